This is an optimization exercise on Yosys and OpenROAD, whose aim is small area and a short achievable clock period, not a production implementation.
RTL that was checked went through simulation tests only; none was proved equivalent to the original.
Runs are listed by start time; runs that overlapped did not see each other's results, and the first one shown may already differ from the original design.
Some runs may be left out. An edit can pass the tests and still lose a function that they never use.
The RTL of runs 3 and 4 was laid out without a check of its function.
Power figures rest on the tool's default switching activity, not on a simulated workload.

==> flow/design.v <==
package cnn_pkg;
	localparam int N_TAPS  = 9;
	localparam int REG_LSB = 2;
	localparam int PIX_LSB = 6;
	localparam logic [3:0] REG_WIDTH_HEIGHT = 4'd0;
	localparam logic [3:0] REG_DELAY        = 4'd1;
	localparam logic [3:0] REG_LAYER_CFG    = 4'd2;
	localparam logic [3:0] REG_WEIGHT       = 4'd3;
	localparam logic [3:0] REG_PARAM        = 4'd4;
	localparam logic [3:0] REG_IMAGE        = 4'd5;
	localparam logic [3:0] REG_START        = 4'd6;
	localparam logic [3:0] REG_DONE         = 4'd7;
endpackage
`timescale 1ns/100ps
module ahb_cfg_slave (
	input  logic        clk,
	input  logic        rstn,
	input  logic        hsel_i,
	input  logic        hready_i,
	input  logic [1:0]  htrans_i,
	input  logic        hwrite_i,
	input  logic [31:0] haddr_i,
	input  logic [31:0] hwdata_i,
	input  logic        busy_i,
	input  logic        busy_n_i,
	input  logic        frame_last_i,
	output logic        start_o,
	output logic        hreadyout_o,
	output logic        hresp_o,
	output logic [31:0] hrdata_o,
	output logic [11:0] width_o,
	output logic [11:0] height_o,
	output logic [11:0] startup_dly_o,
	output logic [11:0] hsync_dly_o,
	output logic        is_conv3x3_o,
	output logic        act_linear_o,
	output logic [4:0]  bias_shift_o,
	output logic [4:0]  out_shift_o,
	output logic [15:0] scale_o,
	output logic [15:0] bias_o,
	output logic [71:0] weights_o,
	output logic        img_we_o,
	output logic [7:0]  img_addr_o,
	output logic [7:0]  img_data_o
);
	logic [3:0]  sel_q;
	logic        wr_q;
	logic [7:0]  pix_idx_q;
	logic        done_q;
	logic [31:0] rdata_q;
	logic        we_dim, we_dly, we_cfg, we_wgt, we_par;
	logic [11:0] width_n, height_n, startup_n, hsync_n;
	logic        conv3_n, linear_n;
	logic [4:0]  bsh_n, osh_n;
	logic [15:0] scale_n, bias_n;
	logic        busy_n, done_n;
	assign hreadyout_o = 1'b1;
	assign hresp_o     = 1'b0;
	always_ff @(posedge clk or negedge rstn) begin
		if (!rstn)
			wr_q <= 1'b0;
		else
			wr_q <= hsel_i && hready_i && htrans_i[1] && hwrite_i;
	end
	always_ff @(posedge clk) begin
		sel_q     <= haddr_i[5:2];
		pix_idx_q <= haddr_i[13:6];
	end
	assign we_dim = wr_q && (sel_q == cnn_pkg::REG_WIDTH_HEIGHT);
	assign we_dly = wr_q && (sel_q == cnn_pkg::REG_DELAY);
	assign we_cfg = wr_q && (sel_q == cnn_pkg::REG_LAYER_CFG);
	assign we_wgt = wr_q && (sel_q == cnn_pkg::REG_WEIGHT);
	assign we_par = wr_q && (sel_q == cnn_pkg::REG_PARAM);
	assign width_n   = we_dim ? hwdata_i[11:0]  : width_o;
	assign height_n  = we_dim ? hwdata_i[27:16] : height_o;
	assign startup_n = we_dly ? hwdata_i[11:0]  : startup_dly_o;
	assign hsync_n   = we_dly ? hwdata_i[23:12] : hsync_dly_o;
	assign conv3_n   = we_cfg ? hwdata_i[0]     : is_conv3x3_o;
	assign linear_n  = we_cfg ? hwdata_i[1]     : act_linear_o;
	assign bsh_n     = we_cfg ? hwdata_i[12:8]  : bias_shift_o;
	assign osh_n     = we_cfg ? hwdata_i[20:16] : out_shift_o;
	assign scale_n   = we_par ? hwdata_i[15:0]  : scale_o;
	assign bias_n    = we_par ? hwdata_i[31:16] : bias_o;
	always_ff @(posedge clk or negedge rstn) begin
		if (!rstn) begin
			width_o       <= 12'd16;
			height_o      <= 12'd16;
			startup_dly_o <= 12'd4;
			hsync_dly_o   <= 12'd2;
			is_conv3x3_o  <= 1'b1;
			act_linear_o  <= 1'b0;
			bias_shift_o  <= '0;
			out_shift_o   <= '0;
			scale_o       <= 16'd1;
			bias_o        <= '0;
		end else begin
			width_o       <= width_n;
			height_o      <= height_n;
			startup_dly_o <= startup_n;
			hsync_dly_o   <= hsync_n;
			is_conv3x3_o  <= conv3_n;
			act_linear_o  <= linear_n;
			bias_shift_o  <= bsh_n;
			out_shift_o   <= osh_n;
			scale_o       <= scale_n;
			bias_o        <= bias_n;
		end
	end
	always_ff @(posedge clk or negedge rstn) begin
		if (!rstn) begin
			weights_o <= '0;
		end else if (we_wgt) begin
			if (hwdata_i[3:0] < 4'd9)
				weights_o[hwdata_i[3:0]*8 +: 8] <= hwdata_i[15:8];
		end
	end
	assign img_we_o   = wr_q && (sel_q == cnn_pkg::REG_IMAGE);
	assign img_addr_o = pix_idx_q;
	assign img_data_o = hwdata_i[7:0];
	assign done_n = start_o ? 1'b0 : (frame_last_i ? 1'b1 : done_q);
	always_ff @(posedge clk or negedge rstn) begin
		if (!rstn) begin
			start_o <= 1'b0;
			done_q  <= 1'b0;
		end else begin
			start_o <= wr_q && (sel_q == cnn_pkg::REG_START) && hwdata_i[0] && !busy_i;
			done_q  <= done_n;
		end
	end
	assign busy_n = busy_n_i;
	always_ff @(posedge clk) begin
		case (haddr_i[5:2])
			cnn_pkg::REG_WIDTH_HEIGHT: rdata_q <= {4'b0, height_n, 4'b0, width_n};
			cnn_pkg::REG_DELAY:        rdata_q <= {8'b0, hsync_n, startup_n};
			cnn_pkg::REG_LAYER_CFG:    rdata_q <= {11'b0, osh_n, 3'b0, bsh_n,
						6'b0, linear_n, conv3_n};
			cnn_pkg::REG_PARAM:        rdata_q <= {bias_n, scale_n};
			cnn_pkg::REG_START:        rdata_q <= {31'b0, busy_n};
			cnn_pkg::REG_DONE:         rdata_q <= {31'b0, done_n};
			default:                   rdata_q <= 32'h0;
		endcase
	end
	assign hrdata_o = rdata_q;
endmodule
`timescale 1ns/100ps
module conv_frame_ctrl (
	input  logic        clk,
	input  logic        rstn,
	input  logic        start_i,
	input  logic [7:0]  width_i,
	input  logic [7:0]  height_i,
	input  logic [11:0] startup_dly_i,
	input  logic [11:0] hsync_dly_i,
	input  logic        is_conv3x3_i,
	output logic [7:0]  rd_addr_o,
	output logic        pad_o,
	output logic [1:0]  tap_r_o,
	output logic [1:0]  tap_c_o,
	output logic        tap_vld_o,
	output logic        first_tap_o,
	output logic        last_tap_o,
	output logic        frame_end_o
);
	logic        run;       
	logic        data;      
	logic [12:0] cnt;       
	logic [7:0]  rows_left;
	logic        first_row;
	logic        first_col;
	logic [1:0]  tr;
	logic [1:0]  tc;
	logic [7:0]  addr;
	logic        cnt_zero;
	logic        last_row;
	logic        tap_last;
	logic        tap_first;
	logic [1:0]  t_init;
	logic [7:0]  step;
	assign cnt_zero  = (cnt == '0);
	assign last_row  = (rows_left == '0);
	assign tap_last  = !is_conv3x3_i || (tr == 2'd2 && tc == 2'd2);
	assign tap_first = !is_conv3x3_i || (tr == 2'd0 && tc == 2'd0);
	assign t_init    = is_conv3x3_i ? 2'd0 : 2'd1;
	always_comb begin
		if (!is_conv3x3_i || tc != 2'd2)
			step = 8'd1;
		else if (tr != 2'd2)
			step = width_i - 8'd2;
		else
			step = ~(width_i << 1);    
	end
	always_ff @(posedge clk or negedge rstn) begin
		if (!rstn) begin
			run       <= 1'b0;
			data      <= 1'b0;
			cnt       <= '0;
			rows_left <= '0;
			first_row <= 1'b0;
			first_col <= 1'b0;
			tr        <= '0;
			tc        <= '0;
			addr      <= '0;
		end else if (!run) begin
			if (start_i) begin
				run       <= 1'b1;
				cnt       <= {1'b0, startup_dly_i} + {1'b0, hsync_dly_i};
				rows_left <= height_i - 8'd1;
				first_row <= 1'b1;
				addr      <= is_conv3x3_i ? ~width_i : 8'd0;    
			end
		end else if (!data) begin
			if (cnt_zero) begin
				data      <= 1'b1;
				cnt       <= {5'b0, width_i - 8'd1};
				first_col <= 1'b1;
				tr        <= t_init;
				tc        <= t_init;
			end else begin
				cnt <= cnt - 13'd1;
			end
		end else begin
			addr <= addr + step;
			if (!tap_last) begin
				if (tc == 2'd2) begin
					tc <= 2'd0;
					tr <= tr + 2'd1;
				end else begin
					tc <= tc + 2'd1;
				end
			end else begin
				tr        <= t_init;
				tc        <= t_init;
				first_col <= 1'b0;
				if (!cnt_zero) begin
					cnt <= cnt - 13'd1;
				end else if (last_row) begin
					run  <= 1'b0;
					data <= 1'b0;
				end else begin
					data      <= 1'b0;
					cnt       <= {1'b0, hsync_dly_i};
					rows_left <= rows_left - 8'd1;
					first_row <= 1'b0;
				end
			end
		end
	end
	assign pad_o = (tr == 2'd0 && first_row) || (tr == 2'd2 && last_row) ||
		       (tc == 2'd0 && first_col) || (tc == 2'd2 && cnt_zero);
	assign rd_addr_o   = addr;
	assign tap_r_o     = tr;
	assign tap_c_o     = tc;
	assign tap_vld_o   = data;
	assign first_tap_o = data && tap_first;
	assign last_tap_o  = data && tap_last;
	assign frame_end_o = data && tap_last && cnt_zero && last_row;
endmodule
`timescale 1ns/100ps
module window_fetch (
	input  logic       clk,
	input  logic       img_we_i,
	input  logic [7:0] img_addr_i,
	input  logic [7:0] img_data_i,
	input  logic [7:0] rd_addr_i,
	input  logic       pad_i,
	output logic [7:0] px_o
);
	logic [7:0] mem [256];
	always_ff @(posedge clk) begin
		if (img_we_i)
			mem[img_addr_i] <= img_data_i;
	end
	always_ff @(posedge clk) begin
		px_o <= pad_i ? 8'd0 : mem[rd_addr_i];
	end
endmodule
`timescale 1ns/100ps
module conv_mac (
	input  logic        clk,
	input  logic        rstn,
	input  logic [7:0]  px_i,
	input  logic [1:0]  tap_r_i,
	input  logic [1:0]  tap_c_i,
	input  logic        tap_vld_i,
	input  logic        first_tap_i,
	input  logic        last_tap_i,
	input  logic        frame_end_i,
	input  logic [71:0] weights_i,
	input  logic [15:0] scale_i,
	input  logic [15:0] bias_i,
	input  logic [4:0]  bias_shift_i,
	input  logic [4:0]  out_shift_i,
	input  logic        act_linear_i,
	input  logic        start_i,
	output logic        busy_o,
	output logic        busy_n_o,
	output logic        pix_vld_o,
	output logic [7:0]  pix_o,
	output logic        frame_last_o
);
	logic [7:0]         wsel;
	logic signed [23:0] m_q;
	logic signed [31:0] prod_q;
	logic signed [47:0] acc_q;
	logic signed [47:0] bias_ext;
	logic               first1, first2;
	logic               last1, last2, last3;
	logic               fend1, fend2, fend3;
	always_comb begin
		case ({tap_r_i, tap_c_i})
			4'b0000: wsel = weights_i[0*8 +: 8];
			4'b0001: wsel = weights_i[1*8 +: 8];
			4'b0010: wsel = weights_i[2*8 +: 8];
			4'b0100: wsel = weights_i[3*8 +: 8];
			4'b0101: wsel = weights_i[4*8 +: 8];
			4'b0110: wsel = weights_i[5*8 +: 8];
			4'b1000: wsel = weights_i[6*8 +: 8];
			4'b1001: wsel = weights_i[7*8 +: 8];
			default: wsel = weights_i[8*8 +: 8];
		endcase
	end
	assign bias_ext = $signed({{32{bias_i[15]}}, bias_i}) <<< bias_shift_i;
	always_ff @(posedge clk) begin
		m_q    <= $signed(wsel) * $signed(scale_i);
		first1 <= first_tap_i;
		prod_q <= $signed({1'b0, px_i}) * m_q;
		first2 <= first1;
		acc_q  <= (first2 ? bias_ext : acc_q) + {{16{prod_q[31]}}, prod_q};
	end
	always_ff @(posedge clk or negedge rstn) begin
		if (!rstn) begin
			last1 <= 1'b0; last2 <= 1'b0; last3 <= 1'b0;
			fend1 <= 1'b0; fend2 <= 1'b0; fend3 <= 1'b0;
			pix_vld_o    <= 1'b0;
			frame_last_o <= 1'b0;
			busy_o       <= 1'b0;
		end else begin
			last1 <= last_tap_i;  fend1 <= frame_end_i;
			last2 <= last1;       fend2 <= fend1;
			last3 <= last2;       fend3 <= fend2;
			pix_vld_o    <= last3;
			frame_last_o <= fend3;
			busy_o       <= busy_n_o;
		end
	end
	assign busy_n_o = start_i | (busy_o & !fend1);
	logic               sgn;
	logic [47:0]        mag;
	logic [47:0]        mask;
	logic               ovf;
	logic signed [47:0] sh;
	logic [7:0]         act;
	assign sgn = acc_q[47];
	assign mag = acc_q ^ {48{sgn}};
	always_comb begin
		for (int i = 0; i < 48; i++)
			mask[i] = (i >= ({1'b0, out_shift_i} + 6'd8 - {5'b0, act_linear_i}));
	end
	assign ovf = |(mag & mask);
	assign sh  = acc_q >>> out_shift_i;
	always_comb begin
		if (act_linear_i)
			act = ovf ? (sgn ? 8'h80 : 8'h7f) : sh[7:0];
		else
			act = sgn ? 8'h00 : (ovf ? 8'hff : sh[7:0]);
	end
	always_ff @(posedge clk)
		pix_o <= act;
endmodule
`timescale 1ns/100ps
module cnn_conv_top #(
	parameter int MAX_W          = 16,
	parameter int MAX_H          = 16,
	parameter int START_UP_DELAY = 4,
	parameter int HSYNC_DELAY    = 2
) (
	input  logic          clk,
	input  logic          rstn,
	input  logic          hsel_i,
	input  logic          hready_i,
	input  logic [1:0]    htrans_i,
	input  logic          hwrite_i,
	input  logic [31:0]   haddr_i,
	input  logic [31:0]   hwdata_i,
	output logic          hreadyout_o,
	output logic          hresp_o,
	output logic [31:0]   hrdata_o,
	output logic [7:0]    pix_o,
	output logic          pix_vld_o,
	output logic          frame_last_o
);
	logic [11:0]       width;
	logic [11:0]       height;
	logic [11:0]       startup_dly;
	logic [11:0]       hsync_dly;
	logic              is_conv3x3;
	logic              act_linear;
	logic [4:0]        bias_shift;
	logic [4:0]        out_shift;
	logic [15:0]       scale;
	logic [15:0]       bias;
	logic [71:0]       weights;
	logic              img_we;
	logic [7:0]        img_addr;
	logic [7:0]        img_data;
	logic              start;
	logic              busy;
	logic              busy_n;
	logic [7:0]        rd_addr;
	logic              pad;
	logic [1:0]        tap_r;
	logic [1:0]        tap_c;
	logic              tap_vld;
	logic              first_tap;
	logic              last_tap;
	logic              frame_end;
	logic [7:0]        px;
	ahb_cfg_slave u_slave (
		.clk(clk), .rstn(rstn),
		.hsel_i(hsel_i), .hready_i(hready_i), .htrans_i(htrans_i),
		.hwrite_i(hwrite_i), .haddr_i(haddr_i), .hwdata_i(hwdata_i),
		.busy_i(busy), .busy_n_i(busy_n), .frame_last_i(frame_last_o), .start_o(start),
		.hreadyout_o(hreadyout_o), .hresp_o(hresp_o), .hrdata_o(hrdata_o),
		.width_o(width), .height_o(height),
		.startup_dly_o(startup_dly), .hsync_dly_o(hsync_dly),
		.is_conv3x3_o(is_conv3x3), .act_linear_o(act_linear),
		.bias_shift_o(bias_shift), .out_shift_o(out_shift),
		.scale_o(scale), .bias_o(bias), .weights_o(weights),
		.img_we_o(img_we), .img_addr_o(img_addr), .img_data_o(img_data)
	);
	conv_frame_ctrl u_ctrl (
		.clk(clk), .rstn(rstn), .start_i(start),
		.width_i(width[7:0]), .height_i(height[7:0]),
		.startup_dly_i(startup_dly), .hsync_dly_i(hsync_dly),
		.is_conv3x3_i(is_conv3x3),
		.rd_addr_o(rd_addr), .pad_o(pad), .tap_r_o(tap_r), .tap_c_o(tap_c),
		.tap_vld_o(tap_vld), .first_tap_o(first_tap), .last_tap_o(last_tap),
		.frame_end_o(frame_end)
	);
	window_fetch u_fetch (
		.clk(clk),
		.img_we_i(img_we), .img_addr_i(img_addr), .img_data_i(img_data),
		.rd_addr_i(rd_addr), .pad_i(pad), .px_o(px)
	);
	conv_mac u_mac (
		.clk(clk), .rstn(rstn),
		.px_i(px), .tap_r_i(tap_r), .tap_c_i(tap_c),
		.tap_vld_i(tap_vld), .first_tap_i(first_tap), .last_tap_i(last_tap),
		.frame_end_i(frame_end),
		.weights_i(weights), .scale_i(scale), .bias_i(bias),
		.bias_shift_i(bias_shift), .out_shift_i(out_shift),
		.act_linear_i(act_linear),
		.busy_o(busy), .busy_n_o(busy_n), .start_i(start),
		.pix_vld_o(pix_vld_o), .pix_o(pix_o), .frame_last_o(frame_last_o)
	);
endmodule
==> flow/run.sh <==
#!/bin/bash
# synth_recipe.tcl (not shown) runs the flow's synth.tcl, then flattens the netlist and writes it again
# the make line also repeats each setting of config.mk as NAME=value (left out here)
make -C /OpenROAD-flow-scripts/flow DESIGN_CONFIG=/design/flow/config.mk WORK_HOME=/design/flow/orfs CLKGATE_MAP_FILE= SYNTH_SCRIPT=/design/flow/synth_recipe.tcl finish
==> flow/config.mk <==
export PLATFORM = sky130hd
export DESIGN_NAME = cnn_conv_top
export DESIGN_NICKNAME = cnn_conv_top
export VERILOG_FILES = /design/flow/design.v
export SDC_FILE = /design/flow/constraint.sdc
export NUM_CORES = 4
export LEC_CHECK = 0
export CAP_MARGIN = 20
export CORE_MARGIN = 2
export CORE_UTILIZATION = 45
export PLACE_DENSITY = 0.6
export SLEW_MARGIN = 20
==> flow/constraint.sdc <==
create_clock -name core_clock -period 12.0 [get_ports {clk}]
set_input_delay 2.4000 -clock core_clock [delete_from_list [all_inputs] [get_ports {clk}]]
set_output_delay 2.4000 -clock core_clock [all_outputs]
set_load 0.01 [all_outputs]
==> flow_metrics.tcl, run 1 <==
set metrics [dict create \
    relSlewSlack_pct 26.62 \
    die_area_um2 250400 \
    synthCells 6649 \
    hp-class "register to register" \
    cts_max_level 5 \
    drt_pass1_iterations 6 \
    wirelength_um 271700 \
    setup_ws_ns 4.495 \
    mappedNetlistArea_um2 110900 \
    dp_slack_ns 4.655 \
    grt_max_degree 209 \
    whs_endpoint "u_mac.first2$_DFF_P_" \
    ys_ff_latch 2427 \
    grt_usage_pct 21.73 \
    maxSlewViolCount 0 \
    rsz0062_at_grt "no" \
    antenna_found_initial 17 \
    ys_seq_area_share_pct 63.26 \
    portBuffers 91 \
    yosys.area.top_type_share_pct 55.45 \
    drt-vias-per-instance 5.870 \
    cts.reportedPaths.clkPinSlew_ns 0.06 \
    synth_area_leaders "edfxtp_1 (55%), mux4_2 (15%), dfrtp_1 (4.7%)" \
    first_global_vias 61350 \
    io-pin-count 115 \
    fin_tns_setup_ns 0 \
    seq_area_um2 70180 \
    wl_per_cell_um 26.70 \
    initial_core_util_pct 45.18 \
    fillCellCount 20130 \
    cp-start-kind "register" \
    multi_input_area_um2 37980 \
    irDropWorstVdd_mv 0.1865 \
    synth_ff_type "edfxtp_1" \
    synth_common_cells "edfxtp_1 (2048), mux4_2 (724), nor2_1 (446), inv_1 (394), nand2_1 (287)" \
    powerDensity_nw_per_um2 201.5 \
    tightestPinTransition_ns 1.099 \
    yosysMostFrequentCell "edfxtp_1" \
    grt_pass1_wl_um 406200 \
    yosysTopAreaCell "edfxtp_1" \
    post-cts-setup-buffer-count 0 \
    drtIter0Drc 5511 \
    ys_warn_count 4 \
    crit_required_ns 12.75 \
    hold_depth 0 \
    crit_arrival_ns 8.26 \
    nNetsFinal 7283 \
    status "no timing/DRC/antenna violations" \
    cts_tree "done" \
    p_leak_nw 42.91 \
    synth-edff-count 2048 \
    syn2layout_area_growth_pct 11.86 \
    crit_type "register to register" \
    route.detailed.drc 0 \
    ctsResizeCount 0 \
    clk-insertion-delay-late_ns 0.93 \
    clock_sinks 2427 \
    drive_gt1_share_pct 19.69 \
    fp-row-count 182 \
    cp_max_fo 18 \
    num_vias 59740 \
    setup_viol 0 \
    end_kind "register" \
    reg2regPathDepth 25 \
    timing.final.crit_share_pct 62.54 \
    finalHoldViolCount 0 \
    syn_avg_cell_area_um2 16.68 \
    cap_violations 0 \
    cts_hold_buf 0 \
    rr_startpoint "u_ctrl.tr[0]$_DFFE_PN0P_" \
    cts_buffers 276 \
    hp-start "u_mac.first1$_DFF_P_" \
    reg2reg_to "u_mac.m_q[22]$_DFF_P_" \
    async_flop_share_pct 8.776 \
    die_x_um 500.4 \
    place_hpwl_um 176600 \
    place_congestion 0.8843 \
    core_um2 245500 \
    grt_overflow 0 \
    fmax_mhz 133.2 \
    ant_nets 0 \
    r2r_slack_ns 4.50 \
    cts_buffer_depth 4 \
    min_period_ns 7.505 \
    die_h_um 500.4 \
    cts_root_buf "clkbuf_16" \
    synth_cell_types 85 \
    clock_skew_ns 0.1142 \
]
[per-layer routing]
layer | share of wire (%) | GRT usage, % | up-vias | wire length, um
met5 | 0.014 | 0 | - | 39
met4 | 2.8 | 6.336 | 8 | 7710
met3 | 6.0 | 3.481 | 430 | 16390
met2 | 49 | 35.73 | 1921 | 133700
met1 | 42 | 30.03 | 31530 | 113900
li1 | - | - | 25850 | -
[cells by family after synthesis]
logic type | count (synthesis) | share of synthesized area, %
buffers and inverters | 738 | 2.561
muxes | 900 | 16.43
other | 2 | 0.006772
xor gates and xnor gates | 159 | 1.256
and+or+nand+nor | 1253 | 5.342
AOI/OAI and AO/OA | 723 | 4.386
adders and majority gates | 447 | 6.762
DFF | 2427 | 63.26
[worst max-delay path: stages, from the launching register on]
cell	delay, ns
dfrtp_1	0.38
inv_1	0.12
ha_1	0.57
buf_4	0.37
o31ai_1	0.11
buf_4	0.18
a211o_1	0.56
and2_1	0.30
fa_1	0.53
inv_1	0.05
fa_1	0.48
inv_1	0.06
fa_1	0.53
inv_1	0.06
fa_1	0.52
inv_1	0.04
ha_1	0.31
o21ai_0	0.14
a21o_1	0.22
a31oi_1	0.27
a41oi_1	0.20
a2111oi_0	0.69
o21a_1	0.21
o21a_1	0.15
o41a_1	0.14
xor2_1	0.14
[worst max-delay path by stage]
stage / from / endpoint / cells after the start
global placement: u_ctrl.tr[0]$_DFFE_PN0P_ / u_mac.m_q[22]$_DFF_P_ / 25
global route: u_ctrl.tr[0]$_DFFE_PN0P_ / u_mac.m_q[22]$_DFF_P_ / 24
finish: u_ctrl.tr[0]$_DFFE_PN0P_ / u_mac.m_q[22]$_DFF_P_ / 25
detailed placement: u_ctrl.tr[0]$_DFFE_PN0P_ / u_mac.m_q[22]$_DFF_P_ / 24
floorplan: u_ctrl.tr[0]$_DFFE_PN0P_ / u_mac.m_q[22]$_DFF_P_ / 26
CTS: u_ctrl.tr[0]$_DFFE_PN0P_ / u_mac.m_q[22]$_DFF_P_ / 25
[cell usage in the layout, fill, tap and decap left out, drive strengths merged, types with 15 or more instances in the layout]
| cell | n |
|---|---|
| or3 | 15 |
| a211oi | 39 |
| dfxtp | 166 |
| ha | 193 |
| o21bai | 16 |
| clkinv | 82 |
| buf | 95 |
| nor2b | 123 |
| edfxtp | 2048 |
| or2 | 15 |
| xnor2 | 103 |
| inv | 403 |
| mux2i | 57 |
| nor2 | 446 |
| bufinv | 26 |
| a21oi | 194 |
| clkdlybuf4s50 | 82 |
| clkbuf | 344 |
| o21ai | 120 |
| o22ai | 15 |
| nand3 | 59 |
| fa | 254 |
| nor3 | 55 |
| xor2 | 56 |
| a31oi | 27 |
| and2 | 155 |
| nand2b | 27 |
| o21a | 21 |
| dfrtp | 207 |
| a21o | 49 |
| nand2 | 287 |
| a22o | 45 |
| mux2 | 119 |
| a22oi | 25 |
| mux4 | 724 |
| o211ai | 28 |
| a32oi | 21 |
[report_power, final]
part | internal (mW) | total [mW] | switching (mW)
Sequential | 9.33 | 9.84 | 0.502
Combinational | 3.28 | 7.00 | 3.72
Clock | 4.89 | 8.16 | 3.27
Total | 17.5 | 25.0 | 7.49
[through the flow]
step / utilization [%] / instances / instance area, um2 / hold slack, ns / power (mW)
finish: 50.54 / 10180 / 124100 / 0.3260 / 25.00
global route: 50.53 / 10170 / 124000 / 0.3273 / 25.94
CTS: 50.53 / 10170 / 124000 / 0.3233 / 25.27
detailed placement: 47.00 / 9707 / 115400 / 0.3255 / 17.12
global placement: 46.98 / 9706 / 115300 / 0.3152 / 17.07
floorplan: - / 6649 / 110900 / 0.3096 / 14.58
[layout make-up]
class	count	share of cell area, %
multi-input combinational	3484	30.61
antenna	4	0.008069
inverter	399	1.207
timing repair buffer	177	1.361
clock inverter	121	1.053
tap	3220	3.248
sequential	2427	56.57
clock buffer	344	5.940
[flip-flops by register name, summed over array words and instances (netlist names), 4 cells and up]
register / cells
u_slave.out_shift_o: 5
u_slave.height_o: 12
u_ctrl.rows_left: 8
u_mac.m_q: 24
u_slave.width_o: 12
u_slave.startup_dly_o: 12
u_slave.bias_shift_o: 5
u_slave.weights_o: 72
u_ctrl.cnt: 13
u_slave.scale_o: 16
u_ctrl.addr: 8
u_fetch.px_o: 8
u_slave.pix_idx_q: 8
u_slave.rdata_q: 32
u_slave.sel_q: 4
u_mac.pix_o: 8
u_slave.bias_o: 16
u_slave.hsync_dly_o: 12
u_mac.prod_q: 32
u_fetch.mem: 2048
u_mac.acc_q: 48
==> run 2: changes to the inputs <==
--- a/flow/config.mk
+++ b/flow/config.mk
@@ -6,7 +6,9 @@
 export NUM_CORES = 4
 export LEC_CHECK = 0
+export ABC_CLOCK_PERIOD_IN_PS = 4000
 export CAP_MARGIN = 20
 export CORE_MARGIN = 2
 export CORE_UTILIZATION = 45
 export PLACE_DENSITY = 0.6
+export SETUP_SLACK_MARGIN = 5
 export SLEW_MARGIN = 20
==> flow_metrics.tcl, run 2 <==
set metrics [dict create \
    status "no timing/DRC/antenna violations" \
    fillCellCount 20110 \
    critPathTopFamily "adder cells" \
    core_um2 245500 \
    wirelength_um 272000 \
    yosys.area.top_type_share_pct 55.45 \
    cts.reportedPaths.clkPinSlew_ns 0.06 \
    synth_ff_type "edfxtp_1" \
    fmax_mhz 148.5 \
    drt_pass1_iterations 6 \
    drive_gt1_share_pct 19.94 \
    grt_usage_pct 21.73 \
    syn_avg_cell_area_um2 16.68 \
    ys_warn_count 4 \
    relSlewSlack_pct 25.06 \
    min_period_ns 6.734 \
    cts_max_level 5 \
    pwr-share-seq_pct 39.3 \
    finalHoldViolCount 0 \
    cap_violations 0 \
    crit_required_ns 12.72 \
    antenna_found_initial 18 \
    portBuffers 91 \
    largest-register "u_fetch.mem" \
    wl_per_cell_um 26.71 \
    cp-start-kind "register" \
    fp-row-count 182 \
    ys_ff_latch 2427 \
    syn2layout_area_growth_pct 11.99 \
    place_hpwl_um 176600 \
    timing.final.crit_share_pct 56.12 \
    clk-insertion-delay-late_ns 0.93 \
    crit_type "register to register" \
    switchingPower_mw 7.505 \
    die_h_um 500.4 \
    final_cell_mix "edfxtp_1 (2048), mux4_2 (724), nor2_1 (444)" \
    yosysTopAreaCell "edfxtp_1" \
    end_kind "register" \
    synth_common_cells "edfxtp_1 (2048), mux4_2 (724), nor2_1 (446), inv_1 (394), nand2_1 (287)" \
    cp_max_fo 26 \
    cts_hold_buf 0 \
    setup_ws_ns 5.266 \
    ys_seq_area_share_pct 63.26 \
    tightestPinTransition_ns 1.123 \
    hp-class "register to register" \
    powerDensity_nw_per_um2 201.5 \
    first_global_vias 61350 \
    grt_overflow 0 \
    cts_tree "done" \
    placed_cell_area_um2 115400 \
    clock_sinks 2427 \
    max_stage_delay_ns 0.57 \
    cts_buffer_depth 4 \
    final_common_cell "edfxtp_1" \
    die_area_um2 250400 \
    cts_buffers 276 \
    ant_nets 0 \
    yosysMostFrequentCell "edfxtp_1" \
    nNetsFinal 7291 \
    async_flop_share_pct 8.776 \
    crit_arrival_ns 7.46 \
    fin_tns_setup_ns 0 \
    num_vias 59760 \
    layout_top_registers "u_fetch.mem x2048, u_slave.weights_o x72, u_mac.acc_q x48" \
    initial_core_util_pct 45.18 \
    die_x_um 500.4 \
    critPathBufInv 5 \
    drt-vias-per-instance 5.867 \
    synth_area_leaders "edfxtp_1 (55%), mux4_2 (15%), dfrtp_1 (4.7%)" \
    pwr-share-clk_pct 32.6 \
    irDropWorstVdd_mv 0.1866 \
    drtIter0Drc 5655 \
    rsz0062_at_grt "no" \
    grt_max_degree 209 \
    place_congestion 0.8843 \
    maxSlewViolCount 0 \
    p_sw_share_pct 29.99 \
    design_area_um2 124200 \
    total_power_mw 25.02 \
    largest_reg_flops 2048 \
    crit_top_cell "fa_1" \
    mappedNetlistArea_um2 110900 \
    dp_slack_ns 4.655 \
    p_int_mw 17.52 \
    io-pin-count 115 \
    synth_cell_types 85 \
    combPwrFrac_pct 28.1 \
    synth-edff-count 2048 \
    route.detailed.drc 0 \
    p_leak_nw 42.95 \
    cpMaxStageDelayCell "fa_1" \
    cts_root_buf "clkbuf_16" \
    setup_viol 0 \
    grt_pass1_wl_um 406300 \
    synthCells 6649 \
    clock_skew_ns 0.1068 \
]
run 2: cell counts after synthesis:
Identical to the previous run, type by type.
run 2: area by class of cell:
class | count | area, um2 | area share [%]
Multi-Input combinational cell | 3484 | 38050 | 30.64
Timing Repair Buffer | 185 | 1753 | 1.411
Antenna cell | 5 | 12.51 | 0.01007
Inverter | 399 | 1498 | 1.206
Clock buffer | 344 | 7368 | 5.932
Sequential cell | 2427 | 70180 | 56.51
Clock inverter | 121 | 1306 | 1.052
Tap cell | 3220 | 4029 | 3.244
run 2: cell families (layout without fill, tap and decap cells):
kind of cell,count (synthesis),count (layout),synth area share [%]
adders and majority gates,447,447,6.762
AOI/OAI and AO/OA,723,723,4.386
and+or+nand+nor,1253,1253,5.342
buffers and inverters,738,1049,2.561
muxes,900,900,16.43
xor gates and xnor gates,159,159,1.256
DFF,2427,2427,63.26
other,2,7,0.006772
run 2: power groups by stage:
stage / Sequential, mW / Combinational, mW / Clock (mW)
6_report: 9.84 / 7.02 / 8.17
3_5_place_dp: 10.0 / 7.11 / 0
3_3_place_gp: 10.0 / 7.06 / 0
5_1_grt: 9.87 / 7.46 / 8.63
2_1_floorplan: 9.66 / 4.92 / 0
4_1_cts: 9.84 / 7.13 / 8.30
run 2: final timing paths:
kind | endpoint | from | cells after the start | slack (ns)
max | u_mac.m_q[22]$_DFF_P_ | u_ctrl.tr[1]$_DFFE_PN0P_ | 25 | 5.27
min | u_mac.first2$_DFF_P_ | u_mac.first1$_DFF_P_ | 0 | 0.33
max reg2reg | u_mac.m_q[22]$_DFF_P_ | u_ctrl.tr[1]$_DFFE_PN0P_ | 25 | 5.27
min reg2reg | u_mac.first2$_DFF_P_ | u_mac.first1$_DFF_P_ | 0 | 0.33
max in group asynchronous | u_slave.weights_o[68]$_DFFE_PN0P_ | rstn | 3 | 8.31
min in group asynchronous | u_slave.wr_q$_DFF_PN0_ | rstn | 1 | 1.48
run 2: per-layer routing:
metal,GRT usage (%),vias to the layer above,share of wire (%)
met3,3.481,422,6.0
met5,0,-,0.019
met4,6.336,10,2.8
met1,30.02,31590,42
met2,35.75,1876,49
li1,-,25870,-
run 2: worst reg2reg max path, stage by stage (launching register included):
cell	delay [ns]
dfrtp_1	0.41
inv_1	0.15
ha_1	0.19
buf_6	0.24
nor2_1	0.08
o21ai_0	0.14
o31ai_1	0.09
buf_4	0.18
a211o_2	0.50
and2_1	0.24
fa_1	0.55
fa_1	0.44
fa_1	0.54
inv_1	0.05
fa_1	0.57
inv_1	0.05
ha_1	0.33
or2_2	0.32
a21oi_2	0.16
a31oi_2	0.07
a41oi_2	0.27
a2111oi_4	0.12
o21a_1	0.20
o21a_1	0.19
o41a_1	0.32
xor2_1	0.15
run 2: per-stage QoR:
stage,util (%),hold slack (ns),std cells
3_3_place_gp,46.98,0.3152,9706
3_5_place_dp,47.00,0.3255,9707
5_1_grt,50.59,0.3273,10180
2_1_floorplan,-,0.3096,6649
6_report,50.60,0.3269,10190
4_1_cts,50.54,0.3233,10170
run 2: repair_timing:
item	in CTS	in global routing
gates resized for setup	6	14
endpoints found under the hold margin	0	0
cloned	0	1
endpoints found under the setup margin	5	4
pin swaps	0	3
setup buffers	2	5
==> run 3: changes to the inputs <==
--- a/flow/design.v
+++ b/flow/design.v
@@ -157,4 +157,6 @@
 	output logic [1:0]  tap_r_o,
 	output logic [1:0]  tap_c_o,
+	output logic [1:0]  tap_r_n_o,
+	output logic [1:0]  tap_c_n_o,
 	output logic        tap_vld_o,
 	output logic        first_tap_o,
@@ -248,4 +250,13 @@
 	assign pad_o = (tr == 2'd0 && first_row) || (tr == 2'd2 && last_row) ||
 		       (tc == 2'd0 && first_col) || (tc == 2'd2 && cnt_zero);
+	always_comb begin
+		if (data && !tap_last) begin
+			tap_r_n_o = (tc == 2'd2) ? tr + 2'd1 : tr;
+			tap_c_n_o = (tc == 2'd2) ? 2'd0 : tc + 2'd1;
+		end else begin
+			tap_r_n_o = t_init;
+			tap_c_n_o = t_init;
+		end
+	end
 	assign rd_addr_o   = addr;
 	assign tap_r_o     = tr;
@@ -280,6 +291,6 @@
 	input  logic        rstn,
 	input  logic [7:0]  px_i,
-	input  logic [1:0]  tap_r_i,
-	input  logic [1:0]  tap_c_i,
+	input  logic [1:0]  tap_r_n_i,
+	input  logic [1:0]  tap_c_n_i,
 	input  logic        tap_vld_i,
 	input  logic        first_tap_i,
@@ -299,32 +310,97 @@
 	output logic        frame_last_o
 );
-	logic [7:0]         wsel;
-	logic signed [23:0] m_q;
-	logic signed [31:0] prod_q;
-	logic signed [47:0] acc_q;
-	logic signed [47:0] bias_ext;
+	logic [7:0]         wsel_n;
+	logic [23:0]        m_n;
+	logic [23:0]        m_q;
+	logic [41:0]        ps_n, pc_n;
+	logic [41:0]        ps_q, pc_q;
+	logic [41:0]        acc_q;
+	logic [41:0]        be_q;
+	logic [47:0]        be_full;
+	logic [41:0]        be_n;
+	assign be_full = {{32{bias_i[15]}}, bias_i} << bias_shift_i;
+	assign be_n    = (&be_full[47:40] || !(|be_full[47:40])) ? be_full[41:0] :
+			 {be_full[47], 1'b1, 40'd0};
 	logic               first1, first2;
 	logic               last1, last2, last3;
 	logic               fend1, fend2, fend3;
 	always_comb begin
-		case ({tap_r_i, tap_c_i})
-			4'b0000: wsel = weights_i[0*8 +: 8];
-			4'b0001: wsel = weights_i[1*8 +: 8];
-			4'b0010: wsel = weights_i[2*8 +: 8];
-			4'b0100: wsel = weights_i[3*8 +: 8];
-			4'b0101: wsel = weights_i[4*8 +: 8];
-			4'b0110: wsel = weights_i[5*8 +: 8];
-			4'b1000: wsel = weights_i[6*8 +: 8];
-			4'b1001: wsel = weights_i[7*8 +: 8];
-			default: wsel = weights_i[8*8 +: 8];
+		case ({tap_r_n_i, tap_c_n_i})
+			4'b0000: wsel_n = weights_i[0*8 +: 8];
+			4'b0001: wsel_n = weights_i[1*8 +: 8];
+			4'b0010: wsel_n = weights_i[2*8 +: 8];
+			4'b0100: wsel_n = weights_i[3*8 +: 8];
+			4'b0101: wsel_n = weights_i[4*8 +: 8];
+			4'b0110: wsel_n = weights_i[5*8 +: 8];
+			4'b1000: wsel_n = weights_i[6*8 +: 8];
+			4'b1001: wsel_n = weights_i[7*8 +: 8];
+			default: wsel_n = weights_i[8*8 +: 8];
 		endcase
 	end
-	assign bias_ext = $signed({{32{bias_i[15]}}, bias_i}) <<< bias_shift_i;
+	logic [8:0]  wx;
+	logic [3:0][3:0] bsel_n;
+	logic [3:0][3:0] bsel_q;
+	logic [16:0] nscale_q;
+	logic [23:0] brow [4];
+	logic [23:0] bs1, bc1, bs2, bc2;
+	assign wx = {wsel_n, 1'b0};
+	always_comb begin
+		for (int j = 0; j < 4; j++) begin
+			logic [2:0] b;
+			b = wx[2*j +: 3];
+			bsel_n[j][0] = (b == 3'b001) || (b == 3'b010);    
+			bsel_n[j][1] = (b == 3'b011);                     
+			bsel_n[j][2] = (b == 3'b101) || (b == 3'b110);    
+			bsel_n[j][3] = (b == 3'b100);                     
+		end
+	end
+	always_comb begin
+		for (int j = 0; j < 4; j++) begin
+			logic [17:0] bmag;
+			bmag    = ({18{bsel_q[j][0]}} & {{2{scale_i[15]}}, scale_i}) |
+				  ({18{bsel_q[j][1]}} & {scale_i[15], scale_i, 1'b0}) |
+				  ({18{bsel_q[j][2]}} & {nscale_q[16], nscale_q}) |
+				  ({18{bsel_q[j][3]}} & {nscale_q, 1'b0});
+			brow[j] = 24'({{6{bmag[17]}}, bmag} << (2*j));
+		end
+	end
+	assign bs1 = brow[0] ^ brow[1] ^ brow[2];
+	assign bc1 = {(brow[0] & brow[1] | brow[0] & brow[2] | brow[1] & brow[2]), 1'b0};
+	assign bs2 = bs1 ^ bc1 ^ brow[3];
+	assign bc2 = {(bs1 & bc1 | bs1 & brow[3] | bc1 & brow[3]), 1'b0};
+	assign m_n = bs2 + bc2;
+	logic [41:0] pr [8];
+	logic [41:0] s1a, c1a, s1b, c1b, s2a, c2a, s2b, c2b, s3, c3;
+	always_comb begin
+		for (int j = 0; j < 8; j++)
+			pr[j] = px_i[j] ? ({{18{m_q[23]}}, m_q} << j) : 42'd0;
+	end
+	assign s1a = pr[0] ^ pr[1] ^ pr[2];
+	assign c1a = {(pr[0] & pr[1] | pr[0] & pr[2] | pr[1] & pr[2]), 1'b0};
+	assign s1b = pr[3] ^ pr[4] ^ pr[5];
+	assign c1b = {(pr[3] & pr[4] | pr[3] & pr[5] | pr[4] & pr[5]), 1'b0};
+	assign s2a = s1a ^ c1a ^ s1b;
+	assign c2a = {(s1a & c1a | s1a & s1b | c1a & s1b), 1'b0};
+	assign s2b = c1b ^ pr[6] ^ pr[7];
+	assign c2b = {(c1b & pr[6] | c1b & pr[7] | pr[6] & pr[7]), 1'b0};
+	assign s3 = s2a ^ c2a ^ s2b;
+	assign c3 = {(s2a & c2a | s2a & s2b | c2a & s2b), 1'b0};
+	assign ps_n = s3 ^ c3 ^ c2b;
+	assign pc_n = {(s3 & c3 | s3 & c2b | c3 & c2b), 1'b0};
+	logic [41:0] as_n, ac_n;
+	logic [41:0] base;
+	assign base = first2 ? be_q : acc_q;
+	assign as_n = base ^ ps_q ^ pc_q;
+	assign ac_n = {(base[40:0] & ps_q[40:0]) | (base[40:0] & pc_q[40:0]) | (ps_q[40:0] & pc_q[40:0]), 1'b0};
 	always_ff @(posedge clk) begin
-		m_q    <= $signed(wsel) * $signed(scale_i);
+		bsel_q   <= bsel_n;
+		nscale_q <= -{scale_i[15], scale_i};
+		be_q   <= be_n;
+		m_q    <= m_n;
 		first1 <= first_tap_i;
-		prod_q <= $signed({1'b0, px_i}) * m_q;
+		ps_q   <= ps_n;
+		pc_q   <= pc_n;
 		first2 <= first1;
-		acc_q  <= (first2 ? bias_ext : acc_q) + {{16{prod_q[31]}}, prod_q};
+		acc_q  <= as_n + ac_n;
 	end
 	always_ff @(posedge clk or negedge rstn) begin
@@ -346,17 +422,25 @@
 	assign busy_n_o = start_i | (busy_o & !fend1);
 	logic               sgn;
-	logic [47:0]        mag;
-	logic [47:0]        mask;
+	logic [47:0]        x;
+	logic [5:0]         thr_q;
+	logic [5:0]         blk;
+	logic [7:0]         xb;
+	logic [7:0]         lomask;
 	logic               ovf;
-	logic signed [47:0] sh;
+	logic [41:0]        sh;
 	logic [7:0]         act;
-	assign sgn = acc_q[47];
-	assign mag = acc_q ^ {48{sgn}};
+	always_ff @(posedge clk)
+		thr_q <= {1'b0, out_shift_i} + 6'd8 - {5'b0, act_linear_i};
+	assign sgn = acc_q[41];
+	assign x   = {6'd0, acc_q ^ {42{sgn}}};
 	always_comb begin
-		for (int i = 0; i < 48; i++)
-			mask[i] = (i >= ({1'b0, out_shift_i} + 6'd8 - {5'b0, act_linear_i}));
+		for (int a = 0; a < 6; a++)
+			blk[a] = (|x[8*a +: 8]) && (3'(a) > thr_q[5:3]);
+		xb = x[8*thr_q[5:3] +: 8];
+		for (int b = 0; b < 8; b++)
+			lomask[b] = (3'(b) >= thr_q[2:0]);
 	end
-	assign ovf = |(mag & mask);
-	assign sh  = acc_q >>> out_shift_i;
+	assign ovf = (|blk) || (|(xb & lomask));
+	assign sh  = $signed(acc_q) >>> out_shift_i;
 	always_comb begin
 		if (act_linear_i)
@@ -411,4 +495,6 @@
 	logic [1:0]        tap_r;
 	logic [1:0]        tap_c;
+	logic [1:0]        tap_r_n;
+	logic [1:0]        tap_c_n;
 	logic              tap_vld;
 	logic              first_tap;
@@ -434,5 +520,5 @@
 		.startup_dly_i(startup_dly), .hsync_dly_i(hsync_dly),
 		.is_conv3x3_i(is_conv3x3),
-		.rd_addr_o(rd_addr), .pad_o(pad), .tap_r_o(tap_r), .tap_c_o(tap_c),
+		.rd_addr_o(rd_addr), .pad_o(pad), .tap_r_o(tap_r), .tap_c_o(tap_c), .tap_r_n_o(tap_r_n), .tap_c_n_o(tap_c_n),
 		.tap_vld_o(tap_vld), .first_tap_o(first_tap), .last_tap_o(last_tap),
 		.frame_end_o(frame_end)
@@ -445,5 +531,5 @@
 	conv_mac u_mac (
 		.clk(clk), .rstn(rstn),
-		.px_i(px), .tap_r_i(tap_r), .tap_c_i(tap_c),
+		.px_i(px), .tap_r_n_i(tap_r_n), .tap_c_n_i(tap_c_n),
 		.tap_vld_i(tap_vld), .first_tap_i(first_tap), .last_tap_i(last_tap),
 		.frame_end_i(frame_end),
==> flow/flow/run.sh (new file) <==
#!/bin/bash
# Standard layout, with the timing repair steps aiming at a larger setup margin.
set -euo pipefail
bash standard.sh SETUP_SLACK_MARGIN=8 finish > standard_flow.log 2>&1
==> flow/standard.sh (new file) <==
#!/bin/bash
# synth_recipe.tcl (not shown) runs the flow's synth.tcl, then flattens the netlist and writes it again
# the make line also repeats each setting of config.mk as NAME=value (left out here)
make -C /OpenROAD-flow-scripts/flow DESIGN_CONFIG=/design/flow/config.mk WORK_HOME=/design/flow/orfs CLKGATE_MAP_FILE= SYNTH_SCRIPT=/design/flow/synth_recipe.tcl "${@:-finish}"
==> flow/config.mk (replaced) <==
export PLATFORM = sky130hd
export DESIGN_NAME = cnn_conv_top
export DESIGN_NICKNAME = cnn_conv_top
export VERILOG_FILES = /design/flow/design.v
export SDC_FILE = /design/flow/constraint.sdc
export NUM_CORES = 4
export LEC_CHECK = 0
export CAP_MARGIN = 20
export CORE_MARGIN = 2
export CORE_UTILIZATION = 50
export PLACE_DENSITY = 0.62
export SLEW_MARGIN = 20
removed: flow/run.sh
==> flow_metrics.tcl, run 3 <==
set metrics [dict create \
    status "no timing/DRC/antenna violations" \
    place_hpwl_um 164800 \
    wirelength_um 266500 \
    end_kind "register" \
    grt_overflow 0 \
    drt-vias-per-instance 6.052 \
    rsz0062_at_grt "yes" \
    max_stage_delay_ns 0.94 \
    fillCellCount 16780 \
    cp-endpoint "u_fetch.mem[234][2]$_DFFE_PP_" \
    cts_buffer_depth 4 \
    cts_root_buf "clkbuf_16" \
    synth-edff-count 2048 \
    ys_seq_area_share_pct 65.30 \
    route.detailed.drc 0 \
    synth_ff_type "edfxtp_1" \
    crit_top_cell "nor2_1" \
    maxSlewViolCount 0 \
    syn_avg_cell_area_um2 17.32 \
    cp_max_fo 16 \
    p_leak_nw 42.05 \
    nNetsFinal 6915 \
    path_depth 6 \
    drt_pass1_iterations 8 \
    synth_area_leaders "edfxtp_1 (56%), mux4_2 (15%), dfxtp_1 (4.9%)" \
    ant_nets 0 \
    async_flop_share_pct 8.422 \
    cts_tree "done" \
    fp-row-count 172 \
    relSlewSlack_pct 23.03 \
    ys_ff_latch 2529 \
    ys_warn_count 6 \
    antenna_found_initial 5 \
    portBuffers 91 \
    tightestPinTransition_ns 1.153 \
    synth_common_cells "edfxtp_1 (2048), mux4_2 (716), nor2_1 (421), nand2_1 (269), dfxtp_1 (268)" \
    crit_type "register to register" \
    timing.final.crit_share_pct 34.43 \
    rr_startpoint "u_slave.sel_q[0]$_DFF_P_" \
    clock_skew_ns 0.06697 \
    crit_required_ns 12.51 \
    grt_usage_pct 23.79 \
    syn2layout_area_growth_pct 12.72 \
    reg2regPathDepth 6 \
    critPathBufInv 0 \
    layout_top_registers "u_fetch.mem x2048, u_slave.weights_o x72" \
    cp-start-kind "register" \
    hold_depth 0 \
    yosysTopAreaCell "edfxtp_1" \
    synthCells 6384 \
    synth_cell_types 84 \
    yosysMostFrequentCell "edfxtp_1" \
    num_vias 58490 \
    clock_sinks 2529 \
    die_x_um 474.2 \
    die_area_um2 224900 \
    cts_buffers 282 \
    fmax_mhz 242.0 \
    hp-class "register to register" \
    r2r_slack_ns 7.87 \
    cap_violations 0 \
    crit_arrival_ns 4.64 \
    min_period_ns 4.132 \
    cts_max_level 5 \
    drive_gt1_share_pct 24.40 \
    dp_slack_ns 6.323 \
    design_area_um2 124600 \
    finalHoldViolCount 0 \
    setup_viol 0 \
    final_cell_mix "edfxtp_1 (2048), mux4_2 (716), nor2_1 (386)" \
    irDropWorstVdd_mv 0.1512 \
    crit_path_cell_trace "nor2b_1 > and2_1 > nand2_1 > nor2_1 > nand3_1 > nor2_1" \
    utilization_pct 56.72 \
    yosys.area.top_type_share_pct 55.62 \
    fin_tns_setup_ns 0 \
    wl_per_cell_um 27.58 \
    reg2reg_to "u_fetch.mem[234][2]$_DFFE_PP_" \
    first_global_vias 59010 \
    cts.reportedPaths.clkPinSlew_ns 0.06 \
    crit_start "u_slave.sel_q[0]$_DFF_P_" \
    core_um2 219700 \
    clk-insertion-delay-late_ns 0.92 \
    largest-register "u_fetch.mem" \
    mappedNetlistArea_um2 110600 \
    drtIter0Drc 6300 \
    critPathTopFamily "simple AND/OR/NAND/NOR gates" \
    whs_ns 0.2961 \
    initial_core_util_pct 50.32 \
    place_congestion 0.8486 \
    grt_max_degree 140 \
    setup_ws_ns 7.868 \
    placed_cell_area_um2 114400 \
    largest_reg_flops 2048 \
    io-pin-count 115 \
    grt_pass1_wl_um 395700 \
    cpMaxStageDelayCell "nor2_1" \
    final_common_cell "edfxtp_1" \
    powerDensity_nw_per_um2 209.6 \
    die_h_um 474.2 \
]
==> run 3: area by class of cell <==
type | count | area (um2) | area share, %
Antenna cell | 5 | 12.51 | 0.01004
Clock buffer | 372 | 7702 | 6.180
Clock inverter | 106 | 865.8 | 0.6947
Inverter | 258 | 979.7 | 0.7861
Multi-Input combinational cell | 3212 | 36520 | 29.30
Sequential cell | 2529 | 72300 | 58.01
Tap cell | 2958 | 3701 | 2.970
Timing Repair Buffer | 224 | 2552 | 2.048
==> run 3: layer usage <==
| metal | routed length (um) | vias up | GRT usage [%] |
|---|---|---|---|
| met4 | 7608 | 4 | 6.824 |
| met5 | 21 | - | 0 |
| met2 | 131300 | 1902 | 38.93 |
| li1 | - | 25130 | - |
| met3 | 15210 | 427 | 3.393 |
| met1 | 112300 | 31030 | 33.50 |
==> run 3: per-stage QoR <==
| stage | cells | total power [mW] |
|---|---|---|
| after floorplan | 6384 | 15.43 |
| after global placement | 9127 | 17.76 |
| after detailed placement | 9127 | 17.80 |
| after CTS | 9652 | 26.30 |
| after global routing | 9661 | 27.13 |
| final | 9664 | 26.12 |
==> run 3: logic make-up (layout without fill, tap and decap cells) <==
kind of cell / Yosys count / after routing / synth area share, %
other: 2 / 7 / 0.006792
xor gates and xnor gates: 131 / 131 / 1.038
AOI/OAI and AO/OA: 666 / 666 / 4.133
DFF: 2529 / 2529 / 65.30
muxes: 992 / 992 / 17.31
and+or+nand+nor: 1084 / 1084 / 4.538
buffers and inverters: 643 / 960 / 2.331
adders and majority gates: 337 / 337 / 5.341
==> run 3: worst min path at each step <==
stage                           from                     to  slack (ns)
6_report       u_mac.last2$_DFF_PN0_  u_mac.last3$_DFF_PN0_        0.30
3_3_place_gp    u_mac.first1$_DFF_P_   u_mac.first2$_DFF_P_        0.32
2_1_floorplan   u_mac.first1$_DFF_P_   u_mac.first2$_DFF_P_        0.31
4_1_cts        u_mac.last2$_DFF_PN0_  u_mac.last3$_DFF_PN0_        0.29
3_5_place_dp    u_mac.first1$_DFF_P_   u_mac.first2$_DFF_P_        0.33
5_1_grt        u_mac.last2$_DFF_PN0_  u_mac.last3$_DFF_PN0_        0.33
==> run 3: worst reg2reg max path: stages, from the launching register on <==
cell and delay (ns):
dfxtp_1 0.50, nor2b_1 0.81, and2_1 0.29, nand2_1 0.07, nor2_1 0.44, nand3_1 0.66
nor2_1 0.95
==> run 3: where the power goes <==
part / internal (mW) / switching [mW] / leakage, nW
Sequential: 9.79 / 0.589 / 23.3
Combinational: 3.67 / 3.94 / 14.6
Clock: 4.77 / 3.37 / 4.18
==> run 3: timing repair <==
item | CTS | global route
endpoints found under the setup margin | 274 | 425
resized for setup | 218 | 77
setup buffers | 37 | 4
pin swaps | 30 | 14
cloned | 10 | 2
hold buffers | 0 | 0
hold endpoints to repair | 0 | 0
==> run 4: changes to the inputs <==
--- a/flow/config.mk
+++ b/flow/config.mk
@@ -8,5 +8,7 @@
 export CAP_MARGIN = 20
 export CORE_MARGIN = 2
-export CORE_UTILIZATION = 50
-export PLACE_DENSITY = 0.62
+export CORE_UTILIZATION = 60
+export CTS_CLUSTER_DIAMETER = 150
+export CTS_CLUSTER_SIZE = 30
+export PLACE_DENSITY = 0.68
 export SLEW_MARGIN = 20
==> flow_metrics.tcl, run 4 <==
set metrics [dict create \
    final_cell_mix "edfxtp_1 (2048), mux4_2 (716), nor2_1 (405)" \
    yosysMostFrequentCell "edfxtp_1" \
    cts_buffers 94 \
    mappedNetlistArea_um2 110600 \
    ys_ff_latch 2529 \
    maxSlewViolCount 0 \
    timing.final.crit_share_pct 33.73 \
    design_area_um2 117700 \
    drtIter0Drc 6122 \
    io-pin-count 115 \
    finalHoldViolCount 0 \
    irDropWorstVdd_mv 0.1510 \
    fmax_mhz 247.1 \
    drive_gt1_share_pct 20.65 \
    fin_tns_setup_ns 0 \
    core_um2 183100 \
    cts_buffer_depth 3 \
    cp-start-kind "register" \
    placed_cells 8637 \
    status "no timing/DRC/antenna violations" \
    nNetsFinal 6730 \
    cap_violations 0 \
    cts_hold_buf 0 \
    reg2regPathDepth 5 \
    final_common_cell "edfxtp_1" \
    setup_viol 0 \
    clock_skew_ns 0.06176 \
    min_period_ns 4.047 \
    initial_core_util_pct 60.39 \
    stdcell_count 8844 \
    synth_ff_type "edfxtp_1" \
    largest-register "u_fetch.mem" \
    synth-edff-count 2048 \
    antenna_found_initial 4 \
    gr-usage-met3_pct 3.248 \
    drt_pass1_iterations 9 \
    r2r_slack_ns 7.95 \
    synth_area_leaders "edfxtp_1 (56%), mux4_2 (15%), dfxtp_1 (4.9%)" \
    grt-busiest-layer "met2" \
    powerDensity_nw_per_um2 185.5 \
    crit_required_ns 12.42 \
    num_vias 57190 \
    ys_warn_count 6 \
    cts_root_buf "clkbuf_16" \
    async_flop_share_pct 8.422 \
    use_met2_pct 45.40 \
    route.detailed.drc 0 \
    syn2layout_area_growth_pct 6.421 \
    cpMaxStageDelayCell "nor3b_1" \
    grt_max_degree 152 \
    die_h_um 433.3 \
    crit_arrival_ns 4.46 \
    cts_max_level 3 \
    end_kind "register" \
    hp-class "register to register" \
    wl_per_cell_um 29.00 \
    largest_reg_flops 2048 \
    place_congestion 0.9305 \
    ant_nets 0 \
    yosysTopAreaCell "edfxtp_1" \
    p_leak_nw 39.09 \
    grt_overflow 0 \
    synthCells 6384 \
    cts.reportedPaths.clkPinSlew_ns 0.12 \
    clock_sinks 2529 \
    cp_max_fo 16 \
    ys_seq_area_share_pct 65.30 \
    cp-endpoint "u_fetch.mem[153][6]$_DFFE_PP_" \
    total_power_mw 21.82 \
    max_stage_delay_ns 0.96 \
    whs_ns 0.3593 \
    die_x_um 433.3 \
    portBuffers 91 \
    synth_common_cells "edfxtp_1 (2048), mux4_2 (716), nor2_1 (421), nand2_1 (269), dfxtp_1 (268)" \
    fp-row-count 157 \
    cts_tree "done" \
    grt_pass1_wl_um 379600 \
    drt-vias-per-instance 6.467 \
    grt_use_met1_pct 38.81 \
    crit_start "u_slave.sel_q[0]$_DFF_P_" \
    place_hpwl_um 164100 \
    placed_cell_area_um2 113800 \
    first_global_vias 57280 \
    reg2reg_to "u_fetch.mem[153][6]$_DFFE_PP_" \
    relSlewSlack_pct 23.65 \
    tightestPinTransition_ns 1.141 \
    layout_top_registers "u_fetch.mem x2048, u_slave.weights_o x72" \
    wirelength_um 256500 \
    rr_startpoint "u_slave.sel_q[0]$_DFF_P_" \
    crit_type "register to register" \
    die_area_um2 187700 \
    fillCellCount 12950 \
    yosys.area.top_type_share_pct 55.62 \
    rsz0062_at_grt "yes" \
    syn_avg_cell_area_um2 17.32 \
    grt_usage_pct 27.55 \
    clk-insertion-delay-late_ns 0.80 \
    crit_top_cell "nand2_1" \
    crit_path_cell_trace "nor2b_1 > nand2_1 > nor3b_1 > nand2_1 > nor2_1" \
    synth_cell_types 84 \
]
[run 4: cell count changes in the layout (fill, tap and decap cells not counted), moves of 10 or more]
cell and change:
clkbuf_16 -195, clkinv_1 -50, clkinv_2 -24, nor2_1 +19, nor2_2 -19, clkbuf_8 -16, clkbuf_1 -15, bufinv_16 -13
dlygate4sd2_1 +11, inv_6 -10
[run 4: worst min-delay path by stage]
stage | slack (ns) | to | start | cells past startpoint
floorplan | 0.31 | u_mac.first2$_DFF_P_ | u_mac.first1$_DFF_P_ | 0
global placement | 0.33 | u_mac.frame_last_o$_DFF_PN0_ | u_mac.fend3$_DFF_PN0_ | 0
detailed placement | 0.33 | u_mac.last3$_DFF_PN0_ | u_mac.last2$_DFF_PN0_ | 0
CTS | 0.36 | u_mac.last3$_DFF_PN0_ | u_mac.last2$_DFF_PN0_ | 0
global route | 0.38 | u_mac.last3$_DFF_PN0_ | u_mac.last2$_DFF_PN0_ | 0
finish | 0.36 | u_mac.frame_last_o$_DFF_PN0_ | u_mac.fend3$_DFF_PN0_ | 0
[run 4: routing by layer]
| metal | wire length, um | share of wire (%) |
|---|---|---|
| met1 | 103800 | 40 |
| met2 | 128200 | 50 |
| met3 | 14640 | 5.7 |
| met4 | 9817 | 3.8 |
| met5 | 13 | 0.0051 |
[run 4: cells by family (layout without fill, tap and decap cells)]
group | count (synthesis) | after routing | synth area share [%]
mux | 992 | 992 | 17.31
other cells | 2 | 3 | 0.006792
simple gates | 1084 | 1084 | 4.538
xor+xnor | 131 | 131 | 1.038
buf+inv | 643 | 638 | 2.331
fa+ha+maj | 337 | 337 | 5.341
compound gates | 666 | 666 | 4.133
flops | 2529 | 2529 | 65.30
[run 4: repair_timing]
action | in CTS | in global routing
setup buffers | 34 | 12
cloned | 4 | 1
pin swaps | 8 | 22
gates resized for setup | 138 | 68
endpoints found under the setup margin | 496 | 357
[run 4: report_power, final]
group	total [mW]	switching (mW)	internal, mW
Clock	4.08	2.57	1.52
Combinational	7.32	3.79	3.53
Sequential	10.4	0.647	9.77
[run 4: metrics by stage]
| step | utilization, % | worst slack [ns] |
|---|---|---|
| floorplan | - | 7.816 |
| global placement | 62.17 | 6.550 |
| detailed placement | 62.17 | 6.436 |
| CTS | 64.04 | 7.956 |
| global route | 64.27 | 7.906 |
| finish | 64.27 | 7.953 |
[run 4: area by class of cell]
type,instances,area (um2),share of cell area [%]
Multi-Input combinational cell,3212,36230,30.79
Antenna cell,1,2.502,0.002127
Clock buffer,146,2557,2.174
Clock inverter,7,162.7,0.1382
Timing Repair Buffer,227,2372,2.016
Inverter,258,972.2,0.8262
Tap cell,2464,3083,2.620
Sequential cell,2529,72290,61.43
[run 4: critical path: cells and delay by family (launching register included)]
kind	cells	cell delay, ns
DFF	1	0.49
and+or+nand+nor	5	3.15
==> run 5: changes to the inputs <==
--- a/flow/design.v
+++ b/flow/design.v
@@ -41,10 +41,13 @@
 	output logic [71:0] weights_o,
 	output logic        img_we_o,
-	output logic [7:0]  img_addr_o,
+	output logic [15:0] img_hi_o,
+	output logic [15:0] img_lo_o,
 	output logic [7:0]  img_data_o
 );
 	logic [3:0]  sel_q;
 	logic        wr_q;
-	logic [7:0]  pix_idx_q;
+	logic        img_wr_q;
+	logic [15:0] pix_hi_q;
+	logic [15:0] pix_lo_q;
 	logic        done_q;
 	logic [31:0] rdata_q;
@@ -58,12 +61,19 @@
 	assign hresp_o     = 1'b0;
 	always_ff @(posedge clk or negedge rstn) begin
-		if (!rstn)
-			wr_q <= 1'b0;
-		else
-			wr_q <= hsel_i && hready_i && htrans_i[1] && hwrite_i;
+		if (!rstn) begin
+			wr_q     <= 1'b0;
+			img_wr_q <= 1'b0;
+		end else begin
+			wr_q     <= hsel_i && hready_i && htrans_i[1] && hwrite_i;
+			img_wr_q <= hsel_i && hready_i && htrans_i[1] && hwrite_i &&
+				    (haddr_i[5:2] == cnn_pkg::REG_IMAGE);
+		end
 	end
 	always_ff @(posedge clk) begin
-		sel_q     <= haddr_i[5:2];
-		pix_idx_q <= haddr_i[13:6];
+		sel_q <= haddr_i[5:2];
+		for (int i = 0; i < 16; i++) begin
+			pix_hi_q[i] <= (haddr_i[13:10] == 4'(i));
+			pix_lo_q[i] <= (haddr_i[9:6] == 4'(i));
+		end
 	end
 	assign we_dim = wr_q && (sel_q == cnn_pkg::REG_WIDTH_HEIGHT);
@@ -115,6 +125,7 @@
 		end
 	end
-	assign img_we_o   = wr_q && (sel_q == cnn_pkg::REG_IMAGE);
-	assign img_addr_o = pix_idx_q;
+	assign img_we_o   = img_wr_q;
+	assign img_hi_o   = pix_hi_q;
+	assign img_lo_o   = pix_lo_q;
 	assign img_data_o = hwdata_i[7:0];
 	assign done_n = start_o ? 1'b0 : (frame_last_i ? 1'b1 : done_q);
@@ -271,5 +282,6 @@
 	input  logic       clk,
 	input  logic       img_we_i,
-	input  logic [7:0] img_addr_i,
+	input  logic [15:0] img_hi_i,
+	input  logic [15:0] img_lo_i,
 	input  logic [7:0] img_data_i,
 	input  logic [7:0] rd_addr_i,
@@ -277,8 +289,9 @@
 	output logic [7:0] px_o
 );
-	logic [7:0] mem [256];
+	logic [255:0][7:0] mem;
 	always_ff @(posedge clk) begin
-		if (img_we_i)
-			mem[img_addr_i] <= img_data_i;
+		for (int i = 0; i < 256; i++)
+			if (img_we_i && img_hi_i[i/16] && img_lo_i[i%16])
+				mem[i] <= img_data_i;
 	end
 	always_ff @(posedge clk) begin
@@ -338,41 +351,45 @@
 		endcase
 	end
-	logic [8:0]  wx;
-	logic [3:0][3:0] bsel_n;
-	logic [3:0][3:0] bsel_q;
-	logic [16:0] nscale_q;
-	logic [23:0] brow [4];
-	logic [23:0] bs1, bc1, bs2, bc2;
-	assign wx = {wsel_n, 1'b0};
+	logic [9:0]        wx;
+	logic [2:0][3:0]   bmag_n, bmag_q;
+	logic [2:0]        bneg_n, bneg_q;
+	logic [17:0]       s3_q;
+	logic [23:0]       brow [3];
+	logic [23:0]       bs1, bc1;
+	logic              neg2_q;
+	assign wx = {wsel_n[7], wsel_n, 1'b0};
 	always_comb begin
-		for (int j = 0; j < 4; j++) begin
-			logic [2:0] b;
-			b = wx[2*j +: 3];
-			bsel_n[j][0] = (b == 3'b001) || (b == 3'b010);    
-			bsel_n[j][1] = (b == 3'b011);                     
-			bsel_n[j][2] = (b == 3'b101) || (b == 3'b110);    
-			bsel_n[j][3] = (b == 3'b100);                     
+		for (int j = 0; j < 3; j++) begin
+			logic [3:0] b;
+			b = wx[3*j +: 4];
+			bneg_n[j]    = b[3] && (b != 4'b1111);
+			bmag_n[j][0] = (b == 4'b0001) || (b == 4'b0010) || (b == 4'b1101) || (b == 4'b1110);
+			bmag_n[j][1] = (b == 4'b0011) || (b == 4'b0100) || (b == 4'b1011) || (b == 4'b1100);
+			bmag_n[j][2] = (b == 4'b0101) || (b == 4'b0110) || (b == 4'b1001) || (b == 4'b1010);
+			bmag_n[j][3] = (b == 4'b0111) || (b == 4'b1000);
 		end
 	end
 	always_comb begin
-		for (int j = 0; j < 4; j++) begin
-			logic [17:0] bmag;
-			bmag    = ({18{bsel_q[j][0]}} & {{2{scale_i[15]}}, scale_i}) |
-				  ({18{bsel_q[j][1]}} & {scale_i[15], scale_i, 1'b0}) |
-				  ({18{bsel_q[j][2]}} & {nscale_q[16], nscale_q}) |
-				  ({18{bsel_q[j][3]}} & {nscale_q, 1'b0});
-			brow[j] = 24'({{6{bmag[17]}}, bmag} << (2*j));
+		for (int j = 0; j < 3; j++) begin
+			logic [18:0] mag;
+			mag = ({19{bmag_q[j][0]}} & {{3{scale_i[15]}}, scale_i}) |
+			      ({19{bmag_q[j][1]}} & {{2{scale_i[15]}}, scale_i, 1'b0}) |
+			      ({19{bmag_q[j][2]}} & {s3_q[17], s3_q}) |
+			      ({19{bmag_q[j][3]}} & {scale_i[15], scale_i, 2'b0});
+			mag = mag ^ {19{bneg_q[j]}};
+			brow[j] = 24'({{5{mag[18]}}, mag} << (3*j));
 		end
+		brow[1][0] = bneg_q[0];
+		brow[2][3] = bneg_q[1];
 	end
 	assign bs1 = brow[0] ^ brow[1] ^ brow[2];
 	assign bc1 = {(brow[0] & brow[1] | brow[0] & brow[2] | brow[1] & brow[2]), 1'b0};
-	assign bs2 = bs1 ^ bc1 ^ brow[3];
-	assign bc2 = {(bs1 & bc1 | bs1 & brow[3] | bc1 & brow[3]), 1'b0};
-	assign m_n = bs2 + bc2;
-	logic [41:0] pr [8];
-	logic [41:0] s1a, c1a, s1b, c1b, s2a, c2a, s2b, c2b, s3, c3;
+	assign m_n = bs1 + bc1;
+	logic [41:0] pr [9];
+	logic [41:0] s1a, c1a, s1b, c1b, s1c, c1c, s2a, c2a, s2b, c2b, s3, c3;
 	always_comb begin
 		for (int j = 0; j < 8; j++)
 			pr[j] = px_i[j] ? ({{18{m_q[23]}}, m_q} << j) : 42'd0;
+		pr[8] = neg2_q ? {28'd0, px_i, 6'd0} : 42'd0;
 	end
 	assign s1a = pr[0] ^ pr[1] ^ pr[2];
@@ -380,8 +397,10 @@
 	assign s1b = pr[3] ^ pr[4] ^ pr[5];
 	assign c1b = {(pr[3] & pr[4] | pr[3] & pr[5] | pr[4] & pr[5]), 1'b0};
+	assign s1c = pr[6] ^ pr[7] ^ pr[8];
+	assign c1c = {(pr[6] & pr[7] | pr[6] & pr[8] | pr[7] & pr[8]), 1'b0};
 	assign s2a = s1a ^ c1a ^ s1b;
 	assign c2a = {(s1a & c1a | s1a & s1b | c1a & s1b), 1'b0};
-	assign s2b = c1b ^ pr[6] ^ pr[7];
-	assign c2b = {(c1b & pr[6] | c1b & pr[7] | pr[6] & pr[7]), 1'b0};
+	assign s2b = c1b ^ s1c ^ c1c;
+	assign c2b = {(c1b & s1c | c1b & c1c | s1c & c1c), 1'b0};
 	assign s3 = s2a ^ c2a ^ s2b;
 	assign c3 = {(s2a & c2a | s2a & s2b | c2a & s2b), 1'b0};
@@ -394,6 +413,8 @@
 	assign ac_n = {(base[40:0] & ps_q[40:0]) | (base[40:0] & pc_q[40:0]) | (ps_q[40:0] & pc_q[40:0]), 1'b0};
 	always_ff @(posedge clk) begin
-		bsel_q   <= bsel_n;
-		nscale_q <= -{scale_i[15], scale_i};
+		bmag_q   <= bmag_n;
+		bneg_q   <= bneg_n;
+		s3_q     <= {scale_i[15], scale_i, 1'b0} + {{2{scale_i[15]}}, scale_i};
+		neg2_q   <= bneg_q[2];
 		be_q   <= be_n;
 		m_q    <= m_n;
@@ -486,5 +507,6 @@
 	logic [71:0]       weights;
 	logic              img_we;
-	logic [7:0]        img_addr;
+	logic [15:0]       img_hi;
+	logic [15:0]       img_lo;
 	logic [7:0]        img_data;
 	logic              start;
@@ -513,5 +535,5 @@
 		.bias_shift_o(bias_shift), .out_shift_o(out_shift),
 		.scale_o(scale), .bias_o(bias), .weights_o(weights),
-		.img_we_o(img_we), .img_addr_o(img_addr), .img_data_o(img_data)
+		.img_we_o(img_we), .img_hi_o(img_hi), .img_lo_o(img_lo), .img_data_o(img_data)
 	);
 	conv_frame_ctrl u_ctrl (
@@ -526,5 +548,5 @@
 	window_fetch u_fetch (
 		.clk(clk),
-		.img_we_i(img_we), .img_addr_i(img_addr), .img_data_i(img_data),
+		.img_we_i(img_we), .img_hi_i(img_hi), .img_lo_i(img_lo), .img_data_i(img_data),
 		.rd_addr_i(rd_addr), .pad_i(pad), .px_o(px)
 	);
==> flow/flow/run.sh (replaced) <==
#!/bin/bash
# The standard layout (standard.sh), with two changes to how it is made:
# the timing repair steps aim at a larger setup margin, and the port
# buffers are plain buffers instead of the default delay cells. The SDC,
# and so the clock period and I/O constraints, are the design's.
set -euo pipefail
bash standard.sh SETUP_SLACK_MARGIN=8.3 \
	"BUFFER_PORTS_ARGS=-buffer_cell sky130_fd_sc_hd__buf_2" \
	finish > standard_flow.log 2>&1
--- a/flow/config.mk
+++ b/flow/config.mk
@@ -10,5 +10,5 @@
 export CORE_UTILIZATION = 60
 export CTS_CLUSTER_DIAMETER = 150
-export CTS_CLUSTER_SIZE = 30
+export CTS_CLUSTER_SIZE = 24
 export PLACE_DENSITY = 0.68
 export SLEW_MARGIN = 20
==> flow_metrics.tcl, run 5 <==
set metrics [dict create \
    clock_sinks 2556 \
    min_period_ns 3.800 \
    finalHoldViolCount 0 \
    p_leak_nw 43.16 \
    yosysTopAreaCell "edfxtp_1" \
    drtIter0Drc 7100 \
    grt_max_degree 107 \
    drive_gt1_share_pct 24.25 \
    cts.reportedPaths.clkPinSlew_ns 0.10 \
    grt_usage_pct 28.84 \
    grt_overflow 0 \
    synth_area_leaders "edfxtp_1 (55%), mux4_2 (15%), dfxtp_1 (5.2%)" \
    syn_avg_cell_area_um2 17.33 \
    whs_endpoint "u_mac.first2$_DFF_P_" \
    critPathTopFamily "flip-flops" \
    ys_seq_area_share_pct 64.66 \
    grt_pass1_wl_um 403700 \
    num_vias 60230 \
    ant_nets 0 \
    rr_startpoint "u_slave.scale_o[11]$_DFF_PN0_" \
    cts_buffer_depth 3 \
    cts_root_buf "clkbuf_16" \
    cp-start-kind "register" \
    utilization_pct 66.01 \
    drt_pass1_iterations 6 \
    nNetsFinal 6974 \
    crit_required_ns 9.60 \
    final_cell_mix "edfxtp_1 (2048), mux4_2 (727), and3_1 (278)" \
    critPathBufInv 1 \
    wl_per_cell_um 30.32 \
    wirelength_um 276200 \
    crit_path_cell_trace "buf_2" \
    die_x_um 437.0 \
    synth-edff-count 2048 \
    hold_depth 0 \
    die_area_um2 191000 \
    reg2regPathDepth 11 \
    final_common_cell "edfxtp_1" \
    ys_ff_latch 2556 \
    r2r_slack_ns 8.22 \
    die_h_um 437.0 \
    portBuffers 91 \
    synth_common_cells "edfxtp_1 (2048), mux4_2 (727), dfxtp_1 (294), clkbuf_1 (286), and3_1 (285)" \
    fp-row-count 158 \
    end_kind "output port" \
    drt-vias-per-instance 6.611 \
    initial_core_util_pct 60.55 \
    maxSlewViolCount 0 \
    tightestPinTransition_ns 1.040 \
    core_um2 185800 \
    cts_hold_buf 0 \
    largest_reg_flops 2048 \
    cts_buffers 116 \
    place_congestion 0.9718 \
    cts_tree "done" \
    timing.final.crit_share_pct 31.67 \
    hp-start "u_mac.first1$_DFF_P_" \
    reg2reg_to "u_mac.m_q[23]$_DFF_P_" \
    crit_arrival_ns 1.40 \
    ys_warn_count 6 \
    cap_violations 0 \
    rsz0062_at_grt "yes" \
    synthCells 6494 \
    place_hpwl_um 173400 \
    total_power_mw 19.50 \
    powerDensity_nw_per_um2 159.0 \
    irDropWorstVdd_mv 0.1582 \
    yosysMostFrequentCell "edfxtp_1" \
    mappedNetlistArea_um2 112500 \
    crit_type "register to output port" \
    fillCellCount 12590 \
    setup_viol 0 \
    cts_max_level 3 \
    synth_cell_types 81 \
    fin_tns_setup_ns 0 \
    synth_ff_type "edfxtp_1" \
    antenna_found_initial 17 \
    max_stage_delay_ns 0.43 \
    fmax_mhz 263.1 \
    clk-insertion-delay-late_ns 0.82 \
    async_flop_share_pct 8.372 \
    route.detailed.drc 0 \
    status "no timing/DRC/antenna violations" \
    yosys.area.top_type_share_pct 54.66 \
    syn2layout_area_growth_pct 9.020 \
    cpMaxStageDelayCell "dfrtp_1" \
    hp-class "register to register" \
    io-pin-count 115 \
    first_global_vias 59320 \
    layout_top_registers "u_fetch.mem x2048, u_slave.weights_o x72" \
    cp_max_fo 2 \
    clock_skew_ns 0.06322 \
    largest-register "u_fetch.mem" \
    relSlewSlack_pct 30.66 \
]
[run 5: cell families (layout without fill, tap and decap cells)]
family,Yosys count,in the layout,synth area share [%]
buffers and inverters,653,773,2.255
adder cells (fa/ha/maj),360,360,5.451
XOR/XNOR,172,172,1.339
multiplexers,981,981,17.00
flip-flops,2556,2556,64.66
AND/OR/NAND/NOR,1084,1084,5.198
AO/OA/AOI/OAI,686,686,4.096
other,2,19,0.006675
[run 5: repair_timing]
action                     4_1_cts  5_1_grt
cloned                          34       10
resized for setup              236      147
pin swaps                       24       40
setup endpoints to repair      747      519
setup buffers                   63       41
[run 5: layer usage]
| layer | global-route usage (%) | vias to the layer above | wire (um) |
|---|---|---|---|
| met3 | 3.263 | 355 | 19010 |
| met1 | 41.12 | 31910 | 109400 |
| li1 | - | 25460 | - |
| met2 | 48.01 | 2498 | 139700 |
| met5 | 0 | - | 38 |
| met4 | 7.686 | 6 | 8131 |
[run 5: power breakdown]
| part | internal [mW] | total [mW] | switching, mW |
|---|---|---|---|
| registers | 9.75 | 10.2 | 0.405 |
| logic | 2.32 | 4.83 | 2.51 |
| clock network | 1.85 | 4.52 | 2.67 |
| total | 13.9 | 19.5 | 5.59 |
[run 5: worst max-delay path by stage]
stage,start,endpoint,cells past startpoint
final,u_mac.frame_last_o$_DFF_PN0_,frame_last_o,1
after global routing,u_mac.bmag_q[1]$_DFF_P_,u_mac.m_q[23]$_DFF_P_,12
after CTS,u_mac.frame_last_o$_DFF_PN0_,frame_last_o,1
after detailed placement,hwdata_i[0],u_fetch.mem[264]$_DFFE_PP_,4
after global placement,hwdata_i[0],u_fetch.mem[256]$_DFFE_PP_,4
after floorplan,hwdata_i[3],u_slave.weights_o[62]$_DFFE_PN0P_,7
[run 5: per-stage QoR]
stage / setup slack [ns] / cell area [um2] / instances / hold WS (ns)
after floorplan: 7.884 / 112800 / 6494 / 0.3096
after global placement: 6.791 / 115600 / 8756 / 0.3178
after detailed placement: 6.568 / 115600 / 8757 / 0.3190
after CTS: 8.144 / 121400 / 9043 / 0.3362
after global routing: 8.128 / 122600 / 9096 / 0.3437
final: 8.200 / 122700 / 9111 / 0.3349
[run 5: area by class of cell]
| type | count | area, um2 | area share, % |
|---|---|---|---|
| well taps | 2480 | 3103 | 2.530 |
| clock buffers | 183 | 3197 | 2.606 |
| repair buffers | 325 | 4018 | 3.275 |
| multi-input cells | 3285 | 38350 | 31.26 |
| clock inverters | 6 | 107.6 | 0.08772 |
| inverters | 259 | 984.7 | 0.8028 |
| diodes | 17 | 42.54 | 0.03468 |
| flip-flops and latches | 2556 | 72860 | 59.40 |
==> run 6: changes to the inputs <==
--- a/flow/design.v
+++ b/flow/design.v
@@ -290,4 +290,6 @@
 );
 	logic [255:0][7:0] mem;
+	logic [7:0]        sel;
+	logic [31:0][7:0]  grp;
 	always_ff @(posedge clk) begin
 		for (int i = 0; i < 256; i++)
@@ -295,8 +297,47 @@
 				mem[i] <= img_data_i;
 	end
+	always_comb begin
+		for (int i = 0; i < 8; i++)
+			sel[i] = (rd_addr_i[2:0] == 3'(i));
+	end
+	logic [31:0][7:0]  t0_n, t1_n, t2_n;
+	for (genvar g = 0; g < 32; g++) begin : g_grp
+		for (genvar b = 0; b < 8; b++) begin : g_bit
+			window_aoi3 u_t0 (
+				.s0(sel[0]), .d0(mem[8*g][b]),
+				.s1(sel[1]), .d1(mem[8*g+1][b]),
+				.s2(sel[2]), .d2(mem[8*g+2][b]),
+				.y_n(t0_n[g][b])
+			);
+			window_aoi3 u_t1 (
+				.s0(sel[3]), .d0(mem[8*g+3][b]),
+				.s1(sel[4]), .d1(mem[8*g+4][b]),
+				.s2(sel[5]), .d2(mem[8*g+5][b]),
+				.y_n(t1_n[g][b])
+			);
+			window_aoi3 u_t2 (
+				.s0(sel[6]), .d0(mem[8*g+6][b]),
+				.s1(sel[7]), .d1(mem[8*g+7][b]),
+				.s2(1'b0),   .d2(1'b0),
+				.y_n(t2_n[g][b])
+			);
+		end
+	end
+	assign grp = ~(t0_n & t1_n & t2_n);
 	always_ff @(posedge clk) begin
-		px_o <= pad_i ? 8'd0 : mem[rd_addr_i];
+		px_o <= pad_i ? 8'd0 : grp[rd_addr_i[7:3]];
 	end
 endmodule
+module window_aoi3 (
+	input  logic s0,
+	input  logic d0,
+	input  logic s1,
+	input  logic d1,
+	input  logic s2,
+	input  logic d2,
+	output logic y_n
+);
+	assign y_n = ~((s0 & d0) | (s1 & d1) | (s2 & d2));
+endmodule
 `timescale 1ns/100ps
 module conv_mac (
--- a/flow/config.mk
+++ b/flow/config.mk
@@ -13,2 +13,4 @@
 export PLACE_DENSITY = 0.68
 export SLEW_MARGIN = 20
+export SYNTH_HIERARCHICAL = 1
+export SYNTH_MINIMUM_KEEP_SIZE = 0
==> flow_metrics.tcl, run 6 <==
set metrics [dict create \
    clock_sinks 2556 \
    synth_ff_type "edfxtp_1" \
    portBuffers 91 \
    ys_ff_latch 2556 \
    grt_usage_pct 30.98 \
    core_um2 178800 \
    syn_avg_cell_area_um2 15.45 \
    place_congestion 0.8926 \
    largest-register "u_fetch.mem" \
    cts_max_level 3 \
    tightestPinTransition_ns 1.141 \
    seq_area_um2 72840 \
    drt_pass1_iterations 9 \
    crit_arrival_ns 4.50 \
    irDropWorstVdd_mv 0.1485 \
    ant_nets 0 \
    clock_skew_ns 0.06211 \
    nNetsFinal 8069 \
    grt_overflow 0 \
    first_global_vias 66370 \
    initial_core_util_pct 60.46 \
    fmax_mhz 262.8 \
    cts_root_buf "clkbuf_16" \
    grt_pass1_wl_um 427500 \
    route.detailed.drc 0 \
    place_hpwl_um 174300 \
    cp-start-kind "register" \
    status "no timing/DRC/antenna violations" \
    die_x_um 428.5 \
    drt-vias-per-instance 6.757 \
    die_area_um2 183600 \
    synth-edff-count 2048 \
    cp_max_fo 6 \
    io-pin-count 115 \
    cts_hold_buf 0 \
    cts_tree "done" \
    multi_input_area_um2 36380 \
    cpMaxStageDelayCell "fa_1" \
    clk-insertion-delay-late_ns 0.83 \
    synth_fa_ha_area_share_pct 5.674 \
    end_kind "register" \
    synth_area_leaders "edfxtp_1 (57%), a222oi_1 (7.1%), dfxtp_1 (5.4%)" \
    crit_type "register to register" \
    relSlewSlack_pct 23.96 \
    synth_comb_area_leader "compound AO/OA/AOI/OAI gates" \
    synthCells 6999 \
    muxShareOfSynthArea_pct 3.770 \
    stdcell_count 10120 \
    async_flop_share_pct 8.372 \
    synthXorXnorAreaFrac_pct 1.442 \
    syn2layout_area_growth_pct 10.49 \
    crit_path_cell_trace "buf_12 > mux2_4 > fa_1 > ha_4 > a21oi_4 > o32ai_2 > o21a_4 > o211ai_1 > a2111oi_4 > or3_4 > a221oi_4 > o21ai_2 > xor2_1" \
    synth_common_cells "edfxtp_1 (2048), a222oi_1 (771), dfxtp_1 (294), and3_1 (278), inv_1 (252)" \
    antenna_found_initial 25 \
    cts_buffer_depth 3 \
    setup_viol 0 \
    hp-start "u_mac.first1$_DFF_P_" \
    drive_gt1_share_pct 11.93 \
    rr_startpoint "u_mac.first2$_DFF_P_" \
    placed_cells 9778 \
    wl_per_cell_um 28.74 \
    yosysMostFrequentCell "edfxtp_1" \
    rsz0062_at_grt "yes" \
    fp-row-count 155 \
    fin_tns_setup_ns 0 \
    hp-class "register to register" \
    cts.reportedPaths.clkPinSlew_ns 0.10 \
    wirelength_um 290700 \
    crit_start "u_mac.first2$_DFF_P_" \
    cts_buffers 116 \
    die_h_um 428.5 \
    final_common_cell "edfxtp_1" \
    num_vias 68350 \
    maxSlewViolCount 0 \
    synth-simple-area-share_pct 7.789 \
    largest_reg_flops 2048 \
    grt_max_degree 111 \
    ys_warn_count 12 \
    fillCellCount 12610 \
    synth_compound_area_share_pct 11.98 \
    powerDensity_nw_per_um2 200.2 \
    ys_seq_area_share_pct 67.29 \
    mappedNetlistArea_um2 108100 \
    finalHoldViolCount 0 \
    final_cell_mix "edfxtp_1 (2048), a222oi_1 (771), conb_1 (514)" \
    yosysTopAreaCell "edfxtp_1" \
    timing.final.crit_share_pct 31.71 \
    layout_top_registers "u_fetch.mem x2048, u_slave.weights_o x72" \
    cap_violations 0 \
    synth_cell_types 102 \
    crit_required_ns 12.70 \
    drtIter0Drc 11550 \
    max_stage_delay_ns 0.52 \
    yosys.area.top_type_share_pct 56.89 \
    min_period_ns 3.805 \
    p_leak_nw 42.56 \
]
## run 6: worst paths after layout
kind	slack (ns)	endpoint	cells after the start
worst min register to register	0.36	u_mac.first2$_DFF_P_	0
min in group asynchronous	1.57	u_slave.bias_o[7]$_DFF_PN0_	1
worst min-delay path	0.36	u_mac.first2$_DFF_P_	0
worst max register to register	8.19	u_mac.acc_q[40]$_DFF_P_	13
max in group asynchronous	8.93	u_ctrl.addr[1]$_DFFE_PN0P_	2
worst max-delay path	8.19	u_mac.acc_q[40]$_DFF_P_	13
## run 6: timing repair
item	CTS	global route
gates resized for setup	184	133
setup buffers	41	38
setup endpoints to repair	171	102
pin swaps	41	65
cloned	12	5
## run 6: per-layer routing
metal  share of wire [%]  GRT usage (%)  wire length [um]  vias to the layer above
met2                  47          48.58            136100                     3551
met3                 9.7          5.238             28270                      481
met1                  40          44.80            117000                    34730
li1                    -              -                 -                    29590
met4                 3.2          9.703              9373                        0
met5                   0              0                 0                        -
## run 6: layout make-up
cell class,instances,share of cell area [%]
sequential,2556,60.98
inverter,256,0.8129
antenna,24,0.05028
multi-input combinational,4415,30.46
timing repair buffer,293,2.372
clock inverter,3,0.05238
clock buffer,214,2.809
tap,2355,2.467
## run 6: kinds of logic (layout without fill, tap and decap cells)
kind of cell / count (synthesis) / count (layout)
multiplexers: 336 / 336
AND/OR/NAND/NOR: 1485 / 1489
XOR/XNOR: 178 / 178
adder cells (fa/ha/maj): 360 / 360
other: 3 / 538
AO/OA/AOI/OAI: 1537 / 1538
flip-flops: 2556 / 2556
buffers and inverters: 544 / 766
## run 6: report_power, final
group | leakage, nW | switching (mW) | internal, mW | total [mW]
logic | 17.4 | 5.31 | 3.41 | 8.72
registers | 23.6 | 0.648 | 9.95 | 10.6
clock network | 1.62 | 2.69 | 1.90 | 4.59
total | 42.6 | 8.65 | 15.3 | 23.9
## run 6: metrics by stage
stage          power (mW)  instance area, um2  worst slack, ns  hold WS (ns)  utilization [%]
2_1_floorplan       15.89              110500            5.671        0.3096                -
3_3_place_gp        18.36              113600            6.896        0.3349            63.51
3_5_place_dp        18.48              113600            6.831        0.3413            63.51
4_1_cts             23.47              118500            8.154        0.3589            66.25
5_1_grt             24.95              119400            8.109        0.3725            66.78
6_report            23.91              119400            8.195        0.3596            66.80
## run 6: modules after synthesis (local to each module, per instance), excerpt
module | times used | cell area [um2] | flops+latches
ahb_cfg_slave | 1 | 8676 | 236
conv_frame_ctrl | 1 | 3657 | 37
window_aoi3 | 768 | 10.01 | 0
window_fetch | 1 | 66780 | 2056
conv_mac | 1 | 21300 | 227
## run 6: critical path, delay by kind of cell, from the launching register on
family / cells / cell delay (ns)
adders and majority gates: 2 / 0.75
and+or+nand+nor: 1 / 0.38
buffers and inverters: 1 / 0.16
muxes: 1 / 0.32
AOI/OAI and AO/OA: 7 / 1.49
DFF: 1 / 0.45
xor gates and xnor gates: 1 / 0.14
==> run 7: changes to the inputs <==
--- a/flow/design.v
+++ b/flow/design.v
@@ -117,10 +117,23 @@
 		end
 	end
+	logic       wgt_we_q;
+	logic [3:0] wgt_idx_q;
+	logic [7:0] wgt_dat_q;
+	always_ff @(posedge clk or negedge rstn) begin
+		if (!rstn)
+			wgt_we_q <= 1'b0;
+		else
+			wgt_we_q <= we_wgt;
+	end
+	always_ff @(posedge clk) begin
+		wgt_idx_q <= hwdata_i[3:0];
+		wgt_dat_q <= hwdata_i[15:8];
+	end
 	always_ff @(posedge clk or negedge rstn) begin
 		if (!rstn) begin
 			weights_o <= '0;
-		end else if (we_wgt) begin
-			if (hwdata_i[3:0] < 4'd9)
-				weights_o[hwdata_i[3:0]*8 +: 8] <= hwdata_i[15:8];
+		end else if (wgt_we_q) begin
+			if (wgt_idx_q < 4'd9)
+				weights_o[wgt_idx_q*8 +: 8] <= wgt_dat_q;
 		end
 	end
@@ -290,6 +303,4 @@
 );
 	logic [255:0][7:0] mem;
-	logic [7:0]        sel;
-	logic [31:0][7:0]  grp;
 	always_ff @(posedge clk) begin
 		for (int i = 0; i < 256; i++)
@@ -297,47 +308,8 @@
 				mem[i] <= img_data_i;
 	end
-	always_comb begin
-		for (int i = 0; i < 8; i++)
-			sel[i] = (rd_addr_i[2:0] == 3'(i));
-	end
-	logic [31:0][7:0]  t0_n, t1_n, t2_n;
-	for (genvar g = 0; g < 32; g++) begin : g_grp
-		for (genvar b = 0; b < 8; b++) begin : g_bit
-			window_aoi3 u_t0 (
-				.s0(sel[0]), .d0(mem[8*g][b]),
-				.s1(sel[1]), .d1(mem[8*g+1][b]),
-				.s2(sel[2]), .d2(mem[8*g+2][b]),
-				.y_n(t0_n[g][b])
-			);
-			window_aoi3 u_t1 (
-				.s0(sel[3]), .d0(mem[8*g+3][b]),
-				.s1(sel[4]), .d1(mem[8*g+4][b]),
-				.s2(sel[5]), .d2(mem[8*g+5][b]),
-				.y_n(t1_n[g][b])
-			);
-			window_aoi3 u_t2 (
-				.s0(sel[6]), .d0(mem[8*g+6][b]),
-				.s1(sel[7]), .d1(mem[8*g+7][b]),
-				.s2(1'b0),   .d2(1'b0),
-				.y_n(t2_n[g][b])
-			);
-		end
-	end
-	assign grp = ~(t0_n & t1_n & t2_n);
 	always_ff @(posedge clk) begin
-		px_o <= pad_i ? 8'd0 : grp[rd_addr_i[7:3]];
+		px_o <= pad_i ? 8'd0 : mem[rd_addr_i];
 	end
 endmodule
-module window_aoi3 (
-	input  logic s0,
-	input  logic d0,
-	input  logic s1,
-	input  logic d1,
-	input  logic s2,
-	input  logic d2,
-	output logic y_n
-);
-	assign y_n = ~((s0 & d0) | (s1 & d1) | (s2 & d2));
-endmodule
 `timescale 1ns/100ps
 module conv_mac (
--- a/flow/config.mk
+++ b/flow/config.mk
@@ -13,4 +13,2 @@
 export PLACE_DENSITY = 0.68
 export SLEW_MARGIN = 20
-export SYNTH_HIERARCHICAL = 1
-export SYNTH_MINIMUM_KEEP_SIZE = 0
==> flow_metrics.tcl, run 7 <==
set metrics [dict create \
    maxSlewViolCount 0 \
    final_cell_mix "edfxtp_1 (2048), mux4_2 (719), and3_1 (280)" \
    drtIter0Drc 6682 \
    reg2reg_to "u_mac.acc_q[39]$_DFF_P_" \
    syn_avg_cell_area_um2 17.25 \
    tightestPinTransition_ns 1.216 \
    rr_startpoint "u_mac.first2$_DFF_P_" \
    max_stage_delay_ns 0.39 \
    ys_warn_count 6 \
    drive_gt1_share_pct 22.87 \
    die_x_um 437.9 \
    cts_hold_buf 0 \
    hp-start "u_mac.last3$_DFF_PN0_" \
    finalHoldViolCount 0 \
    cp-start-kind "register" \
    drt-vias-per-instance 6.561 \
    critPathBufInv 1 \
    status "finished with violations" \
    end_kind "output port" \
    fin_tns_setup_ns 0 \
    powerDensity_nw_per_um2 177.8 \
    nNetsFinal 7009 \
    cp_max_fo 2 \
    fmax_mhz 266.4 \
    grt_pass1_wl_um 403400 \
    irDropWorstVdd_mv 0.1624 \
    hold_depth 0 \
    path_depth 1 \
    fp-row-count 159 \
    ys_seq_area_share_pct 64.64 \
    total_power_mw 21.82 \
    hp-class "register to register" \
    synth_area_leaders "edfxtp_1 (54%), mux4_2 (14%), dfxtp_1 (5.4%)" \
    crit_type "register to output port" \
    cts_max_level 3 \
    portBuffers 91 \
    rsz0062_at_grt "yes" \
    first_global_vias 59650 \
    cap_violations 0 \
    yosysMostFrequentCell "edfxtp_1" \
    crit_path_cell_trace "buf_2" \
    num_vias 60330 \
    yosys.area.top_type_share_pct 54.44 \
    final_common_cell "edfxtp_1" \
    cpMaxStageDelayCell "dfrtp_1" \
    synth_common_cells "edfxtp_1 (2048), mux4_2 (719), dfxtp_1 (306), and3_1 (286), clkbuf_1 (284)" \
    die_area_um2 191700 \
    largest_reg_flops 2048 \
    critPathTopFamily "flip-flops" \
    synth_ff_type "edfxtp_1" \
    cts_root_buf "clkbuf_16" \
    timing.final.crit_share_pct 31.28 \
    initial_core_util_pct 60.28 \
    crit_required_ns 9.60 \
    synthCells 6547 \
    crit_arrival_ns 1.35 \
    drt_pass1_iterations 5 \
    relSlewSlack_pct 18.91 \
    grt_overflow 0 \
    min_period_ns 3.754 \
    place_congestion 0.9189 \
    cts.reportedPaths.clkPinSlew_ns 0.09 \
    synth-edff-count 2048 \
    reg2regPathDepth 15 \
    synth_cell_types 76 \
    grt_max_degree 144 \
    whs_endpoint "u_mac.pix_vld_o$_DFF_PN0_" \
    setup_viol 0 \
    async_flop_share_pct 8.369 \
    largest-register "u_fetch.mem" \
    wirelength_um 275700 \
    clock_sinks 2569 \
    place_hpwl_um 166700 \
    cts_buffers 117 \
    ys_ff_latch 2569 \
    clk-insertion-delay-late_ns 0.84 \
    r2r_slack_ns 8.27 \
    layout_top_registers "u_fetch.mem x2048, u_slave.weights_o x72" \
    cts_buffer_depth 3 \
    p_leak_nw 43.17 \
    cts_tree "done" \
    clock_skew_ns 0.05609 \
    ant_nets 1 \
    die_h_um 437.9 \
    grt_usage_pct 28.64 \
    antenna_found_initial 21 \
    wl_per_cell_um 29.99 \
    syn2layout_area_growth_pct 8.619 \
    yosysTopAreaCell "edfxtp_1" \
    io-pin-count 115 \
    core_um2 187400 \
    mappedNetlistArea_um2 113000 \
    checkFailReasons "antenna rules" \
    route.detailed.drc 0 \
]
## run 7: changes by cell type in the layout (fill, tap and decap cells not counted), moves of 16 or more
cell / change
a22oi_1: -34
buf_16: +36
mux4_2: +683
a222oi_1: -767
conb_1: -512
buf_4: -45
xor2_1: -24
nand4b_1: -78
nand4_1: -132
nand3_1: -106
mux2_4: -28
nand2_1: +16
mux2_2: +16
## run 7: layout make-up
type | count | area [um2]
Timing Repair Buffer | 300 | 3850
Fill cell | 12800 | 64710
Antenna cell | 24 | 60.06
Sequential cell | 2569 | 73120
Clock buffer | 209 | 3273
Clock inverter | 9 | 215.2
Tap cell | 2495 | 3122
Inverter | 259 | 979.7
Multi-Input combinational cell | 3331 | 38070
## run 7: kinds of logic after synthesis
group / after synthesis / share of synthesized area (%)
multiplexers: 1012 / 17.15
XOR/XNOR: 164 / 1.296
flip-flops: 2569 / 64.64
adder cells (fa/ha/maj): 360 / 5.430
other: 2 / 0.006649
AO/OA/AOI/OAI: 650 / 3.891
AND/OR/NAND/NOR: 1143 / 5.364
buffers and inverters: 647 / 2.224
## run 7: stage by stage
stage | setup WS (ns) | instances | cell area [um2] | hold slack, ns | util, %
after floorplan | 8.309 | 6547 | 113000 | 0.3096 | -
after global placement | 6.674 | 8826 | 115800 | 0.3334 | 61.81
after detailed placement | 6.690 | 8826 | 115800 | 0.3355 | 61.81
after CTS | 8.173 | 9132 | 121600 | 0.3571 | 64.90
after global routing | 8.129 | 9174 | 122600 | 0.3657 | 65.44
final | 8.246 | 9196 | 122700 | 0.3567 | 65.47
## run 7: how the worst max path moves through the flow
stage | endpoint | start | slack (ns)
floorplan | u_mac.m_q[22]$_DFF_P_ | u_mac.bmag_q[6]$_DFF_P_ | 8.31
global placement | u_fetch.px_o[1]$_SDFF_PP0_ | u_ctrl.addr[0]$_DFFE_PN0P_ | 6.67
detailed placement | u_fetch.px_o[2]$_SDFF_PP0_ | u_ctrl.addr[0]$_DFFE_PN0P_ | 6.69
CTS | hrdata_o[28] | u_slave.rdata_q[28]$_DFF_P_ | 8.17
global route | u_mac.acc_q[39]$_DFF_P_ | u_mac.first2$_DFF_P_ | 8.13
finish | frame_last_o | u_mac.frame_last_o$_DFF_PN0_ | 8.25
## run 7: repair_timing
item / in CTS / in global routing
endpoints found under the hold margin: 0 / 0
cloned: 39 / 14
pin swaps: 11 / 33
setup buffers: 49 / 25
gates resized for setup: 201 / 109
endpoints found under the setup margin: 311 / 171
## run 7: power breakdown
group          total, mW  switching [mW]  internal (mW)
combinational       6.96            3.53           3.43
sequential          10.2           0.404           9.80
clock               4.65            2.74           1.90
## run 7: layer usage
layer,GRT usage (%),wire (um)
met2,47.07,137500
met4,8.838,9699
met3,3.866,19300
met5,0,23
met1,40.49,109300
==> run 8: changes to the inputs <==
--- a/flow/design.v
+++ b/flow/design.v
@@ -303,4 +303,6 @@
 );
 	logic [255:0][7:0] mem;
+	logic [7:0]        sel;
+	logic [31:0][7:0]  grp;
 	always_ff @(posedge clk) begin
 		for (int i = 0; i < 256; i++)
@@ -308,8 +310,47 @@
 				mem[i] <= img_data_i;
 	end
+	always_comb begin
+		for (int i = 0; i < 8; i++)
+			sel[i] = (rd_addr_i[2:0] == 3'(i));
+	end
+	logic [31:0][7:0]  t0_n, t1_n, t2_n;
+	for (genvar g = 0; g < 32; g++) begin : g_grp
+		for (genvar b = 0; b < 8; b++) begin : g_bit
+			window_aoi3 u_t0 (
+				.s0(sel[0]), .d0(mem[8*g][b]),
+				.s1(sel[1]), .d1(mem[8*g+1][b]),
+				.s2(sel[2]), .d2(mem[8*g+2][b]),
+				.y_n(t0_n[g][b])
+			);
+			window_aoi3 u_t1 (
+				.s0(sel[3]), .d0(mem[8*g+3][b]),
+				.s1(sel[4]), .d1(mem[8*g+4][b]),
+				.s2(sel[5]), .d2(mem[8*g+5][b]),
+				.y_n(t1_n[g][b])
+			);
+			window_aoi3 u_t2 (
+				.s0(sel[6]), .d0(mem[8*g+6][b]),
+				.s1(sel[7]), .d1(mem[8*g+7][b]),
+				.s2(1'b0),   .d2(1'b0),
+				.y_n(t2_n[g][b])
+			);
+		end
+	end
+	assign grp = ~(t0_n & t1_n & t2_n);
 	always_ff @(posedge clk) begin
-		px_o <= pad_i ? 8'd0 : mem[rd_addr_i];
+		px_o <= pad_i ? 8'd0 : grp[rd_addr_i[7:3]];
 	end
 endmodule
+module window_aoi3 (
+	input  logic s0,
+	input  logic d0,
+	input  logic s1,
+	input  logic d1,
+	input  logic s2,
+	input  logic d2,
+	output logic y_n
+);
+	assign y_n = ~((s0 & d0) | (s1 & d1) | (s2 & d2));
+endmodule
 `timescale 1ns/100ps
 module conv_mac (
--- a/flow/config.mk
+++ b/flow/config.mk
@@ -13,2 +13,4 @@
 export PLACE_DENSITY = 0.68
 export SLEW_MARGIN = 20
+export SYNTH_HIERARCHICAL = 1
+export SYNTH_MINIMUM_KEEP_SIZE = 0
==> flow_metrics.tcl, run 8 <==
set metrics [dict create \
    status "no timing/DRC/antenna violations" \
    cts_buffer_depth 3 \
    clock_sinks 2569 \
    whs_endpoint "u_mac.frame_last_o$_DFF_PN0_" \
    grt_overflow 0 \
    cts.reportedPaths.clkPinSlew_ns 0.10 \
    design_area_um2 119000 \
    wirelength_um 290300 \
    placed_cell_area_um2 113200 \
    place_congestion 0.9092 \
    synthCells 6989 \
    drtIter0Drc 11670 \
    utilization_pct 66.58 \
    multi_input_area_um2 36080 \
    relSlewSlack_pct 20.68 \
    cts_buffers 117 \
    yosysTopAreaCell "edfxtp_1" \
    p_leak_nw 42.48 \
    drive_gt1_share_pct 11.31 \
    clock_skew_ns 0.06347 \
    io-pin-count 115 \
    place_hpwl_um 175700 \
    synth_cell_types 115 \
    cp-start-kind "register" \
    cts_tree "done" \
    grt_pass1_wl_um 426300 \
    fmax_mhz 252.8 \
    final_common_cell "edfxtp_1" \
    synth_ff_type "edfxtp_1" \
    placed_cells 9764 \
    cts_max_level 3 \
    synth_common_cells "edfxtp_1 (2048), a222oi_1 (771), dfxtp_1 (306), and3_1 (268), inv_1 (253)" \
    min_period_ns 3.955 \
    clk-insertion-delay-late_ns 0.84 \
    fillCellCount 12520 \
    reg2regPathDepth 16 \
    wl_per_cell_um 28.83 \
    grt_max_degree 163 \
    r2r_slack_ns 8.04 \
    crit_top_cell "xnor2_2" \
    portBuffers 91 \
    ys_warn_count 12 \
    core_um2 178800 \
    initial_core_util_pct 60.46 \
    syn_avg_cell_area_um2 15.47 \
    combPwrFrac_pct 34.2 \
    syn2layout_area_growth_pct 10.12 \
    drt_pass1_iterations 12 \
    ys_seq_area_share_pct 67.54 \
    hp-class "register to register" \
    powerDensity_nw_per_um2 193.5 \
    drt-vias-per-instance 6.782 \
    crit_required_ns 12.65 \
    final_cell_mix "edfxtp_1 (2048), a222oi_1 (771), conb_1 (514)" \
    seq_area_um2 73100 \
    hold_depth 0 \
    cts_root_buf "clkbuf_16" \
    num_vias 68280 \
    timing.final.crit_share_pct 32.96 \
    p_sw_share_pct 35.61 \
    synth-edff-count 2048 \
    end_kind "register" \
    largest_reg_flops 2048 \
    rsz0062_at_grt "yes" \
    yosys.area.top_type_share_pct 56.89 \
    ys_ff_latch 2569 \
    largest-register "u_fetch.mem" \
    async_flop_share_pct 8.369 \
    yosysMostFrequentCell "edfxtp_1" \
    pwr-share-seq_pct 45.8 \
    grt_usage_pct 30.83 \
    ant_nets 0 \
    hp-start "u_mac.fend3$_DFF_PN0_" \
    stdcell_count 10070 \
    antenna_found_initial 16 \
    layout_top_registers "u_fetch.mem x2048, u_slave.weights_o x72" \
    mappedNetlistArea_um2 108100 \
    finalHoldViolCount 0 \
    cp_max_fo 4 \
    critPathBufInv 2 \
    reg2reg_to "u_mac.m_q[19]$_DFF_P_" \
    irDropWorstVdd_mv 0.1727 \
    rr_startpoint "u_slave.scale_o[4]$_DFF_PN0_" \
    total_power_mw 23.03 \
    pwr-share-clk_pct 20.0 \
    tightestPinTransition_ns 1.190 \
    cap_violations 0 \
    setup_viol 0 \
    nNetsFinal 8039 \
    die_area_um2 183600 \
    crit_arrival_ns 4.61 \
    cpMaxStageDelayCell "fa_1" \
    fin_tns_setup_ns 0 \
    route.detailed.drc 0 \
    die_h_um 428.5 \
    max_stage_delay_ns 0.54 \
    p_int_mw 14.83 \
    critPathTopFamily "compound AO/OA/AOI/OAI gates" \
    switchingPower_mw 8.200 \
    synth_area_leaders "edfxtp_1 (57%), a222oi_1 (7.1%), dfxtp_1 (5.7%)" \
    cts_hold_buf 0 \
    fp-row-count 155 \
    maxSlewViolCount 0 \
    first_global_vias 65510 \
    die_x_um 428.5 \
    crit_path_cell_trace "a22o_1 > a221oi_4 > xnor2_2 > fa_1 > inv_2 > ha_4 > nor2_4 > o311ai_4 > nand2_2 > a311oi_2 > nand4_1 > a31oi_4 > buf_6 > a21o_1 > a21oi_2 > xnor2_2" \
    crit_type "register to register" \
]
[run 8: through the flow]
step,setup WS (ns),hold WS (ns)
final,8.045,0.3656
after global routing,7.917,0.3705
after CTS,7.979,0.3567
after detailed placement,6.838,0.3347
after global placement,6.993,0.3346
after floorplan,5.671,0.3096
[run 8: worst max path at each step]
stage                                 startpoint                    endpoint  cells after the start
finish              u_slave.scale_o[4]$_DFF_PN0_       u_mac.m_q[19]$_DFF_P_                     16
global placement                     hwdata_i[2]  u_fetch.mem[450]$_DFFE_PP_                      3
CTS                 u_slave.scale_o[3]$_DFF_PN0_       u_mac.m_q[19]$_DFF_P_                     16
floorplan             u_ctrl.addr[0]$_DFFE_PN0P_  u_fetch.px_o[6]$_SDFF_PP0_                      7
global route        u_slave.scale_o[3]$_DFF_PN0_       u_mac.m_q[19]$_DFF_P_                     17
detailed placement                   hwdata_i[2]  u_fetch.mem[466]$_DFFE_PP_                      3
[run 8: area by class of cell]
type | instances | share of cell area [%]
flip-flops and latches | 2569 | 61.41
multi-input cells | 4399 | 30.30
clock buffers | 196 | 2.726
well taps | 2355 | 2.475
repair buffers | 260 | 2.083
inverters | 261 | 0.8272
clock inverters | 6 | 0.1314
diodes | 22 | 0.04625
[run 8: timing repair]
item / 4_1_cts / 5_1_grt
pin swaps: 43 / 44
endpoints found under the setup margin: 401 / 443
resized for setup: 196 / 131
setup buffers: 41 / 28
gates cloned: 8 / 3
[run 8: worst register-to-register path: cells and delay by family, from the launching register on]
kind / cells / cell delay (ns)
xor gates and xnor gates: 2 / 0.48
buffers and inverters: 2 / 0.17
AOI/OAI and AO/OA: 7 / 1.49
DFF: 1 / 0.45
adders and majority gates: 2 / 0.83
and+or+nand+nor: 3 / 0.37
[run 8: power groups by stage]
stage          Clock (mW)  Sequential, mW  Combinational (mW)
6_report             4.61            10.5                7.88
5_1_grt              4.94            10.6                8.46
4_1_cts              4.65            10.5                7.49
3_5_place_dp            0            10.7                6.96
3_3_place_gp            0            10.7                6.84
2_1_floorplan           0            10.4                4.86
[run 8: layer usage]
layer	share of wire, %	up-vias	wire [um]	global-route usage (%)
li1	-	29460	-	-
met1	40	34900	114800	43.49
met2	48	3458	139700	50.23
met3	8.8	453	25440	4.074
met4	3.5	8	10260	10.02
met5	0.016	-	47	0
[run 8: kinds of logic (layout without fill, tap and decap cells)]
| group | after synthesis | after routing | share of synthesized area, % |
|---|---|---|---|
| flops | 2569 | 2569 | 67.54 |
| compound gates | 1530 | 1530 | 11.94 |
| simple gates | 1496 | 1501 | 7.739 |
| buf+inv | 537 | 723 | 2.045 |
| fa+ha+maj | 360 | 360 | 5.674 |
| mux | 317 | 317 | 3.602 |
| xor+xnor | 177 | 177 | 1.447 |
| other cells | 3 | 536 | 0.01042 |
[run 8: Yosys stat by module (local to each module, per instance), a selection]
module,copies in the design,area (um2),flip-flops and latches
conv_mac,1,21080,227
window_aoi3,768,10.01,0
ahb_cfg_slave,1,8891,249
conv_frame_ctrl,1,3657,37
window_fetch,1,66780,2056
==> run 9: changes to the inputs <==
--- a/flow/flow/run.sh
+++ b/flow/flow/run.sh
@@ -5,5 +5,5 @@
 # and so the clock period and I/O constraints, are the design's.
 set -euo pipefail
-bash standard.sh SETUP_SLACK_MARGIN=8.3 \
+bash standard.sh SETUP_SLACK_MARGIN=8.5 \
 	"BUFFER_PORTS_ARGS=-buffer_cell sky130_fd_sc_hd__buf_2" \
 	finish > standard_flow.log 2>&1
==> flow_metrics.tcl, run 9 <==
set metrics [dict create \
    status "no timing/DRC/antenna violations" \
    grt_overflow 0 \
    place_hpwl_um 174500 \
    initial_core_util_pct 60.46 \
    synth_common_cells "edfxtp_1 (2048), a222oi_1 (771), dfxtp_1 (306), and3_1 (268), inv_1 (253)" \
    finalHoldViolCount 0 \
    dp_slack_ns 7.203 \
    cp_max_fo 5 \
    first_global_vias 66580 \
    cts_buffers 117 \
    tightestPinTransition_ns 1.063 \
    crit_type "register to register" \
    ant_nets 0 \
    final_cell_mix "edfxtp_1 (2048), a222oi_1 (771), conb_1 (514)" \
    timing.final.crit_share_pct 32.80 \
    synth_area_leaders "edfxtp_1 (57%), a222oi_1 (7.1%), dfxtp_1 (5.7%)" \
    switchingPower_mw 8.566 \
    largest_reg_flops 2048 \
    portBuffers 91 \
    drt_pass1_iterations 10 \
    end_kind "register" \
    setup_viol 0 \
    pwr-share-clk_pct 19.3 \
    cp-start-kind "register" \
    maxSlewViolCount 0 \
    grt_usage_pct 31.98 \
    design_area_um2 120600 \
    placed_cells 9765 \
    clock_skew_ns 0.05448 \
    combPwrFrac_pct 36.4 \
    whs_ns 0.3562 \
    cpMaxStageDelayCell "fa_1" \
    ys_seq_area_share_pct 67.54 \
    yosysTopAreaCell "edfxtp_1" \
    die_h_um 428.5 \
    largest-register "u_fetch.mem" \
    critPathTopFamily "compound AO/OA/AOI/OAI gates" \
    nNetsFinal 8117 \
    wirelength_um 305800 \
    fmax_mhz 254.1 \
    clk-insertion-delay-late_ns 0.84 \
    crit_top_cell "xnor2_2" \
    die_area_um2 183600 \
    min_period_ns 3.936 \
    critPathBufInv 2 \
    powerDensity_nw_per_um2 197.0 \
    grt_max_degree 129 \
    clock_sinks 2569 \
    fillCellCount 12460 \
    drive_gt1_share_pct 12.65 \
    io-pin-count 115 \
    layout_top_registers "u_fetch.mem x2048, u_slave.weights_o x72" \
    synth-edff-count 2048 \
    ys_warn_count 12 \
    wl_per_cell_um 30.04 \
    fin_tns_setup_ns 0 \
    place_congestion 0.9197 \
    crit_path_cell_trace "a22o_1 > a221oi_4 > xnor2_2 > fa_1 > inv_2 > ha_4 > nor2_4 > o311ai_4 > nand2_1 > a311oi_2 > nand4_1 > a31oi_2 > buf_4 > a21o_1 > a21oi_2 > xnor2_2" \
    cts_root_buf "clkbuf_16" \
    cts_max_level 3 \
    cts_hold_buf 0 \
    grt_pass1_wl_um 437400 \
    core_um2 178800 \
    max_stage_delay_ns 0.51 \
    num_vias 69430 \
    cts_tree "done" \
    placed_cell_area_um2 113500 \
    yosysMostFrequentCell "edfxtp_1" \
    relSlewSlack_pct 29.12 \
    cap_violations 0 \
    yosys.area.top_type_share_pct 56.89 \
    crit_required_ns 12.68 \
    setup_ws_ns 8.064 \
    fp-row-count 155 \
    syn_avg_cell_area_um2 15.47 \
    crit_arrival_ns 4.61 \
    synth_cell_types 115 \
    synth_ff_type "edfxtp_1" \
    p_sw_share_pct 36.04 \
    die_x_um 428.5 \
    drtIter0Drc 12780 \
    route.detailed.drc 0 \
    ys_ff_latch 2569 \
    hp-class "register to register" \
    mappedNetlistArea_um2 108100 \
    drt-vias-per-instance 6.820 \
    syn2layout_area_growth_pct 11.60 \
    p_leak_nw 43.22 \
    p_int_mw 15.20 \
    cts.reportedPaths.clkPinSlew_ns 0.11 \
    pwr-share-seq_pct 44.2 \
    irDropWorstVdd_mv 0.1442 \
    antenna_found_initial 25 \
    rsz0062_at_grt "yes" \
    final_common_cell "edfxtp_1" \
    async_flop_share_pct 8.369 \
    stdcell_count 10180 \
    synthCells 6989 \
    cts_buffer_depth 3 \
]
-- run 9: cell types whose count changed in the layout (fill, tap and decap cells not counted), moves of 8 or more --
| cell | previous run | this run |
|---|---|---|
| clkbuf_1 | 78 | 94 |
| a21oi_2 | 17 | 26 |
| diode_2 | 22 | 39 |
| buf_8 | 12 | 4 |
| buf_6 | 29 | 47 |
| a21oi_1 | 168 | 156 |
| bufbuf_16 | 3 | 22 |
| buf_4 | 112 | 154 |
-- run 9: final timing paths --
| check | from | endpoint | slack, ns | cells past startpoint |
|---|---|---|---|---|
| hold reg to reg | u_mac.fend2$_DFF_PN0_ | u_mac.fend3$_DFF_PN0_ | 0.36 | 0 |
| setup / recovery | u_slave.scale_o[4]$_DFF_PN0_ | u_mac.m_q[19]$_DFF_P_ | 8.06 | 16 |
| hold / removal | u_mac.fend2$_DFF_PN0_ | u_mac.fend3$_DFF_PN0_ | 0.36 | 0 |
| max in group asynchronous | rstn | u_ctrl.addr[3]$_DFFE_PN0P_ | 8.96 | 2 |
| setup reg to reg | u_slave.scale_o[4]$_DFF_PN0_ | u_mac.m_q[19]$_DFF_P_ | 8.06 | 16 |
| min in group asynchronous | rstn | u_slave.weights_o[43]$_DFFE_PN0P_ | 1.54 | 1 |
-- run 9: layer usage --
layer	global-route usage [%]	up-vias	part of all wire [%]
li1	-	29660	-
met1	44.69	35300	38
met2	51.36	3938	48
met3	4.569	531	10
met4	12.49	2	4.0
met5	0	-	0.0043
-- run 9: final cells by class --
class	count	area [um2]	area share [%]
Antenna cell	39	97.59	0.08090
Sequential cell	2569	73110	60.60
Inverter	261	983.4	0.8152
Timing Repair Buffer	340	3832	3.177
Clock inverter	8	131.4	0.1089
Multi-Input combinational cell	4397	36260	30.05
Clock buffer	211	3281	2.719
Tap cell	2355	2947	2.442
-- run 9: timing repair --
item,in CTS,in global routing
pin swaps,75,77
resized for setup,225,132
setup buffers,85,36
cloned,25,11
endpoints found under the setup margin,114,490
-- run 9: power by group through the flow --
stage	Sequential [mW]	Combinational (mW)	Clock, mW
floorplan	10.4	4.95	0
global placement	10.7	6.95	0
detailed placement	10.7	7.07	0
CTS	10.5	8.07	4.62
global route	10.6	9.17	4.91
finish	10.5	8.65	4.60
-- run 9: modules after synthesis (local to each module, per instance), excerpt --
module | cells inside | flops+latches | times used
ahb_cfg_slave | 631 | 249 | 1
window_aoi3 | 1 | 0 | 768
conv_mac | 2213 | 227 | 1
window_fetch | 2908 | 2056 | 1
conv_frame_ctrl | 469 | 37 | 1
-- run 9: cells by family (layout without fill, tap and decap cells) --
group                      Yosys count  count (layout)  synth area share (%)
DFF                               2569            2569                 67.54
AOI/OAI and AO/OA                 1530            1531                 11.94
and+or+nand+nor                   1496            1498                 7.739
buffers and inverters              537             820                 2.045
adders and majority gates          360             360                 5.674
muxes                              317             317                 3.602
xor gates and xnor gates           177             177                 1.447
other                                3             553               0.01042
-- run 9: metrics by stage --
| step | utilization (%) | total power, mW |
|---|---|---|
| 6_report | 67.47 | 23.76 |
| 5_1_grt | 67.43 | 24.64 |
| 4_1_cts | 66.80 | 23.20 |
| 3_5_place_dp | 63.47 | 17.78 |
| 3_3_place_gp | 63.47 | 17.65 |
| 2_1_floorplan | - | 15.34 |

==> afterwards: timing with drivers on the ports <==
No port has a modelled driver above. Below, the same layouts with a new extraction and two added sets of constraints.
Step 1, drivers: a clkbuf_16 drives clk and a buf_2 each remaining input, both assumed.
Step 2 adds t to the input delays and takes it off the output delays; t is the mean of the earliest and latest rising clock arrival at the registers after step 1. Input paths then give back, and output paths get back, about the clock's delay inside the block.
a / b / c = ideal / step 1 / step 2; a / b = the first two.
| run | t, ns | slack for setup (ns) | pins driven straight from the clock port |
|---|---|---|---|
| run 1 | 0.971 | 4.495 / 4.495 / 4.495 | 1 |
| run 2 | 0.975 | 5.266 / 5.266 / 5.266 | 1 |
| run 3 | 0.977 | 7.868 / 7.868 / 7.062 | 1 |
| run 4 | 0.856 | 7.953 / 7.953 / 7.152 | 1 |
| run 5 | 0.873 | 8.200 / 8.115 / 7.433 | 1 |
| run 6 | 0.895 | 8.195 / 8.153 / 7.334 | 1 |
| run 7 | 0.899 | 8.246 / 8.170 / 7.545 | 1 |
| run 8 | 0.899 | 8.045 / 8.045 / 7.470 | 1 |
| run 9 | 0.907 | 8.064 / 8.064 / 7.672 | 1 |
For run 6, which loses most, drivers alone change the setup slack by -0.042 ns; drivers and shift together by -0.861 ns.
